Source: an optimization exercise on an open RTL-to-GDS flow (aim: small area, a short achievable clock period and few clock cycles per item). Production flows keep margins and buffers that such runs may drop.
Where RTL was checked, it was by simulation tests only, not by an equivalence proof against the original.
The runs stand in the order in which they began. Some may have run side by side, so a run need not build on the results above it, and the first need not be the original design.
Some runs may be left out. An edit can pass the tests and still lose a function that they never use.
Function not checked in run 2: the RTL went through the layout flow alone.
No activity file was given, so power comes from the tool's default toggle rates.

===== run.sh =====
#!/bin/bash
# synth_recipe.tcl (not shown) runs the flow's synth.tcl, then flattens the netlist and writes it again
# the make line also repeats each setting of config.mk as NAME=value (left out here)
make -C /OpenROAD-flow-scripts/flow DESIGN_CONFIG=/design/flow/config.mk WORK_HOME=/design/flow/orfs CLKGATE_MAP_FILE= SYNTH_SCRIPT=/design/flow/synth_recipe.tcl finish

===== constraint.sdc =====
create_clock -name core_clock -period 13.5 [get_ports {aclk}]
set_input_delay 2.7000 -clock core_clock [delete_from_list [all_inputs] [get_ports {aclk}]]
set_output_delay 2.7000 -clock core_clock [all_outputs]
set_load 0.01 [all_outputs]

===== config.mk =====
export PLATFORM = sky130hd
export DESIGN_NAME = double_to_integer_round_convert
export DESIGN_NICKNAME = double_to_integer_round_convert
export VERILOG_FILES = /design/flow/design.v
export SDC_FILE = /design/flow/constraint.sdc
export NUM_CORES = 4
export LEC_CHECK = 0
export CAP_MARGIN = 20
export CORE_MARGIN = 2
export CORE_UTILIZATION = 40
export SLEW_MARGIN = 20

===== design.v =====
package d2i_pkg;
    typedef enum logic [2:0] {
        RM_SEL_CFG = 3'd0,
        RM_ZERO    = 3'd1,
        RM_UP      = 3'd2,
        RM_DOWN    = 3'd3,
        RM_NEAR    = 3'd4
    } round_mode_t;
    typedef enum logic [1:0] {
        REQ_INTEGRAL = 2'd0,
        REQ_SIGNED   = 2'd1,
        REQ_UNSIGNED = 2'd2
    } req_type_t;
    localparam logic [63:0] SIGN_BIT  = 64'h8000_0000_0000_0000;
    localparam logic [63:0] QUIET_BIT = 64'h0008_0000_0000_0000;
    localparam logic [10:0] EXP_MAX   = 11'h7FF;
    localparam logic [10:0] EXP_BIAS  = 11'd1023;
    localparam logic [10:0] EXP_INT   = 11'd1075;   
    localparam logic [10:0] EXP_OVF   = 11'd1086;   
endpackage
module double_to_integer_round_convert (
    input  logic        aclk,
    input  logic        aresetn,
    input  logic        cfg_valid,
    output logic        cfg_ready,
    input  logic [2:0]  cfg_data,
    input  logic        s_valid,
    output logic        s_ready,
    input  logic [1:0]  s_req_type,
    input  logic [63:0] s_operand_bits,
    input  logic [2:0]  s_round_sel,
    output logic        m_valid,
    input  logic        m_ready,
    output logic [63:0] m_result_bits,
    output logic        m_inexact_flag,
    output logic        m_overflow_flag
);
    logic [2:0] mode_reg;
    logic        in_valid_reg;
    logic [1:0]  in_req_reg;
    logic [63:0] in_x_reg;
    logic [2:0]  in_mode_reg;
    logic        out_valid_reg;
    logic [63:0] out_res_reg;
    logic        out_inx_reg;
    logic        out_ovf_reg;
    logic        skid_valid_reg;
    logic [63:0] skid_res_reg;
    logic        skid_inx_reg;
    logic        skid_ovf_reg;
    logic        in_adv;
    logic        out_load;
    assign cfg_ready = 1'b1;
    assign out_load = in_valid_reg && !skid_valid_reg;
    assign s_ready  = !skid_valid_reg;
    assign in_adv   = s_valid && s_ready;
    always_ff @(posedge aclk) begin
        if (!aresetn) begin
            mode_reg <= d2i_pkg::RM_NEAR;
        end else if (cfg_valid) begin
            mode_reg <= cfg_data;
        end
    end
    always_ff @(posedge aclk) begin
        if (!aresetn) begin
            in_valid_reg <= 1'b0;
        end else if (s_ready) begin
            in_valid_reg <= s_valid;
        end
        if (in_adv) begin
            in_req_reg  <= s_req_type;
            in_x_reg    <= s_operand_bits;
            in_mode_reg <= (s_round_sel == d2i_pkg::RM_SEL_CFG) ? mode_reg : s_round_sel;
        end
    end
    logic        sgn;
    logic [10:0] ex;
    logic [51:0] fr;
    logic [52:0] mant;
    logic [10:0] eff;
    logic        big;           
    logic [5:0]  rsh;           
    logic        tiny;          
    logic [5:0]  lsh;           
    logic [63:0] mag_l;
    logic [63:0] q;
    logic [63:0] rem;
    logic [63:0] half;
    logic        rem_nz;
    logic        inc;
    logic [63:0] qr;
    logic [2:0]  md;
    logic [5:0]  msb;
    logic [63:0] packed_v;
    logic [63:0] res;
    logic        inx;
    logic        ovf;
    always_comb begin
        sgn  = in_x_reg[63];
        ex   = in_x_reg[62:52];
        fr   = in_x_reg[51:0];
        mant = {(ex != 11'd0), fr};
        eff  = (ex != 11'd0) ? ex : 11'd1;
        md   = in_mode_reg;
        if (md < d2i_pkg::RM_ZERO || md > d2i_pkg::RM_NEAR) begin
            md = d2i_pkg::RM_NEAR;
        end
        big  = (eff >= d2i_pkg::EXP_INT);
        tiny = (eff < 11'd1015);
        rsh  = (big || tiny) ? 6'd1 : 6'(d2i_pkg::EXP_INT - eff);
        lsh  = (eff - d2i_pkg::EXP_INT >= 11'd64) ? 6'd0 : 6'(eff - d2i_pkg::EXP_INT);
        mag_l = (eff - d2i_pkg::EXP_INT >= 11'd64) ? 64'd0 : ({11'd0, mant} << lsh);
        if (tiny) begin
            q    = 64'd0;
            rem  = {11'd0, mant};
            half = d2i_pkg::SIGN_BIT;
        end else begin
            q    = {11'd0, mant} >> rsh;
            rem  = {11'd0, mant} & ((64'd1 << rsh) - 64'd1);
            half = 64'd1 << (rsh - 6'd1);
        end
        rem_nz = (rem != 64'd0);
        unique case (md)
            d2i_pkg::RM_UP:   inc = rem_nz && !sgn;
            d2i_pkg::RM_DOWN: inc = rem_nz && sgn;
            d2i_pkg::RM_NEAR: inc = rem_nz && ((rem > half) || (rem == half && q[0]));
            default:          inc = 1'b0;
        endcase
        qr = q + {63'd0, inc};
        msb = 6'd0;
        for (int i = 0; i <= 53; i++) begin
            if (qr[i]) msb = 6'(i);
        end
        packed_v = (qr == 64'd0) ? {sgn, 63'd0} :
                   {sgn, d2i_pkg::EXP_BIAS + {5'd0, msb},
                    52'((qr << (6'd52 - msb)))};
        res = 64'd0;
        inx = 1'b0;
        ovf = 1'b0;
        if (ex == d2i_pkg::EXP_MAX) begin
            if (in_req_reg == d2i_pkg::REQ_INTEGRAL) begin
                res = (fr != 52'd0) ? (in_x_reg | d2i_pkg::QUIET_BIT) : in_x_reg;
            end else begin
                res = (fr != 52'd0) ? d2i_pkg::SIGN_BIT : 64'd0;
                ovf = (in_req_reg == d2i_pkg::REQ_SIGNED);
            end
        end else if (big) begin
            if (in_req_reg == d2i_pkg::REQ_INTEGRAL) begin
                res = in_x_reg;
            end else begin
                res = sgn ? (64'd0 - mag_l) : mag_l;
                if (in_req_reg == d2i_pkg::REQ_SIGNED) begin
                    ovf = (!sgn && ex >= d2i_pkg::EXP_OVF) ||
                          (sgn && (ex > d2i_pkg::EXP_OVF ||
                                   (ex == d2i_pkg::EXP_OVF && fr != 52'd0)));
                end
            end
        end else begin
            inx = rem_nz;
            if (in_req_reg == d2i_pkg::REQ_INTEGRAL) begin
                res = packed_v;
            end else begin
                res = sgn ? (64'd0 - qr) : qr;
            end
        end
    end
    always_ff @(posedge aclk) begin
        if (!aresetn) begin
            out_valid_reg  <= 1'b0;
            skid_valid_reg <= 1'b0;
        end else begin
            if (skid_valid_reg) begin
                if (m_ready) begin
                    out_valid_reg  <= 1'b1;
                    skid_valid_reg <= 1'b0;
                end
            end else if (!out_valid_reg || m_ready) begin
                out_valid_reg <= in_valid_reg;
            end else if (in_valid_reg) begin
                skid_valid_reg <= 1'b1;
            end
        end
        if (skid_valid_reg) begin
            if (m_ready) begin
                out_res_reg <= skid_res_reg;
                out_inx_reg <= skid_inx_reg;
                out_ovf_reg <= skid_ovf_reg;
            end
        end else if (!out_valid_reg || m_ready) begin
            out_res_reg <= res;
            out_inx_reg <= inx;
            out_ovf_reg <= ovf;
        end else if (out_load) begin
            skid_res_reg <= res;
            skid_inx_reg <= inx;
            skid_ovf_reg <= ovf;
        end
    end
    assign m_valid         = out_valid_reg;
    assign m_result_bits   = out_res_reg;
    assign m_inexact_flag  = out_inx_reg;
    assign m_overflow_flag = out_ovf_reg;
endmodule

==> notes.md, run 1 <==
XOR/XNOR share of the synthesized area 4.95%; crit path DAT 13.24 ns; P per Cell Area 86.7 mW/mm2; Worst path slowest cell or4_1; post-synthesis adder-cell area fraction 2.54%; Area contributors post-synth edfxtp_1, mux2i_1, nand2_1, nor2_1, o21ai_0; Fillers 8,128; Metal-1 WL 77,800 um; multiplexer share of the synthesized area 13.9%; EDFF count, synth 201; clock buffer count from CTS 26; Clk Latency, worst-skew pair 0.60 ns; Synth-to-Final Area Change 13.9%; Hold-fix buffers, CTS 0; clock tree from TritonCTS done; largest net degree at the start of global routing 67; Final period util 95.5%; Remaining Overflow, GRT 0; most common cell after layout, fill and taps aside nand2_1; Tmin final 12.90 ns; max incr delay on CP 0.61 ns; Initial Util 40.5%; setup violators final 0; outcome no timing/DRC/antenna violations; FMAX 0.0775 GHz; fin. max-slew vios 0; HP Class flop to flop; total of warnings raised by yosys 1; #FFs+latches synth 207; syn_area_per_cell 7.69 um2; port buffer count 144; die width 287 um; Max-Cap Viols 0; vias in the first global route 35,196; TritonRoute pass-1 iters 8; Cell Area, Synth 0.0320 mm2; total number of vias 38,863; drt via density 7.29; Top delay family on crit path simple AND/OR/NAND/NOR gates; share of layout cells above drive strength 1 15.5%; CTS max path bufs 3; Max IR drop VDD 100 uV; drt wl/cell 37.1 um; Fin Hold WS 0.529 ns; Final #Nets 4,398; CP endpoint kind flop; wirelength, routed 198,000 um; most frequent cells in the layout nand2_1, nor2_1, buf_4, o21ai_0, a21oi_1; worst slew pin tran 1.23 ns; # IOs 146; largest family of logic cells by synthesized area compound AO/OA/AOI/OAI gates; htree depth 1; ANT nets after route 0; simple-gate share of the synthesized area 24.4%; WP buf/inv 4; Seq/Total Area, Yosys 19.3%; first-pass GRT wire length 274,000 um; # clock sinks 207; leakage 13.2 nW; Rows 103; DRT iter0 DRCs 6,757; DRC violations left 0; Reg clk slew, reported paths 0.06 ns; Die ar. 0.0822 mm2; CP Launch Type flop; post-route insts no fill 5,330; wire length on met3 28,800 um; initial antenna violation count 19; all-layer global routing usage 46.3%; Req. time, crit path 13.85 ns; metal2 WL 77,000 um; post-synth top area cell edfxtp_1; Layout Utilization 46.1%; Cells after Synth 4,158; Setup Skew 0.0169 ns; root buf cell clkbuf_16; routability cong. 1.08; Netlist cell types 130; Setup CP Type flop to flop; Rel. slew slack 18.1%; CP max FO 14; HPWL after DPL 147,000 um; Fin. Hold Viols 0; Core Area 0.0790 mm2; top_reg_cell synth edfxtp_1; Synth Net Count 4,300; Crit path top cell by count nand2_1; FFs w/ async S/R, synth 0%; die extent in y 287 um; Compound-Gate Fraction of Synth Area 29.0%; share of the synthesized area in the top cell type 18.9%; TNS Setup 0 ns; # placed instances 5,270; DR top layer met5
area by class of cell:
cell class / count / area, um2 / share of cell area (%)
Tap cell: 1050 / 1310 / 3.61
Sequential cell: 207 / 6160 / 16.9
Timing Repair Buffer: 441 / 3710 / 10.2
Clock buffer: 36 / 688 / 1.89
Inverter: 51 / 191 / 0.526
Multi-Input combinational cell: 3529 / 24200 / 66.6
Clock inverter: 10 / 82.6 / 0.227
Antenna cell: 6 / 15.0 / 0.0412
cell usage after synthesis, drive strengths merged (41+ instances only):
master    n
xor2     59
nor2    388
a21oi   238
mux2i   217
a22oi    47
nand2   450
xnor2   117
nor4     66
nand4    67
and2     52
clkbuf  219
o211ai   64
o21a     43
mux4     41
nor2b    47
ha       65
nand3   153
buf     152
edfxtp  201
nand2b   47
inv      49
o21ai   294
a21o     44
nor3    134
mux2    118
a31oi    68
a211oi  109
o31ai    68
worst paths after layout:
| path | startpoint | endpoint | slack [ns] | cells after the start |
|---|---|---|---|---|
| hold reg to reg | mode_reg[0] | mode_reg[0] | 0.53 | 2 |
| hold / removal | mode_reg[0] | mode_reg[0] | 0.53 | 2 |
| setup / recovery | in_x_reg[55] | out_res_reg[51] | 0.60 | 57 |
| setup reg to reg | in_x_reg[55] | out_res_reg[51] | 0.60 | 57 |
repair_timing:
item / CTS / global route
setup buffers: 0 / 6
endpoints found under the setup margin: 0 / 96
resized for setup: 0 / 25
report_power, final:
group / switching [W] / leakage (nW) / internal (W)
combinational: 0.00111 / 10.8 / 0.000577
clock: 0.000295 / 0.375 / 0.000359
sequential: 0.0000369 / 2.04 / 0.000774
total: 0.00145 / 13.2 / 0.00171
layer usage:
metal  global-route usage, %  vias up
li1                        -    16092
met1                    62.5    18701
met2                    63.6     3339
met3                    16.0      709
met4                    26.5       22
met5                       0        -
worst min-delay path: stages, from the launching register on:
cell and delay, ns:
dfxtp_1 0.33, mux2i_1 0.07, nor2_1 0.09
through the flow:
| step | cell area, um2 | setup slack, ns | total power, W |
|---|---|---|---|
| 2_1_floorplan | 32000 | 0.00937 | 0.00174 |
| 3_3_place_gp | 35400 | 0.579 | 0.00242 |
| 3_5_place_dp | 35400 | 0.490 | 0.00241 |
| 4_1_cts | 36200 | 0.405 | 0.00307 |
| 5_1_grt | 36400 | -0.00491 | 0.00323 |
| 6_report | 36400 | 0.605 | 0.00316 |
logic make-up (layout without fill, tap and decap cells):
kind of cell    count (synthesis)  count (layout)
simple gates                 1573            1573
compound gates               1338            1338
mux                           376             376
fa+ha+maj                      65              65
other cells                     1               7
buf+inv                       422             538
flops                         207             207
xor+xnor                      176             176
Testbench counts, summed over its fixed seeds: cycles 24,016, items 24,000.
==> run 2: changes to the inputs <==
==> design.v (replaced) <==
package d2i_pkg;
    localparam logic [1:0] MD_NEAR = 2'd0;
    localparam logic [1:0] MD_ZERO = 2'd1;
    localparam logic [1:0] MD_UP   = 2'd2;
    localparam logic [1:0] MD_DOWN = 2'd3;
    localparam logic [1:0] REQ_INTEGRAL = 2'd0;
    localparam logic [1:0] REQ_SIGNED   = 2'd1;
    function automatic logic [1:0] enc_mode(input logic [2:0] c);
        case (c)
            3'd1:    enc_mode = MD_ZERO;
            3'd2:    enc_mode = MD_UP;
            3'd3:    enc_mode = MD_DOWN;
            default: enc_mode = MD_NEAR;
        endcase
    endfunction
endpackage
module d2i_core (
    input  logic [1:0]  req,
    input  logic [63:0] x,
    input  logic [1:0]  md,
    output logic [63:0] res,
    output logic        inx,
    output logic        ovf
);
    logic        s;
    logic [10:0] e;
    logic [51:0] f;
    logic        hid;
    logic [63:0] t;
    logic [63:0] r;
    logic [63:0] lm;
    logic [5:0]  a;
    logic        special, big, ovl, tiny, lt1, fnz;
    logic        rnd, stk, lsb, exact_n, inc;
    logic [63:0] va;
    logic        cin;
    logic [51:0] fm;
    logic        is_int;
    always_comb begin
        s   = x[63];
        e   = x[62:52];
        f   = x[51:0];
        hid = (e != 11'd0);
        fnz = (f != 52'd0);
        special = (e == 11'h7FF);
        a   = hid ? (e[5:0] + 6'd13) : 6'd14;
        big = (e >= 11'd1075);
        ovl = (e >= 11'd1139);
        tiny = (e < 11'd1012);
        lt1 = (e < 11'd1023);
        t   = {11'd0, hid, f};
        r   = (t << a) | (t >> (7'd64 - {1'b0, a}));
        for (int i = 0; i < 64; i++) lm[i] = (i < a);
        if (tiny) begin
            rnd = 1'b0;
            stk = hid | fnz;
            lsb = 1'b0;
        end else begin
            rnd = r[63];
            stk = |(r[62:0] & ~lm[62:0]);
            lsb = r[0];
        end
        exact_n = !(rnd | stk);
        case (md)
            d2i_pkg::MD_ZERO: inc = 1'b0;
            d2i_pkg::MD_UP:   inc = !exact_n && !s;
            d2i_pkg::MD_DOWN: inc = !exact_n && s;
            default:          inc = rnd && (stk || lsb);
        endcase
        for (int i = 0; i < 52; i++) fm[i] = !lm[63 - i];
        is_int = (req != d2i_pkg::REQ_INTEGRAL);
        ovf = 1'b0;
        inx = 1'b0;
        cin = 1'b0;
        if (special) begin
            if (is_int) begin
                va  = {fnz, 63'd0};
                ovf = (req == d2i_pkg::REQ_SIGNED);
            end else begin
                va  = {x[63:52], x[51] | fnz, x[50:0]};
            end
        end else if (big) begin
            if (is_int) begin
                va  = (ovl ? 64'd0 : (r & ~lm)) ^ {64{s}};
                cin = s;
                if (req == d2i_pkg::REQ_SIGNED)
                    ovf = s ? (e > 11'd1086 || (e == 11'd1086 && fnz)) : (e >= 11'd1086);
            end else begin
                va  = x;
            end
        end else begin
            inx = !exact_n;
            if (is_int) begin
                va  = (tiny ? 64'd0 : (r & lm)) ^ {64{s}};
                cin = inc ^ s;
            end else if (lt1) begin
                va  = {s, inc ? 63'h3FF0_0000_0000_0000 : 63'd0};
            end else begin
                va  = {x[63:52], (f & ~fm) | (fm & {52{inc}})};
                cin = inc;
            end
        end
        res = va + {63'd0, cin};
    end
endmodule
module double_to_integer_round_convert (
    input  logic        aclk,
    input  logic        aresetn,
    input  logic        cfg_valid,
    output logic        cfg_ready,
    input  logic [2:0]  cfg_data,
    input  logic        s_valid,
    output logic        s_ready,
    input  logic [1:0]  s_req_type,
    input  logic [63:0] s_operand_bits,
    input  logic [2:0]  s_round_sel,
    output logic        m_valid,
    input  logic        m_ready,
    output logic [63:0] m_result_bits,
    output logic        m_inexact_flag,
    output logic        m_overflow_flag
);
    logic [1:0]  mode_reg;
    logic        in_valid_reg;
    logic [1:0]  in_req_reg;
    logic [63:0] in_x_reg;
    logic [1:0]  in_mode_reg;
    logic        out_valid_reg;
    logic [63:0] out_res_reg;
    logic        out_inx_reg;
    logic        out_ovf_reg;
    logic        skid_valid_reg;
    logic [63:0] skid_res_reg;
    logic        skid_inx_reg;
    logic        skid_ovf_reg;
    logic [63:0] res;
    logic        inx, ovf;
    assign cfg_ready = 1'b1;
    assign s_ready   = !skid_valid_reg;
    always_ff @(posedge aclk) begin
        if (!aresetn) mode_reg <= d2i_pkg::MD_NEAR;
        else if (cfg_valid) mode_reg <= d2i_pkg::enc_mode(cfg_data);
    end
    always_ff @(posedge aclk) begin
        if (!aresetn) in_valid_reg <= 1'b0;
        else if (s_ready) in_valid_reg <= s_valid;
        if (s_valid && s_ready) begin
            in_req_reg  <= s_req_type;
            in_x_reg    <= s_operand_bits;
            in_mode_reg <= (s_round_sel == 3'd0) ? mode_reg : d2i_pkg::enc_mode(s_round_sel);
        end
    end
    d2i_core u_core (.req(in_req_reg), .x(in_x_reg), .md(in_mode_reg), .res(res), .inx(inx), .ovf(ovf));
    always_ff @(posedge aclk) begin
        if (!aresetn) begin
            out_valid_reg  <= 1'b0;
            skid_valid_reg <= 1'b0;
        end else begin
            if (skid_valid_reg) begin
                if (m_ready) begin
                    out_valid_reg  <= 1'b1;
                    skid_valid_reg <= 1'b0;
                end
            end else if (!out_valid_reg || m_ready) begin
                out_valid_reg <= in_valid_reg;
            end else if (in_valid_reg) begin
                skid_valid_reg <= 1'b1;
            end
        end
        if (skid_valid_reg) begin
            if (m_ready) begin
                out_res_reg <= skid_res_reg;
                out_inx_reg <= skid_inx_reg;
                out_ovf_reg <= skid_ovf_reg;
            end
        end else if (!out_valid_reg || m_ready) begin
            out_res_reg <= res;
            out_inx_reg <= inx;
            out_ovf_reg <= ovf;
        end else if (in_valid_reg) begin
            skid_res_reg <= res;
            skid_inx_reg <= inx;
            skid_ovf_reg <= ovf;
        end
    end
    assign m_valid         = out_valid_reg;
    assign m_result_bits   = out_res_reg;
    assign m_inexact_flag  = out_inx_reg;
    assign m_overflow_flag = out_ovf_reg;
endmodule
==> run 2 against run 1 <==
Still clean; clock skew up 0.012 ns; cell area down 20%; clock power down 0.6%; utilization down 0.28 points; fmax up 18%; largest cell class unchanged.
==> notes.md, run 2 <==
top_reg_cell synth edfxtp_1; drt via density 7.68; routability cong. 1.15; worst slew pin tran 1.36 ns; Worst path slowest cell or4_1; TNS Setup 0 ns; Reg2Reg Setup Slack 2.54 ns; most common cell after layout, fill and taps aside nor2_1; Seq/Total Area, Yosys 23.9%; initial antenna violation count 12; final instance area 0.0289 mm2; Rel. slew slack 8.34%; EDFF count, synth 200; # IOs 146; HP Class flop to flop; Cell Area, Placed 0.0281 mm2; Synth-to-Final Area Change 13.1%; most frequent cells in the layout nor2_1, o21ai_0, nand2_1, a21oi_1, edfxtp_1; Netlist cell types 105; cell with the most instances after synthesis nor2_1; outcome no timing/DRC/antenna violations; share of the synthesized area in the top cell type 23.5%; max incr delay on CP 0.83 ns; Max-Cap Viols 0; metal2 WL 69,500 um; post-route insts no fill 4,294; Area contributors post-synth edfxtp_1, mux2i_1, o21ai_0, nor2_1, a21oi_1; post-synth top area cell edfxtp_1; CP endpoint kind flop; htree depth 1; share of layout cells above drive strength 1 10.4%; total number of vias 32,978; TritonRoute pass-1 iters 11; # placed instances 4,237; DRT iter0 DRCs 6,873; RSZ-0062 raised after global routing false; Fin Hold WS 0.531 ns; ANT nets after route 0; Final period util 81.2%; FFs w/ async S/R, synth 0%; Req. time, crit path 13.92 ns; largest net degree at the start of global routing 197; Core Area 0.0632 mm2; crit path DAT 11.37 ns; leakage 9.80 nW; clock tree from TritonCTS done; CTS max path bufs 3; WP buf/inv 3; drt wl/cell 41.8 um; #FFs+latches synth 205; Post-synth top cells nor2_1, o21ai_0, nand2_1, a21oi_1, edfxtp_1; Cells after Synth 3,437; Top delay family on crit path simple AND/OR/NAND/NOR gates; HPWL after DPL 133,000 um; Reg clk slew, reported paths 0.06 ns; postcts setup bufs 0; Max IR drop VDD 105 uV; # clock sinks 205; CP max FO 133; Die ar. 0.0660 mm2; syn_area_per_cell 7.44 um2; total of warnings raised by yosys 2; CP Launch Type flop; wirelength, routed 179,000 um; root buf cell clkbuf_16; Setup CP Type flop to flop; setup violators final 0; fin. max-slew vios 0; wire length on met3 27,300 um; Cell Area, Synth 0.0256 mm2; FMAX 0.0913 GHz; Initial Util 40.5%; Tot Pwr 0.00327 W; first-pass GRT wire length 244,000 um; die extent in y 257 um; Synth Net Count 3,520; Clk Latency, worst-skew pair 0.59 ns; post-CTS sizing 0; Setup Skew 0.0293 ns; vias in the first global route 29,578; Metal-1 WL 63,600 um; port buffer count 144; Fin. Hold Viols 0; Remaining Overflow, GRT 0; DRC violations left 0; Final #Nets 3,500; die width 257 um; Rows 92; Fillers 6,326; Tmin final 10.96 ns; P per Cell Area 113 mW/mm2; all-layer global routing usage 52.3%; DR top layer met5; clock buffer count from CTS 23; Hold-fix buffers, CTS 0
run 2: changes by cell type in the layout (fill, tap and decap cells not counted), sizes merged, moves of 53 or more:
cell / change
nand3: -66
o22ai: +100
mux2: -64
a211oi: -53
ha: -59
nand2: -160
buf: -135
run 2: per-layer routing:
metal | up-vias | GRT usage (%)
met5 | - | 1.24
met4 | 16 | 42.3
met3 | 907 | 23.1
met2 | 3106 | 71.9
met1 | 15738 | 62.5
li1 | 13211 | -
run 2: tightest hold or removal path: stages (launching register included):
cell      delay (ns)
dfxtp_1         0.33
nand2_1         0.06
a21boi_0        0.07
run 2: layout make-up:
type	count	area, um2	area share [%]
tap	846	1060	3.66
multi-input combinational	2849	18100	62.7
clock inverter	15	164	0.566
sequential	205	6110	21.1
inverter	32	120	0.415
timing repair buffer	306	2710	9.37
clock buffer	27	591	2.04
antenna	14	35.0	0.121
run 2: worst paths after layout:
check	startpoint	end	cells past startpoint
worst min-delay path	in_valid_reg	out_valid_reg	2
worst min register to register	in_valid_reg	out_valid_reg	2
worst max register to register	in_x_reg[53]	out_res_reg[60]	26
worst max-delay path	in_x_reg[53]	out_res_reg[60]	26
run 2: kinds of logic after synthesis:
group	synth area share [%]
flops	23.9
simple gates	22.4
fa+ha+maj	0.293
xor+xnor	4.90
compound gates	32.5
mux	9.33
buf+inv	6.65
other cells	0.0147
run 2: per-stage QoR:
step                      utilization (%)  setup slack (ns)
after global routing                 45.7              2.10
final                                45.8              2.54
after floorplan                         -              5.32
after CTS                            45.7              2.46
after detailed placement             44.5              2.47
after global placement               44.5              2.70
run 2: power breakdown:
group	leakage [nW]	internal [W]	switching, W
clock network	0.364	0.000371	0.000278
registers	2.00	0.000774	0.0000492
logic	7.44	0.000525	0.00127
==> run 3: changes to the inputs <==
==> design.v (replaced) <==
package d2i_pkg;
    localparam logic [1:0] MD_NEAR = 2'd0;
    localparam logic [1:0] MD_ZERO = 2'd1;
    localparam logic [1:0] MD_UP   = 2'd2;
    localparam logic [1:0] MD_DOWN = 2'd3;
    localparam logic [1:0] REQ_INTEGRAL = 2'd0;
    localparam logic [1:0] REQ_SIGNED   = 2'd1;
    function automatic logic [1:0] enc_mode(input logic [2:0] c);
        case (c)
            3'd1:    enc_mode = MD_ZERO;
            3'd2:    enc_mode = MD_UP;
            3'd3:    enc_mode = MD_DOWN;
            default: enc_mode = MD_NEAR;
        endcase
    endfunction
    function automatic logic ge_c(input logic [10:0] v, input logic [10:0] c);
        ge_c = 1'b1;
        for (int i = 0; i < 11; i++) ge_c = c[i] ? (v[i] & ge_c) : (v[i] | ge_c);
    endfunction
endpackage
module d2i_align (
    input  logic [1:0]  req,
    input  logic [63:0] x,
    input  logic [1:0]  md,
    output logic [63:0] a,       
    output logic        rnd,     
    output logic        stk,     
    output logic        lsb,     
    output logic        g_nx,    
    output logic        g_ne,    
    output logic        xs,      
    output logic [5:0]  clr,     
    output logic        ovf
);
    logic        s;
    logic [10:0] e;
    logic [51:0] f;
    logic        hid, fnz;
    logic        special, big, ovl, tiny, lt1, is_int, k_int, k_intg;
    logic [63:0] t, r, lm, mk;
    logic [5:0]  u;
    logic [63:0] th;
    logic        ulo;
    logic [51:0] fm;
    logic [52:0] sb;
    logic [52:0] m;
    always_comb begin
        s   = x[63];
        e   = x[62:52];
        f   = x[51:0];
        hid = (e != 11'd0);
        fnz = (f != 52'd0);
        m   = {hid, f};
        special = (e == 11'h7FF);
        big  = d2i_pkg::ge_c(e, 11'd1075);
        ovl  = d2i_pkg::ge_c(e, 11'd1139);
        tiny = !d2i_pkg::ge_c(e, 11'd1012);
        lt1  = !d2i_pkg::ge_c(e, 11'd1023);
        is_int = (req != d2i_pkg::REQ_INTEGRAL);
        k_int  = is_int && !special;
        k_intg = !is_int && !special && !big;
        t = {11'd0, m};
        r = {t[50:0], t[63:51]};
        for (int k = 0; k < 6; k++)
            if (e[k]) r = (r << (1 << k)) | (r >> (64 - (1 << k)));
        u   = e[5:0];
        ulo = !d2i_pkg::ge_c({5'd0, u}, 11'd51);
        for (int j = 0; j < 64; j++) th[j] = d2i_pkg::ge_c({5'd0, u}, 11'(j + 1));
        for (int i = 0; i < 64; i++)
            lm[i] = (i >= 13) ? (th[(i + 51) % 64] && ulo) : (th[i + 51] || ulo);
        for (int i = 0; i < 52; i++) fm[i] = !lm[63 - i];
        for (int i = 0; i < 53; i++) sb[i] = !lm[62 - i];
        if (big) mk = ovl ? 64'd0 : ~lm;
        else     mk = tiny ? 64'd0 : lm;
        if (special || big) begin
            rnd = 1'b0;
            stk = 1'b0;
            lsb = 1'b0;
        end else if (tiny) begin
            rnd = 1'b0;
            stk = hid | fnz;
            lsb = 1'b0;
        end else begin
            rnd = r[63];
            stk = |(m & sb);
            lsb = r[0];
        end
        g_nx = (k_int || k_intg) &&
               ((md == d2i_pkg::MD_UP && !s) || (md == d2i_pkg::MD_DOWN && s));
        g_ne = (k_int || k_intg) && (md == d2i_pkg::MD_NEAR);
        xs   = k_int && s;
        clr  = !k_intg ? 6'd0 : lt1 ? 6'd63 : 6'(6'd51 - u);
        ovf  = 1'b0;
        if (special) begin
            if (is_int) begin
                a   = {fnz, 63'd0};
                ovf = (req == d2i_pkg::REQ_SIGNED);
            end else begin
                a   = {x[63:52], x[51] | fnz, x[50:0]};
            end
        end else if (is_int) begin
            a = (r & mk) ^ {64{s}};
            if (big && req == d2i_pkg::REQ_SIGNED)
                ovf = s ? (d2i_pkg::ge_c(e, 11'd1087) || (e == 11'd1086 && fnz))
                        : d2i_pkg::ge_c(e, 11'd1086);
        end else if (big) begin
            a = x;
        end else if (lt1) begin
            a = {s, 63'h3FEF_FFFF_FFFF_FFFF};
        end else begin
            a = {x[63:52], f | fm};
        end
    end
endmodule
module d2i_round (
    input  logic [63:0] a,
    input  logic        rnd,
    input  logic        stk,
    input  logic        lsb,
    input  logic        g_nx,
    input  logic        g_ne,
    input  logic        xs,
    input  logic [5:0]  clr,
    output logic [63:0] res,
    output logic        inx
);
    logic        inc;
    logic [63:0] sum;
    logic [63:0] keep;
    always_comb begin
        inc = (g_nx && (rnd || stk)) || (g_ne && rnd && (stk || lsb));
        sum = a + {63'd0, inc ^ xs};
        for (int i = 0; i < 64; i++) keep[i] = inc || !d2i_pkg::ge_c({5'd0, clr}, 11'(i + 1));
        res = sum & keep;
        inx = rnd || stk;
    end
endmodule
module double_to_integer_round_convert (
    input  logic        aclk,
    input  logic        aresetn,
    input  logic        cfg_valid,
    output logic        cfg_ready,
    input  logic [2:0]  cfg_data,
    input  logic        s_valid,
    output logic        s_ready,
    input  logic [1:0]  s_req_type,
    input  logic [63:0] s_operand_bits,
    input  logic [2:0]  s_round_sel,
    output logic        m_valid,
    input  logic        m_ready,
    output logic [63:0] m_result_bits,
    output logic        m_inexact_flag,
    output logic        m_overflow_flag
);
    logic [1:0]  mode_reg;
    logic        in_valid_reg;
    logic [1:0]  in_req_reg;
    logic [63:0] in_x_reg;
    logic [1:0]  in_mode_reg;
    logic        mid_valid_reg;
    logic [63:0] mid_a_reg;
    logic        mid_rnd_reg;
    logic        mid_stk_reg;
    logic        mid_lsb_reg;
    logic        mid_gnx_reg;
    logic        mid_gne_reg;
    logic        mid_xs_reg;
    logic [5:0]  mid_clr_reg;
    logic        mid_ovf_reg;
    logic        out_valid_reg;
    logic [63:0] out_res_reg;
    logic        out_inx_reg;
    logic        out_ovf_reg;
    logic        skid_valid_reg;
    logic        ready_reg;          
    logic [63:0] skid_res_reg;
    logic        skid_inx_reg;
    logic        skid_ovf_reg;
    logic        go;
    logic [63:0] a;
    logic        rnd, stk, lsb, g_nx, g_ne, xs, ovf;
    logic [5:0]  clr;
    logic [63:0] res;
    logic        inx;
    assign cfg_ready = 1'b1;
    assign go      = !skid_valid_reg;
    assign s_ready = ready_reg;
    always_ff @(posedge aclk) begin
        if (!aresetn) mode_reg <= d2i_pkg::MD_NEAR;
        else if (cfg_valid) mode_reg <= d2i_pkg::enc_mode(cfg_data);
    end
    always_ff @(posedge aclk) begin
        if (!aresetn) in_valid_reg <= 1'b0;
        else if (go) in_valid_reg <= s_valid;
        if (go) begin
            in_req_reg  <= s_req_type;
            in_x_reg    <= s_operand_bits;
            in_mode_reg <= (s_round_sel == 3'd0) ? mode_reg : d2i_pkg::enc_mode(s_round_sel);
        end
    end
    d2i_align u_align (.req(in_req_reg), .x(in_x_reg), .md(in_mode_reg),
                       .a(a), .rnd(rnd), .stk(stk), .lsb(lsb), .g_nx(g_nx), .g_ne(g_ne),
                       .xs(xs), .clr(clr), .ovf(ovf));
    always_ff @(posedge aclk) begin
        if (!aresetn) mid_valid_reg <= 1'b0;
        else if (go) mid_valid_reg <= in_valid_reg;
        if (go) begin
            mid_a_reg   <= a;
            mid_rnd_reg <= rnd;
            mid_stk_reg <= stk;
            mid_lsb_reg <= lsb;
            mid_gnx_reg <= g_nx;
            mid_gne_reg <= g_ne;
            mid_xs_reg  <= xs;
            mid_clr_reg <= clr;
            mid_ovf_reg <= ovf;
        end
    end
    d2i_round u_round (.a(mid_a_reg), .rnd(mid_rnd_reg), .stk(mid_stk_reg), .lsb(mid_lsb_reg),
                       .g_nx(mid_gnx_reg), .g_ne(mid_gne_reg), .xs(mid_xs_reg),
                       .clr(mid_clr_reg), .res(res), .inx(inx));
    always_ff @(posedge aclk) begin
        if (!aresetn) begin
            out_valid_reg  <= 1'b0;
            skid_valid_reg <= 1'b0;
            ready_reg      <= 1'b1;
        end else begin
            if (skid_valid_reg) begin
                if (m_ready) begin
                    out_valid_reg  <= 1'b1;
                    skid_valid_reg <= 1'b0;
                    ready_reg      <= 1'b1;
                end
            end else if (!out_valid_reg || m_ready) begin
                out_valid_reg <= mid_valid_reg;
            end else if (mid_valid_reg) begin
                skid_valid_reg <= 1'b1;
                ready_reg      <= 1'b0;
            end
        end
        if (skid_valid_reg) begin
            if (m_ready) begin
                out_res_reg <= skid_res_reg;
                out_inx_reg <= skid_inx_reg;
                out_ovf_reg <= skid_ovf_reg;
            end
        end else if (!out_valid_reg || m_ready) begin
            out_res_reg <= res;
            out_inx_reg <= inx;
            out_ovf_reg <= mid_ovf_reg;
        end else begin
            skid_res_reg <= res;
            skid_inx_reg <= inx;
            skid_ovf_reg <= mid_ovf_reg;
        end
    end
    assign m_valid         = out_valid_reg;
    assign m_result_bits   = out_res_reg;
    assign m_inexact_flag  = out_inx_reg;
    assign m_overflow_flag = out_ovf_reg;
endmodule
==> flow/run.sh (new file) <==
#!/bin/bash
# The standard layout (standard.sh: the standard synthesis, then ORFS to the
# final layout), with setup repair aimed at a 3.9 ns period instead of the
# 13.5 ns clock: SETUP_SLACK_MARGIN makes repair_timing keep going until each
# path has that much slack. The constraints themselves are unchanged.
# Every ORFS step writes its own log under orfs/logs/; make's output goes to
# flow_make.log in the work folder.
set -euo pipefail
bash standard.sh SETUP_SLACK_MARGIN=9.6 finish > flow_make.log 2>&1
==> standard.sh (new file) <==
#!/bin/bash
# synth_recipe.tcl (not shown) runs the flow's synth.tcl, then flattens the netlist and writes it again
# the make line also repeats each setting of config.mk as NAME=value (left out here)
make -C /OpenROAD-flow-scripts/flow DESIGN_CONFIG=/design/flow/config.mk WORK_HOME=/design/flow/orfs CLKGATE_MAP_FILE= SYNTH_SCRIPT=/design/flow/synth_recipe.tcl "${@:-finish}"
removed: run.sh
==> run 3 against run 2 <==
Cell area is 16% lower; setup slack better by 6.9 ns; critical path depth is 16 lower; final cell count is 33% lower; via count is 40% lower; highest routed layer is now met4; fmax grew to 2.7 times the previous value; flip-flop and latch count is 79 higher; first-iteration DRC count is 55% lower; register-to-register slack better by 6.9 ns.
==> notes.md, run 3 <==
ANT nets after route 0; Rows 84; RSZ-0062 raised after global routing true; largest net degree at the start of global routing 106; initial antenna violation count 4; routability cong. 1.08; # IOs 146; worst slew pin tran 1.11 ns; final instance area 0.0243 mm2; cell with the most instances after synthesis edfxtp_1; TritonRoute pass-1 iters 6; top_reg_cell synth edfxtp_1; CP Launch Type flop; root buf cell clkbuf_16; leakage 8.48 nW; Netlist cell types 82; vias in the first global route 18,897; Setup Skew 0.0470 ns; HPWL after DPL 74,300 um; CP endpoint kind flop; FMAX 0.247 GHz; die extent in y 233 um; drt via density 6.84; Final #Nets 2,261; total of warnings raised by yosys 3; EDFF count, synth 277; Req. time, crit path 13.82 ns; Cell Area, Synth 0.0210 mm2; Tmin final 4.05 ns; drt wl/cell 36.2 um; most frequent cells in the layout edfxtp_1, nor2_1, nand2_1, o21ai_0, a21oi_1; Initial Util 40.3%; Cells after Synth 2,113; total number of vias 19,807; clock buffer count from CTS 36; Max IR drop VDD 94.4 uV; Rel. slew slack 25.7%; TNS Setup 0 ns; post-synth top area cell edfxtp_1; CP max FO 45; DRT iter0 DRCs 3,059; most common cell after layout, fill and taps aside edfxtp_1; first-pass GRT wire length 146,000 um; # clock sinks 284; fin. max-slew vios 0; share of layout cells above drive strength 1 17.8%; Reg clk slew, reported paths 0.06 ns; all-layer global routing usage 38.4%; Final period util 30.0%; Synth-to-Final Area Change 15.7%; clock tree from TritonCTS done; Max-Cap Viols 0; Clk Latency, worst-skew pair 0.60 ns; Cell Area, Placed 0.0230 mm2; Core Area 0.0522 mm2; #FFs+latches synth 284; Fin Hold WS 0.480 ns; outcome no timing/DRC/antenna violations; CTS max path bufs 3; die width 233 um; wirelength, routed 105,000 um; HP Class flop to flop; Synth Net Count 2,199; crit path DAT 4.38 ns; share of the synthesized area in the top cell type 39.6%; Post-synth top cells edfxtp_1, nor2_1, nand2_1, o21ai_0, a21oi_1; htree depth 2; Setup CP Type flop to flop; Seq/Total Area, Yosys 40.2%; Remaining Overflow, GRT 0; setup violators final 0; FFs w/ async S/R, synth 0%; DRC violations left 0; Fin. Hold Viols 0; syn_area_per_cell 9.95 um2; port buffer count 144; P per Cell Area 113 mW/mm2; Die ar. 0.0544 mm2; Fillers 5,006; Area contributors post-synth edfxtp_1, mux4_2, mux2i_1, o21ai_0, mux2_2
run 3: cell types whose count changed after synthesis, sizes merged, moves of 99 or more:
| cell | previous run | this run |
|---|---|---|
| nor2 | 359 | 198 |
| o21ai | 327 | 167 |
| a21oi | 261 | 131 |
| nor3 | 156 | 30 |
| o22ai | 134 | 32 |
| nand2 | 290 | 191 |
run 3: logic make-up (layout without fill, tap and decap cells):
kind of cell | after synthesis | in the layout | synth area share (%)
buffers and inverters | 219 | 309 | 4.44
XOR/XNOR | 67 | 67 | 2.79
flip-flops | 284 | 284 | 40.2
adder cells (fa/ha/maj) | 9 | 9 | 0.535
other | 1 | 4 | 0.0178
multiplexers | 258 | 258 | 18.0
AO/OA/AOI/OAI | 630 | 630 | 19.6
AND/OR/NAND/NOR | 645 | 645 | 14.4
run 3: layer usage:
metal / up-vias / wire length, um / GRT usage (%)
met3: 382 / 9660 / 7.28
met5: - / 0 / 0
li1: 8354 / - / -
met4: 0 / 8770 / 26.7
met2: 1377 / 47000 / 60.5
met1: 9694 / 39200 / 47.5
run 3: final timing paths:
path / startpoint / end / slack [ns] / cells after the start
worst min-delay path: mid_ovf_reg / skid_ovf_reg / 0.48 / 0
worst max-delay path: in_x_reg[55] / mid_stk_reg / 9.45 / 10
worst max register to register: in_x_reg[55] / mid_stk_reg / 9.45 / 10
worst min register to register: mid_ovf_reg / skid_ovf_reg / 0.48 / 0
run 3: stage by stage:
step	power, W	utilization (%)	setup WS [ns]	cells
finish	0.00276	46.6	9.45	2894
global route	0.00284	46.6	9.58	2891
CTS	0.00275	46.6	9.60	2883
detailed placement	0.00179	44.1	8.68	2815
global placement	0.00179	44.0	8.69	2812
floorplan	0.00148	-	9.23	2113
run 3: where the power goes:
| group | internal [W] | total, W | switching, W |
|---|---|---|---|
| Combinational | 0.000245 | 0.000643 | 0.000398 |
| Sequential | 0.00105 | 0.00115 | 0.000102 |
| Clock | 0.000551 | 0.000962 | 0.000411 |
run 3: timing repair:
action                                  4_1_cts  5_1_grt
endpoints found under the setup margin      236      150
hold buffers                                  0        0
gates resized for setup                     196       66
setup buffers                                 2        6
endpoints found under the hold margin         0        0
cloned                                        0        2
pin swaps                                     2        1
run 3: area by class of cell:
cell class	count	area, um2	share of cell area, %
Antenna cell	3	7.51	0.0308
Clock buffer	40	916	3.76
Clock inverter	26	229	0.941
Inverter	32	134	0.550
Multi-Input combinational cell	1610	11800	48.6
Sequential cell	284	8470	34.8
Tap cell	688	861	3.54
Timing Repair Buffer	211	1900	7.81
run 3: worst max-delay path, cell delays in order, from the launching register on:
cell	delay, ns
edfxtp_1	0.32
buf_4	0.28
buf_6	0.44
nand2_1	0.43
a2bb2oi_2	0.24
buf_4	0.33
a31o_2	0.21
o22ai_1	0.09
a211oi_1	0.73
nand4_1	0.37
o21a_1	0.28
Testbench counts for the RTL of run 3, summed over its fixed seeds: cycles 24,024, items 24,000.
==> run 4: changes to the inputs <==
==> run.sh (new file) <==
#!/bin/bash
# synth_recipe.tcl (not shown) runs the flow's synth.tcl, then flattens the netlist and writes it again
# the make line also repeats each setting of config.mk as NAME=value (left out here)
make -C /OpenROAD-flow-scripts/flow DESIGN_CONFIG=/design/flow/config.mk WORK_HOME=/design/flow/orfs CLKGATE_MAP_FILE= SYNTH_SCRIPT=/design/flow/synth_recipe.tcl finish
--- a/config.mk
+++ b/config.mk
@@ -9,3 +9,4 @@
 export CORE_MARGIN = 2
 export CORE_UTILIZATION = 40
+export SETUP_SLACK_MARGIN = 5
 export SLEW_MARGIN = 20
removed: flow/run.sh
removed: standard.sh
==> run 4 against run 3 <==
Still clean on timing, DRC and antenna; clock power fell by 1%; via count shrank 2.7%; final cell count down 0.76%; non-clock buffer count down 19; register-to-register slack got worse by 1.1 ns; sequential share of layout area grew 0.31 points; largest power group unchanged.
==> notes.md, run 4 <==
post-synthesis adder-cell area fraction 0.535%; CP Launch Type flop; top_reg_cell synth edfxtp_1; Synth-to-Final Area Change 14.6%; Power Internal 0.00187 W; Tot Pwr 0.00272 W; post-CTS sizing 0; leakage 8.27 nW; Rel. slew slack 21.7%; routability cong. 1.12; RSZ-0062 raised after global routing false; CP max FO 53; root buf cell clkbuf_16; Fin. Hold Viols 0; htree depth 2; #FFs+latches synth 284; simple-gate share of the synthesized area 14.4%; ANT nets after route 0; EDFF count, synth 277; initial antenna violation count 3; Compound-Gate Fraction of Synth Area 19.6%; sequential power share 42.1%; Fin Hold WS 0.459 ns; post-route insts no fill 2,872; TritonRoute pass-1 iters 9; Hold-fix buffers, CTS 0; all-layer global routing usage 34.7%; syn_area_per_cell 9.95 um2; clock buffer count from CTS 35; Tmin final 5.17 ns; Req. time, crit path 13.78 ns; Reg clk slew, reported paths 0.06 ns; Synth Net Count 2,199; Final #Nets 2,241; # clock sinks 284; Core Area 0.0522 mm2; Seq/Total Area, Yosys 40.2%; Cells after Synth 2,113; FFs w/ async S/R, synth 0%; area of the multi-input gates 0.0117 mm2; P per Cell Area 113 mW/mm2; crit path DAT 5.45 ns; Comb pwr share 23.0%; # placed instances 2,806; DRT iter0 DRCs 2,652; Clk Latency, worst-skew pair 0.57 ns; Setup CP Type flop to flop; largest net degree at the start of global routing 104; switching component of the power 0.000847 W; Rows 84; HP Class flop to flop; Fillers 4,931; Setup Skew 0.0280 ns; multiplexer share of the synthesized area 18.0%; FMAX 0.193 GHz; TNS Setup 0 ns; Netlist cell types 82; Remaining Overflow, GRT 0; most frequent cells in the layout edfxtp_1, nor2_1, nand2_1, o21ai_0, clkdlybuf4s50_1; port buffer count 144; CP endpoint kind flop; largest family of logic cells by synthesized area compound AO/OA/AOI/OAI gates; post-synth top area cell edfxtp_1; Post-synth top cells edfxtp_1, nor2_1, nand2_1, o21ai_0, a21oi_1; Final period util 38.3%; die width 233 um; Cell Area, Synth 0.0210 mm2; most common cell after layout, fill and taps aside edfxtp_1; share of layout cells above drive strength 1 13.4%; register area 0.00846 mm2; DRC violations left 0; postcts setup bufs 0; XOR/XNOR share of the synthesized area 2.79%; CTS max path bufs 3; setup violators final 0; vias in the first global route 18,501; clock share of power 34.9%; # IOs 146; HPWL after DPL 67,900 um; worst slew pin tran 1.16 ns; drt wl/cell 33.0 um; fin. max-slew vios 0; clock tree from TritonCTS done; Max IR drop VDD 91.7 uV; drt via density 6.71; total number of vias 19,281; switching share of power 31.1%; die extent in y 233 um; Die ar. 0.0544 mm2; cell with the most instances after synthesis edfxtp_1; Max-Cap Viols 0; wirelength, routed 94,900 um; outcome no timing/DRC/antenna violations; total of warnings raised by yosys 3; share of the synthesized area in the top cell type 39.6%; first-pass GRT wire length 135,000 um; Initial Util 40.3%; Area contributors post-synth edfxtp_1, mux4_2, mux2i_1, o21ai_0, mux2_2
run 4: cell counts after synthesis:
Identical to the previous run, type by type.
run 4: critical path: stages (launching register included):
cell      delay, ns
edfxtp_1       0.58
buf_4          0.55
buf_4          0.59
buf_4          0.76
mux2i_1        0.24
mux4_2         0.64
a222oi_1       0.83
a32oi_1        0.35
nand2_1        0.14
o211ai_1       0.09
run 4: worst paths after layout:
check / cells past startpoint / to / slack [ns] / startpoint
min reg2reg: 0 / skid_ovf_reg / 0.46 / mid_ovf_reg
max: 9 / mid_a_reg[46] / 8.33 / in_x_reg[52]
max reg2reg: 9 / mid_a_reg[46] / 8.33 / in_x_reg[52]
min: 0 / skid_ovf_reg / 0.46 / mid_ovf_reg
run 4: cell families (layout without fill, tap and decap cells):
kind of cell	count (synthesis)	in the layout
AO/OA/AOI/OAI	630	630
buffers and inverters	219	288
adder cells (fa/ha/maj)	9	9
multiplexers	258	258
other	1	3
AND/OR/NAND/NOR	645	645
XOR/XNOR	67	67
flip-flops	284	284
run 4: final cells by class:
| cell class | count | area share (%) |
|---|---|---|
| Clock inverter | 16 | 0.815 |
| Tap cell | 688 | 3.57 |
| Antenna cell | 2 | 0.0208 |
| Clock buffer | 48 | 3.92 |
| Multi-Input combinational cell | 1610 | 48.5 |
| Sequential cell | 284 | 35.1 |
| Inverter | 32 | 0.519 |
| Timing Repair Buffer | 192 | 7.53 |
run 4: power groups by stage:
| stage | combinational [W] | sequential, W | clock, W |
|---|---|---|---|
| 2_1_floorplan | 0.000362 | 0.00112 | 0 |
| 3_3_place_gp | 0.000607 | 0.00116 | 0 |
| 3_5_place_dp | 0.000607 | 0.00116 | 0 |
| 4_1_cts | 0.000609 | 0.00114 | 0.000967 |
| 5_1_grt | 0.000658 | 0.00115 | 0.00100 |
| 6_report | 0.000626 | 0.00115 | 0.000949 |
run 4: stage by stage:
| step | setup slack [ns] | utilization (%) | area (um2) |
|---|---|---|---|
| 6_report | 8.33 | 46.1 | 24100 |
| 5_1_grt | 8.12 | 46.1 | 24100 |
| 4_1_cts | 8.45 | 46.1 | 24100 |
| 3_5_place_dp | 8.46 | 44.0 | 23000 |
| 3_3_place_gp | 8.46 | 43.9 | 23000 |
| 2_1_floorplan | 7.40 | - | 21000 |
run 4: per-layer routing:
layer / global-route usage [%] / up-vias / part of all wire, %
li1: - / 8284 / -
met1: 43.7 / 9318 / 38
met2: 55.0 / 1359 / 46
met3: 7.18 / 320 / 9.4
met4: 21.0 / 0 / 6.7
met5: 0 / - / 0
==> run 5: changes to the inputs <==
--- a/design.v
+++ b/design.v
@@ -30,5 +30,5 @@
     output logic        g_ne,    
     output logic        xs,      
-    output logic [5:0]  clr,     
+    output logic        kig,     
     output logic        ovf
 );
@@ -90,5 +90,5 @@
         g_ne = (k_int || k_intg) && (md == d2i_pkg::MD_NEAR);
         xs   = k_int && s;
-        clr  = !k_intg ? 6'd0 : lt1 ? 6'd63 : 6'(6'd51 - u);
+        kig  = k_intg;
         ovf  = 1'b0;
         if (special) begin
@@ -121,5 +121,5 @@
     input  logic        g_ne,
     input  logic        xs,
-    input  logic [5:0]  clr,
+    input  logic        kig,
     output logic [63:0] res,
     output logic        inx
@@ -128,8 +128,14 @@
     logic [63:0] sum;
     logic [63:0] keep;
+    logic        lt1;
+    logic [5:0]  n;
     always_comb begin
         inc = (g_nx && (rnd || stk)) || (g_ne && rnd && (stk || lsb));
         sum = a + {63'd0, inc ^ xs};
-        for (int i = 0; i < 64; i++) keep[i] = inc || !d2i_pkg::ge_c({5'd0, clr}, 11'(i + 1));
+        lt1 = (a[62:52] == 11'h3FE);
+        n   = 6'(6'd51 - a[57:52]);
+        for (int i = 0; i < 64; i++)
+            keep[i] = inc || !kig || (i == 63) ||
+                      (!lt1 && !d2i_pkg::ge_c({5'd0, n}, 11'(i + 1)));
         res = sum & keep;
         inx = rnd || stk;
@@ -166,5 +172,5 @@
     logic        mid_gne_reg;
     logic        mid_xs_reg;
-    logic [5:0]  mid_clr_reg;
+    logic        mid_kig_reg;
     logic        mid_ovf_reg;
     logic        out_valid_reg;
@@ -179,6 +185,5 @@
     logic        go;
     logic [63:0] a;
-    logic        rnd, stk, lsb, g_nx, g_ne, xs, ovf;
-    logic [5:0]  clr;
+    logic        rnd, stk, lsb, g_nx, g_ne, xs, kig, ovf;
     logic [63:0] res;
     logic        inx;
@@ -201,5 +206,5 @@
     d2i_align u_align (.req(in_req_reg), .x(in_x_reg), .md(in_mode_reg),
                        .a(a), .rnd(rnd), .stk(stk), .lsb(lsb), .g_nx(g_nx), .g_ne(g_ne),
-                       .xs(xs), .clr(clr), .ovf(ovf));
+                       .xs(xs), .kig(kig), .ovf(ovf));
     always_ff @(posedge aclk) begin
         if (!aresetn) mid_valid_reg <= 1'b0;
@@ -213,5 +218,5 @@
             mid_gne_reg <= g_ne;
             mid_xs_reg  <= xs;
-            mid_clr_reg <= clr;
+            mid_kig_reg <= kig;
             mid_ovf_reg <= ovf;
         end
@@ -219,5 +224,5 @@
     d2i_round u_round (.a(mid_a_reg), .rnd(mid_rnd_reg), .stk(mid_stk_reg), .lsb(mid_lsb_reg),
                        .g_nx(mid_gnx_reg), .g_ne(mid_gne_reg), .xs(mid_xs_reg),
-                       .clr(mid_clr_reg), .res(res), .inx(inx));
+                       .kig(mid_kig_reg), .res(res), .inx(inx));
     always_ff @(posedge aclk) begin
         if (!aresetn) begin
==> flow/run.sh (new file) <==
#!/bin/bash
# The standard layout (standard.sh: the standard synthesis, then ORFS to the
# final layout), with setup repair aimed at a 3.9 ns period instead of the
# 13.5 ns clock: SETUP_SLACK_MARGIN makes repair_timing keep going until each
# path has that much slack. The constraints themselves are unchanged.
# Every ORFS step writes its own log under orfs/logs/; make's output goes to
# flow_make.log in the work folder.
set -euo pipefail
bash standard.sh SETUP_SLACK_MARGIN=9.6 finish > flow_make.log 2>&1
==> standard.sh (new file) <==
#!/bin/bash
# synth_recipe.tcl (not shown) runs the flow's synth.tcl, then flattens the netlist and writes it again
# the make line also repeats each setting of config.mk as NAME=value (left out here)
make -C /OpenROAD-flow-scripts/flow DESIGN_CONFIG=/design/flow/config.mk WORK_HOME=/design/flow/orfs CLKGATE_MAP_FILE= SYNTH_SCRIPT=/design/flow/synth_recipe.tcl "${@:-finish}"
--- a/config.mk
+++ b/config.mk
@@ -6,7 +6,7 @@
 export NUM_CORES = 4
 export LEC_CHECK = 0
+export ABC_AREA = 1
 export CAP_MARGIN = 20
 export CORE_MARGIN = 2
-export CORE_UTILIZATION = 40
-export SETUP_SLACK_MARGIN = 5
+export CORE_UTILIZATION = 55
 export SLEW_MARGIN = 20
removed: run.sh
==> run 5 against run 4 <==
Register-to-register slack improved by 1.3 ns; area after synthesis fell by 1.4%; global-route usage rose by 16 points; critical endpoint is now m_result_bits[11]; routed wire length rose by 6.1%.
==> notes.md, run 5 <==
clock buffer count from CTS 29; routability cong. 1.24; max incr delay on CP 0.36 ns; Hold-fix buffers, CTS 0; DRT iter0 DRCs 4,133; TritonRoute pass-1 iters 10; Post-synth top cells nand2_1, nand3_1, edfxtp_1, inv_1, o21ai_0; CP endpoint kind primary output; RSZ-0062 raised after global routing false; largest net degree at the start of global routing 87; worst slew pin tran 1.16 ns; Fin Hold WS 0.453 ns; share of layout cells above drive strength 1 8.46%; root buf cell clkbuf_16; total number of vias 23,764; Layout Utilization 62.7%; first-pass GRT wire length 143,000 um; most frequent cells in the layout nand2_1, nand3_1, edfxtp_1, inv_1, o21ai_0; drt via density 6.71; DRC violations left 0; WP buf/inv 1; Final period util 28.8%; Top delay family on crit path flip-flops; Final #Nets 3,090; Req. time, crit path 10.80 ns; ANT nets after route 0; FFs w/ async S/R, synth 0%; wirelength, routed 101,000 um; post-route insts no fill 3,541; CTS max path bufs 3; post-synth top area cell edfxtp_1; die width 198 um; Clk Latency, worst-skew pair 0.62 ns; Max-Cap Viols 0; Reg clk slew, reported paths 0.06 ns; Setup CP Type flop to primary output; die extent in y 198 um; all-layer global routing usage 50.5%; CP max FO 1; DR top layer met5; syn_area_per_cell 7.07 um2; initial antenna violation count 8; crit path DAT 1.19 ns; Remaining Overflow, GRT 0; clock tree from TritonCTS done; Fin. Hold Viols 0; drt wl/cell 28.4 um; HP Class flop to flop; TNS Setup 0 ns; # clock sinks 279; Netlist cell types 62; Synth-to-Final Area Change 13.1%; Area contributors post-synth edfxtp_1, nand2_1, nand3_1, o21ai_0, inv_1; Die ar. 0.0393 mm2; Rows 71; share of the synthesized area in the top cell type 39.4%; Rel. slew slack 21.6%; Core Area 0.0374 mm2; setup violators final 0; crit path cell chain clkdlybuf4s15_2; most common cell after layout, fill and taps aside nand2_1; top_reg_cell synth edfxtp_1; FMAX 0.257 GHz; Cells after Synth 2,934; #FFs+latches synth 279; Metal-1 WL 32,300 um; Initial Util 55.5%; wire length on met3 14,400 um; Seq/Total Area, Yosys 40.1%; Tot Pwr 0.00274 W; Max IR drop VDD 107 uV; P per Cell Area 117 mW/mm2; total of warnings raised by yosys 3; Cell Area, Synth 0.0207 mm2; Tmin final 3.89 ns; Worst path slowest cell edfxtp_1; Setup Skew 0.0231 ns; port buffer count 144; vias in the first global route 21,320; CP Launch Type flop; EDFF count, synth 272; outcome no timing/DRC/antenna violations; Synth Net Count 3,021; fin. max-slew vios 0; # placed instances 3,462; cell with the most instances after synthesis nand2_1; leakage 10.1 nW; # IOs 146; metal2 WL 42,100 um; htree depth 1; HPWL after DPL 73,100 um
-- run 5: timing repair --
action,CTS,global route
gates resized for setup,264,43
gates cloned,0,1
pin swaps,0,4
setup endpoints to repair,268,86
setup buffers,3,17
-- run 5: layout make-up --
type                            count  area, um2
Fill cell                        3343      13900
Tap cell                          511        639
Clock inverter                     14        203
Clock buffer                       40        787
Antenna cell                        4       10.0
Sequential cell                   279       8310
Timing Repair Buffer              198       1610
Multi-Input combinational cell   2255      11000
Inverter                          240        931
-- run 5: per-stage QoR --
step / cell area, um2 / worst slack, ns
final: 23500 / 9.61
after global routing: 23500 / 9.61
after CTS: 23300 / 9.60
after detailed placement: 22500 / 8.68
after global placement: 22500 / 8.71
after floorplan: 20800 / 9.26
-- run 5: logic make-up (layout without fill, tap and decap cells) --
family	Yosys count	after routing	synth area share [%]
other	1	5	0.0181
multiplexers	1	1	0.0483
buffers and inverters	400	492	7.63
AND/OR/NAND/NOR	1750	1750	37.4
flip-flops	279	279	40.1
adder cells (fa/ha/maj)	10	10	0.603
XOR/XNOR	46	46	1.94
AO/OA/AOI/OAI	447	447	12.3
-- run 5: layer usage --
metal	GRT usage [%]	vias to the layer above
li1	-	10194
met1	57.2	10702
met2	75.4	2167
met3	17.9	695
met4	44.9	6
met5	0	-
-- run 5: path summary, 6_finish.rpt --
path                   start           endpoint  slack (ns)  cells past startpoint
max reg2reg     in_x_reg[57]      mid_a_reg[29]        9.63                     13
min              mid_ovf_reg       skid_ovf_reg        0.45                      0
max          out_res_reg[11]  m_result_bits[11]        9.61                      1
min reg2reg      mid_ovf_reg       skid_ovf_reg        0.45                      0
-- run 5: power by group --
| part | switching, W | total, W | internal [W] |
|---|---|---|---|
| Combinational | 0.000544 | 0.000754 | 0.000210 |
| Sequential | 0.0000822 | 0.00113 | 0.00105 |
| Clock | 0.000360 | 0.000848 | 0.000488 |
Testbench counts for the RTL of run 5, summed over its fixed seeds: cycles 24,024, items 24,000.
==> run 6: changes to the inputs <==
--- a/design.v
+++ b/design.v
@@ -24,9 +24,6 @@
     input  logic [1:0]  md,
     output logic [63:0] a,       
-    output logic        rnd,     
-    output logic        stk,     
-    output logic        lsb,     
-    output logic        g_nx,    
-    output logic        g_ne,    
+    output logic        inc,     
+    output logic        inx,     
     output logic        xs,      
     output logic        kig,     
@@ -45,4 +42,6 @@
     logic [52:0] sb;
     logic [52:0] m;
+    logic        rnd, stk, lsb;   
+    logic        g_nx, g_ne;      
     always_comb begin
         s   = x[63];
@@ -89,4 +88,6 @@
                ((md == d2i_pkg::MD_UP && !s) || (md == d2i_pkg::MD_DOWN && s));
         g_ne = (k_int || k_intg) && (md == d2i_pkg::MD_NEAR);
+        inc  = (g_nx && (rnd || stk)) || (g_ne && rnd && (stk || lsb));
+        inx  = rnd || stk;
         xs   = k_int && s;
         kig  = k_intg;
@@ -115,15 +116,9 @@
 module d2i_round (
     input  logic [63:0] a,
-    input  logic        rnd,
-    input  logic        stk,
-    input  logic        lsb,
-    input  logic        g_nx,
-    input  logic        g_ne,
+    input  logic        inc,
     input  logic        xs,
     input  logic        kig,
-    output logic [63:0] res,
-    output logic        inx
+    output logic [63:0] res
 );
-    logic        inc;
     logic [63:0] sum;
     logic [63:0] keep;
@@ -131,5 +126,4 @@
     logic [5:0]  n;
     always_comb begin
-        inc = (g_nx && (rnd || stk)) || (g_ne && rnd && (stk || lsb));
         sum = a + {63'd0, inc ^ xs};
         lt1 = (a[62:52] == 11'h3FE);
@@ -139,5 +133,4 @@
                       (!lt1 && !d2i_pkg::ge_c({5'd0, n}, 11'(i + 1)));
         res = sum & keep;
-        inx = rnd || stk;
     end
 endmodule
@@ -166,9 +159,6 @@
     logic        mid_valid_reg;
     logic [63:0] mid_a_reg;
-    logic        mid_rnd_reg;
-    logic        mid_stk_reg;
-    logic        mid_lsb_reg;
-    logic        mid_gnx_reg;
-    logic        mid_gne_reg;
+    logic        mid_inc_reg;
+    logic        mid_inx_reg;
     logic        mid_xs_reg;
     logic        mid_kig_reg;
@@ -185,5 +175,5 @@
     logic        go;
     logic [63:0] a;
-    logic        rnd, stk, lsb, g_nx, g_ne, xs, kig, ovf;
+    logic        inc, xs, kig, ovf;
     logic [63:0] res;
     logic        inx;
@@ -205,5 +195,5 @@
     end
     d2i_align u_align (.req(in_req_reg), .x(in_x_reg), .md(in_mode_reg),
-                       .a(a), .rnd(rnd), .stk(stk), .lsb(lsb), .g_nx(g_nx), .g_ne(g_ne),
+                       .a(a), .inc(inc), .inx(inx),
                        .xs(xs), .kig(kig), .ovf(ovf));
     always_ff @(posedge aclk) begin
@@ -212,9 +202,6 @@
         if (go) begin
             mid_a_reg   <= a;
-            mid_rnd_reg <= rnd;
-            mid_stk_reg <= stk;
-            mid_lsb_reg <= lsb;
-            mid_gnx_reg <= g_nx;
-            mid_gne_reg <= g_ne;
+            mid_inc_reg <= inc;
+            mid_inx_reg <= inx;
             mid_xs_reg  <= xs;
             mid_kig_reg <= kig;
@@ -222,7 +209,6 @@
         end
     end
-    d2i_round u_round (.a(mid_a_reg), .rnd(mid_rnd_reg), .stk(mid_stk_reg), .lsb(mid_lsb_reg),
-                       .g_nx(mid_gnx_reg), .g_ne(mid_gne_reg), .xs(mid_xs_reg),
-                       .kig(mid_kig_reg), .res(res), .inx(inx));
+    d2i_round u_round (.a(mid_a_reg), .inc(mid_inc_reg), .xs(mid_xs_reg),
+                       .kig(mid_kig_reg), .res(res));
     always_ff @(posedge aclk) begin
         if (!aresetn) begin
@@ -252,9 +238,9 @@
         end else if (!out_valid_reg || m_ready) begin
             out_res_reg <= res;
-            out_inx_reg <= inx;
+            out_inx_reg <= mid_inx_reg;
             out_ovf_reg <= mid_ovf_reg;
         end else begin
             skid_res_reg <= res;
-            skid_inx_reg <= inx;
+            skid_inx_reg <= mid_inx_reg;
             skid_ovf_reg <= mid_ovf_reg;
         end
==> run 6 against run 5 <==
Clock power hardly changed; fmax is 1.8% lower; area after synthesis is 0.36% lower; clock-buffer cell count is 7 lower; combinational power is 2% lower; setup slack worse by 0.071 ns; utilization is 0.57 points lower; flip-flop and latch count is 3 lower; sequential share of layout area hardly changed; non-clock buffer count is 13 lower.
==> notes.md, run 6 <==
clock tree from TritonCTS done; HPWL after DPL 72,400 um; area of the multi-input gates 0.0110 mm2; EDFF count, synth 269; root buf cell clkbuf_16; HP Class flop to flop; drt via density 6.84; reg-to-reg startpoint in_x_reg[52]; Synth-to-Final Area Change 12.2%; Max IR drop VDD 144 uV; CP max FO 40; Setup CP Type flop to flop; RSZ-0062 raised after global routing true; Setup Skew 0.0152 ns; Synth Net Count 3,007; # clock sinks 276; Rows 71; max incr delay on CP 0.62 ns; Worst R2R End mid_a_reg[11]; Reg2Reg Setup Slack 9.54 ns; hold worst-path end skid_inx_reg; first-pass GRT wire length 141,000 um; Post-synth top cells nand2_1, nand3_1, edfxtp_1, inv_1, o21ai_0; FF-to-FF path depth 14; Hold-fix buffers, CTS 0; # IOs 146; share of layout cells above drive strength 1 7.84%; Fin Hold WS 0.460 ns; Tmin final 3.96 ns; CP Launch Type flop; htree depth 1; initial antenna violation count 4; most common cell after layout, fill and taps aside nand2_1; clock buffer count from CTS 30; Clk Latency, worst-skew pair 0.62 ns; drt wl/cell 28.4 um; die width 198 um; Reg clk slew, reported paths 0.06 ns; Req. time, crit path 13.85 ns; Die ar. 0.0391 mm2; wirelength, routed 98,400 um; fin. max-slew vios 0; all-layer global routing usage 49.5%; port buffer count 144; Core Area 0.0373 mm2; CTS max path bufs 3; largest net degree at the start of global routing 114; Final period util 29.3%; total number of vias 23,732; syn_area_per_cell 7.08 um2; crit path DAT 4.31 ns; Fillers 3,368; P per Cell Area 117 mW/mm2; Netlist cell types 55; crit path cell chain buf_4, nand2_1, nand2_1, nand2_1, inv_1, ha_4, inv_2, nand3_2, nand2_8, inv_16, nand2_8, o21ai_0, o2111ai_1, o211ai_1; Area contributors post-synth edfxtp_1, nand2_1, nand3_1, o21ai_0, inv_1; Hold Crit Start mid_inx_reg; die extent in y 198 um; Seq/Total Area, Yosys 39.8%; register area 0.00822 mm2; Remaining Overflow, GRT 0; most frequent cells in the layout nand2_1, nand3_1, edfxtp_1, inv_1, o21ai_0; Crit path top cell by count nand2_1; Final #Nets 3,059; FMAX 0.253 GHz; TNS Setup 0 ns; outcome no timing/DRC/antenna violations; TritonRoute pass-1 iters 7; Initial Util 55.4%; post-synth top area cell edfxtp_1; Max-Cap Viols 0; leakage 9.83 nW; Fin. Hold Viols 0; routability cong. 1.18; Setup WS post-layout 9.54 ns; total of warnings raised by yosys 3; ANT nets after route 0; worst slew pin tran 1.20 ns; Cells after Synth 2,921; Cell Area, Synth 0.0207 mm2; Worst path slowest cell o211ai_1; setup violators final 0; FFs w/ async S/R, synth 0%; Rel. slew slack 19.4%; #FFs+latches synth 276; CP endpoint kind flop; DRC violations left 0; cell with the most instances after synthesis nand2_1; worst hold path depth 0; top_reg_cell synth edfxtp_1; DRT iter0 DRCs 4,125; share of the synthesized area in the top cell type 39.1%; vias in the first global route 21,672; Place WS 7.71 ns
[run 6: cell types whose count changed in the layout (fill, tap and decap cells not counted), moves of 7 or more]
cell      previous run  this run
buf_4               43        33
buf_2               57        67
nand2_1            869       839
a22oi_1              3        10
o21a_1               4        22
o211ai_1            38        46
a21oi_1            112       152
nor2_1             185       169
o21ai_0            198       176
inv_1              221       212
nand3_1            507       524
[run 6: how the worst max path moves through the flow]
stage	from	endpoint	slack [ns]	cells past startpoint
final	in_x_reg[52]	mid_a_reg[11]	9.54	14
after global routing	in_x_reg[52]	mid_a_reg[11]	9.59	14
after CTS	out_res_reg[37]	m_result_bits[37]	9.60	1
after detailed placement	in_x_reg[53]	mid_a_reg[3]	7.71	21
after global placement	in_x_reg[53]	mid_a_reg[7]	7.79	21
after floorplan	m_ready	ready_reg	9.24	6
[run 6: cell families after synthesis]
family,synth area share [%]
adder cells (fa/ha/maj),0.545
XOR/XNOR,1.91
buffers and inverters,7.79
AND/OR/NAND/NOR,36.6
flip-flops,39.8
AO/OA/AOI/OAI,13.4
other,0.0181
[run 6: layout make-up]
type,count,area share [%]
Multi-Input combinational cell,2249,47.4
Sequential cell,276,35.4
Timing Repair Buffer,185,6.29
Inverter,231,3.96
Clock buffer,33,3.28
Tap cell,474,2.56
Clock inverter,22,1.08
Antenna cell,1,0.0108
[run 6: metal layers]
layer  share of wire [%]  track usage, %  wire, um  up-vias
li1                    -               -         -    10210
met4                  11            42.9     11200        8
met5                0.12            1.53       117        -
met1                  33            57.2     32400    10771
met2                  42            74.3     41200     2127
met3                  14            15.7     13600      616
[run 6: report_power, final]
group          leakage [nW]  switching (W)  internal (W)
Sequential             2.80      0.0000879       0.00104
Clock                 0.482       0.000375      0.000473
Combinational          6.54       0.000531      0.000211
Total                  9.83       0.000994       0.00172
[run 6: per-stage QoR]
stage               instance area (um2)  power (W)  instances  utilization [%]
global placement                  22300    0.00185       3408             59.7
detailed placement                22300    0.00186       3408             59.7
global route                      23200    0.00279       3470             62.2
floorplan                         20700    0.00153       2921                -
CTS                               23100    0.00266       3463             61.8
finish                            23200    0.00272       3471             62.2
[run 6: repair_timing]
item / in CTS / in global routing
gates resized for setup: 283 / 38
setup buffers: 0 / 6
gates cloned: 0 / 0
setup endpoints to repair: 270 / 74
pin swaps: 0 / 1
endpoints found under the hold margin: 0 / 0
[run 6: critical path, delay by kind of cell, from the launching register on]
kind | cells | cell delay (ns)
simple gates | 6 | 0.97
buf+inv | 4 | 0.85
compound gates | 3 | 1.24
flops | 1 | 0.33
fa+ha+maj | 1 | 0.26
Testbench counts for the RTL of run 6, summed over its fixed seeds: cycles 24,024, items 24,000.
==> run 7: changes to the inputs <==
--- a/config.mk
+++ b/config.mk
@@ -6,5 +6,4 @@
 export NUM_CORES = 4
 export LEC_CHECK = 0
-export ABC_AREA = 1
 export CAP_MARGIN = 20
 export CORE_MARGIN = 2
==> run 7 against run 6 <==
Still clean; global-route usage decreased by 4.5 points; non-clock buffer count is 7 higher; sequential share of layout area is 0.38 points higher; first-iteration DRC count is 23% lower; clock-buffer cell count decreased by 1; final cell count down 25%; synthesized cell count shrank 30%; routed wire length shrank 9.9%; clock skew up 0.016 ns; largest power group unchanged.
==> notes.md, run 7 <==
outcome no timing/DRC/antenna violations; CP Launch Type flop; Tmin final 3.91 ns; Fin. Hold Viols 0; Cells after Synth 2,045; Seq/Total Area, Yosys 40.2%; Rows 70; DRT iter0 DRCs 3,186; HPWL after DPL 63,300 um; clock tree from TritonCTS done; crit path DAT 4.22 ns; total number of vias 19,544; Die ar. 0.0388 mm2; root buf cell clkbuf_16; CP max FO 59; syn_area_per_cell 10.0 um2; Cell Area, Placed 0.0220 mm2; share of layout cells above drive strength 1 15.2%; most frequent cells in the layout edfxtp_1, nor2_1, nand2_1, a21oi_1, o21ai_0; port buffer count 144; RSZ-0062 raised after global routing true; drt wl/cell 34.3 um; hold worst-path end mode_reg[1]; routability cong. 1.16; TNS Setup 0 ns; setup violators final 0; die extent in y 197 um; CP endpoint kind flop; worst slew pin tran 1.18 ns; Synth Net Count 2,131; CTS max path bufs 3; Max-Cap Viols 0; #FFs+latches synth 276; wirelength, routed 88,700 um; Area contributors post-synth edfxtp_1, mux4_2, mux2i_1, a21oi_1, mux2_2; TritonRoute pass-1 iters 9; worst hold path depth 2; P per Cell Area 115 mW/mm2; Cell Area, Synth 0.0205 mm2; Initial Util 55.9%; Final #Nets 2,183; Reg2Reg Setup Slack 9.59 ns; ANT nets after route 0; Max IR drop VDD 116 uV; Core Area 0.0366 mm2; Reg clk slew, reported paths 0.06 ns; htree depth 1; largest net degree at the start of global routing 92; Post-synth top cells edfxtp_1, nor2_1, nand2_1, a21oi_1, o21ai_0; FF-to-FF path depth 9; post-synth top area cell edfxtp_1; top_reg_cell synth edfxtp_1; Synth-to-Final Area Change 12.2%; reg-to-reg startpoint in_x_reg[56]; FFs w/ async S/R, synth 0%; Req. time, crit path 13.82 ns; DRC violations left 0; cell with the most instances after synthesis edfxtp_1; leakage 7.96 nW; fin. max-slew vios 0; all-layer global routing usage 45.1%; total of warnings raised by yosys 3; Worst R2R End mid_inc_reg; FMAX 0.256 GHz; EDFF count, synth 269; Hold-fix buffers, CTS 0; Clk Latency, worst-skew pair 0.58 ns; Remaining Overflow, GRT 0; drt via density 7.55; share of the synthesized area in the top cell type 39.5%; Hold Crit Start mode_reg[1]; # IOs 146; Setup CP Type flop to flop; final instance area 0.0230 mm2; clock buffer count from CTS 29; Netlist cell types 93; HP Class flop to flop; first-pass GRT wire length 126,000 um; # clock sinks 276; vias in the first global route 18,133; Rel. slew slack 20.8%; most common cell after layout, fill and taps aside edfxtp_1; initial antenna violation count 4; Setup Skew 0.0310 ns; Final period util 28.9%; die width 197 um
==> run 7: power breakdown <==
part / leakage (nW) / switching (W) / internal [W]
combinational: 4.69 / 0.000444 / 0.000262
clock: 0.457 / 0.000340 / 0.000467
sequential: 2.81 / 0.0000945 / 0.00103
==> run 7: cells by family (layout without fill, tap and decap cells) <==
logic type | after synthesis | after routing | synth area share [%]
compound gates | 632 | 632 | 20.1
mux | 234 | 234 | 17.0
xor+xnor | 63 | 63 | 2.70
flops | 276 | 276 | 40.2
buf+inv | 201 | 273 | 4.67
other cells | 1 | 4 | 0.0183
fa+ha+maj | 9 | 9 | 0.551
simple gates | 629 | 630 | 14.8
==> run 7: timing repair <==
action                     in CTS  in global routing
pin swaps                       1                  2
setup endpoints to repair     211                111
setup buffers                   0                  5
cloned                          1                  0
resized for setup             192                 46
hold endpoints to repair        0                  0
==> run 7: worst max-delay path by stage <==
stage                       from         endpoint  slack [ns]  cells after the start
finish              in_x_reg[56]      mid_inc_reg        9.59                      9
floorplan                m_ready     skid_inx_reg        9.23                      2
global placement         m_ready  skid_res_reg[4]        8.93                      4
global route        in_x_reg[54]      mid_inc_reg        9.51                     14
detailed placement       m_ready  skid_res_reg[4]        8.86                      4
CTS                 in_x_reg[56]      mid_inc_reg        9.50                      9
==> run 7: per-layer routing <==
| metal | vias up | routed length [um] | global-route usage [%] |
|---|---|---|---|
| met5 | - | 15 | 0 |
| met1 | 9190 | 30900 | 55.7 |
| met3 | 501 | 11800 | 13.3 |
| li1 | 8086 | - | - |
| met2 | 1765 | 38100 | 68.3 |
| met4 | 2 | 7850 | 30.9 |
==> run 7: final cells by class <==
cell class,count,area (um2)
diodes,3,7.51
fillers,2973,13700
inverters,29,116
multi-input cells,1569,11400
clock buffers,32,737
well taps,468,586
flip-flops and latches,276,8220
clock inverters,20,208
repair buffers,192,1690
==> run 7: per-stage QoR <==
| step | power [W] | hold WS [ns] | std cells | utilization [%] | setup slack [ns] |
|---|---|---|---|---|---|
| 6_report | 0.00264 | 0.496 | 2589 | 62.7 | 9.59 |
| 2_1_floorplan | 0.00151 | 0.422 | 2045 | - | 9.23 |
| 4_1_cts | 0.00260 | 0.499 | 2581 | 62.8 | 9.50 |
| 3_3_place_gp | 0.00181 | 0.458 | 2527 | 60.2 | 8.93 |
| 5_1_grt | 0.00270 | 0.519 | 2586 | 62.7 | 9.51 |
| 3_5_place_dp | 0.00182 | 0.488 | 2528 | 60.2 | 8.86 |
==> run 7: worst max-delay path, stage by stage, from the launching register on <==
cell      delay, ns
edfxtp_1       0.32
buf_4          0.31
buf_4          0.71
nor2_2         0.32
a22oi_1        0.51
o22ai_1        0.14
a211oi_1       0.47
nand4_1        0.34
o311ai_1       0.34
a221oi_1       0.12
==> run 8: changes to the inputs <==
--- a/config.mk
+++ b/config.mk
@@ -8,4 +8,4 @@
 export CAP_MARGIN = 20
 export CORE_MARGIN = 2
-export CORE_UTILIZATION = 55
+export CORE_UTILIZATION = 65
 export SLEW_MARGIN = 20
==> run 8 against run 7 <==
Final cell count shrank 2.5%; combinational power grew 0.8%; utilization grew 12 points; clock power grew 12%; first-iteration DRC count grew 33%; still clean; setup slack lost 0.22 ns.
==> notes.md, run 8 <==
DRC violations left 0; Synth-to-Final Area Change 12.5%; Max-Cap Viols 0; CP Launch Type flop; Initial Util 66.4%; most frequent cells in the layout edfxtp_1, nor2_1, nand2_1, a21oi_1, o21ai_0; # IOs 146; Compound-Gate Fraction of Synth Area 20.1%; crit path cell chain buf_4, buf_12, inv_1, clkbuf_8, mux2_2, mux2i_1, mux2i_1, o211ai_1, mux2i_1, o21ai_0; P per Cell Area 119 mW/mm2; Crit path top cell by count mux2i_1; Setup CP Type flop to flop; fin. max-slew vios 0; ANT nets after route 0; leakage 8.08 nW; Die ar. 0.0329 mm2; post-synthesis adder-cell area fraction 0.550%; clock tree from TritonCTS done; CP endpoint kind flop; largest net degree at the start of global routing 93; Reg clk slew, reported paths 0.06 ns; XOR/XNOR share of the synthesized area 2.70%; max incr delay on CP 0.95 ns; reg-to-reg startpoint in_x_reg[53]; Tmin final 4.13 ns; FMAX 0.242 GHz; outcome no timing/DRC/antenna violations; Worst path slowest cell o211ai_1; Clk Latency, worst-skew pair 0.61 ns; crit path DAT 4.37 ns; clock buffer count from CTS 30; setup violators final 0; drt via density 8.02; Top delay family on crit path compound AO/OA/AOI/OAI gates; Fillers 2,073; RSZ-0062 raised after global routing true; simple-gate share of the synthesized area 14.8%; share of the synthesized area in the top cell type 39.5%; drt wl/cell 34.0 um; total number of vias 20,252; Core Area 0.0308 mm2; Cells after Synth 2,045; most common cell after layout, fill and taps aside edfxtp_1; port buffer count 144; top_reg_cell synth edfxtp_1; #FFs+latches synth 276; CTS max path bufs 3; Fin Hold WS 0.491 ns; cell with the most instances after synthesis edfxtp_1; EDFF count, synth 269; area of the multi-input gates 0.0114 mm2; DRT iter0 DRCs 4,228; largest family of logic cells by synthesized area compound AO/OA/AOI/OAI gates; multiplexer share of the synthesized area 17.0%; Netlist cell types 93; crit path launch in_x_reg[53]; first-pass GRT wire length 123,000 um; Area contributors post-synth edfxtp_1, mux4_2, mux2i_1, a21oi_1, mux2_2; routability cong. 1.29; Req. time, crit path 13.74 ns; initial antenna violation count 4; share of layout cells above drive strength 1 16.8%; Max IR drop VDD 113 uV; # clock sinks 276; htree depth 1; all-layer global routing usage 51.0%; syn_area_per_cell 10.0 um2; TNS Setup 0 ns; WP buf/inv 4; Post-synth top cells edfxtp_1, nor2_1, nand2_1, a21oi_1, o21ai_0; root buf cell clkbuf_16; Fin. Hold Viols 0; Final #Nets 2,187; FFs w/ async S/R, synth 0%; Synth Net Count 2,131; Cell Area, Synth 0.0205 mm2; die width 181 um; Hold-fix buffers, CTS 0; wirelength, routed 85,700 um; die extent in y 181 um; worst slew pin tran 1.15 ns; HP Class flop to flop; register area 0.00822 mm2; vias in the first global route 18,879; Rows 64; Rel. slew slack 23.0%; post-synth top area cell edfxtp_1; HPWL after DPL 58,400 um; Setup Skew 0.0229 ns; TritonRoute pass-1 iters 17; CP max FO 58; Hold Crit Start mode_reg[1]; Seq/Total Area, Yosys 40.2%; total of warnings raised by yosys 3; Remaining Overflow, GRT 0; Final period util 30.6%
run 8: cells by family after synthesis:
group,count (synthesis)
AO/OA/AOI/OAI,632
XOR/XNOR,63
multiplexers,234
flip-flops,276
adder cells (fa/ha/maj),9
other,1
buffers and inverters,201
AND/OR/NAND/NOR,629
run 8: report_power, final:
part           switching [W]  internal, W
Sequential         0.0000912      0.00103
Clock               0.000362     0.000545
Combinational       0.000452     0.000260
run 8: per-stage QoR:
stage | total power [W] | instances | util, % | cell area, um2 | worst slack, ns
after floorplan | 0.00151 | 2045 | - | 20500 | 9.23
after global routing | 0.00279 | 2522 | 74.6 | 23000 | 9.42
after CTS | 0.00268 | 2509 | 74.3 | 22900 | 9.50
after detailed placement | 0.00180 | 2449 | 71.0 | 21900 | 8.74
final | 0.00274 | 2525 | 74.7 | 23000 | 9.37
after global placement | 0.00178 | 2449 | 71.0 | 21900 | 8.83
run 8: what timing repair did:
| action | 4_1_cts | 5_1_grt |
|---|---|---|
| endpoints found under the setup margin | 177 | 182 |
| pin swaps | 0 | 2 |
| gates resized for setup | 236 | 63 |
| setup buffers | 4 | 9 |
| hold endpoints to repair | 0 | 0 |
| gates cloned | 0 | 2 |
run 8: worst register-to-register path: stages (launching register included):
cell	delay [ns]
edfxtp_1	0.33
buf_4	0.35
buf_12	0.37
inv_1	0.17
clkbuf_8	0.30
mux2_2	0.38
mux2i_1	0.28
mux2i_1	0.15
o211ai_1	0.95
mux2i_1	0.27
o21ai_0	0.23
run 8: final timing paths:
kind	cells past startpoint	slack [ns]	end
setup / recovery	10	9.37	mid_a_reg[40]
hold / removal	2	0.49	mode_reg[1]
setup reg to reg	10	9.37	mid_a_reg[40]
hold reg to reg	2	0.49	mode_reg[1]
run 8: routing by layer:
layer	up-vias	global-route usage, %	wire length (um)
li1	8073	-	-
met1	9257	58.2	26700
met2	2184	73.4	35200
met3	730	23.0	13800
met4	8	42.1	9860
met5	-	2.22	148
run 8: final cells by class:
| class | instances | area share, % |
|---|---|---|
| antenna | 4 | 0.0435 |
| sequential | 276 | 35.7 |
| clock buffer | 33 | 3.31 |
| inverter | 29 | 0.495 |
| tap | 396 | 2.15 |
| clock inverter | 23 | 1.44 |
| multi-input combinational | 1569 | 49.7 |
| timing repair buffer | 195 | 7.16 |

-- what the ideal ports hide --
The results above use ideal ports. As a check the final layouts listed here were re-extracted and re-timed, cells and wires unchanged. Step 1: set_driving_cell puts a clkbuf_16 on aclk and a buf_2 on each other input, an assumption about the parent block. Step 2, shift: input delay + t, output delay - t, t = (earliest + latest rising clock arrival at the registers) / 2. This alone moves slack from input paths to output paths. Three values: no drivers, after step 1, after step 2; two values: the first two.
| run | shift t [ns] | setup WS [ns] | clock arrival spread, ns |
|---|---|---|---|
| run 1 | 0.663 | 0.605 / 0.605 / 0.605 | 0.017 / 0.017 |
| run 2 | 0.641 | 2.544 / 2.544 / 2.544 | 0.030 / 0.029 |
| run 3 | 0.639 | 9.449 / 9.449 / 9.076 | 0.047 / 0.047 |
| run 4 | 0.612 | 8.330 / 8.330 / 8.330 | 0.028 / 0.028 |
| run 5 | 0.670 | 9.614 / 9.552 / 9.020 | 0.024 / 0.024 |
| run 6 | 0.669 | 9.543 / 9.543 / 9.070 | 0.016 / 0.016 |
| run 7 | 0.625 | 9.592 / 9.553 / 9.156 | 0.031 / 0.031 |
| run 8 | 0.651 | 9.370 / 9.370 / 9.051 | 0.023 / 0.023 |
After both steps setup and hold are still met in every run listed. The setup slack of run 5, which loses most, moves by -0.062 ns with the drivers and by -0.594 ns with both steps.
